Background: an optimization exercise with open tools, aiming at small area. Do not read the settings as production practice.
Only simulation tests tie the RTL to the original design; equivalence was not proved.
Runs are listed by start time; runs that overlapped did not see each other's results, and the first one shown may already differ from the original design.
Some runs may be left out. An edit can pass the tests and still lose a function that they never use.

==> flow/run.sh <==
#!/bin/bash
# synth_recipe.tcl (not shown) runs the flow's synth.tcl, then flattens the netlist and writes it again
# the make line also repeats each setting of config.mk as NAME=value (left out here)
make -C /OpenROAD-flow-scripts/flow DESIGN_CONFIG=/design/flow/config.mk WORK_HOME=/design/flow/orfs CLKGATE_MAP_FILE= SYNTH_SCRIPT=/design/flow/synth_recipe.tcl finish
==> flow/config.mk <==
export PLATFORM = sky130hd
export DESIGN_NAME = trng_vn
export DESIGN_NICKNAME = trng_vn
export VERILOG_FILES = /design/flow/design.v
export SDC_FILE = /design/flow/constraint.sdc
export NUM_CORES = 4
export LEC_CHECK = 0
export CAP_MARGIN = 20
export CORE_MARGIN = 2
export CORE_UTILIZATION = 40
export SLEW_MARGIN = 20
==> flow/constraint.sdc <==
create_clock -name core_clock -period 5.0 [get_ports {SCLK}]
set_input_delay 1.0000 -clock core_clock [delete_from_list [all_inputs] [get_ports {SCLK}]]
set_output_delay 1.0000 -clock core_clock [all_outputs]
set_load 0.01 [all_outputs]
==> flow/design.v <==
module trng_vn #(
    parameter int WIDTH     = 512,
    parameter int REP_LIMIT = 32
) (
    input  logic             SCLK,
    input  logic             RST,
    input  logic             EN,
    input  logic             RAW_BIT,
    input  logic             RAW_VALID,
    input  logic             READY,
    output logic [WIDTH-1:0] RANDOM_NUMBER,
    output logic             VALID,
    output logic             FAULT
);
    localparam int CW = $clog2(WIDTH + 1);
    localparam int RW = $clog2(REP_LIMIT + 1);
    localparam logic [CW-1:0] LAST    = CW'(WIDTH - 1);
    localparam logic [RW-1:0] REP_MAX = RW'(REP_LIMIT);
    typedef enum logic [1:0] {
        COLLECT,
        FULL,
        FAULTED
    } state_t;
    state_t           state_q, state_d;
    logic             phase_q, phase_d;
    logic             first_q, first_d;
    logic             prev_q, prev_d;
    logic [RW-1:0]    rep_q, rep_d;
    logic [CW-1:0]    cnt_q, cnt_d;
    logic [WIDTH-1:0] sreg_q, sreg_d;
    logic [WIDTH-1:0] out_q, out_d;
    logic             valid_q, valid_d;
    logic             fault_q, fault_d;
    logic             sample;
    logic             xfer;
    logic             emit;
    logic             trip;
    logic [WIDTH-1:0] shifted;
    always_ff @(posedge SCLK or posedge RST) begin
        if (RST) begin
            state_q <= COLLECT;
            phase_q <= 1'b0;
            first_q <= 1'b0;
            prev_q  <= 1'b0;
            rep_q   <= '0;
            cnt_q   <= '0;
            sreg_q  <= '0;
            out_q   <= '0;
            valid_q <= 1'b0;
            fault_q <= 1'b0;
        end else begin
            state_q <= state_d;
            phase_q <= phase_d;
            first_q <= first_d;
            prev_q  <= prev_d;
            rep_q   <= rep_d;
            cnt_q   <= cnt_d;
            sreg_q  <= sreg_d;
            out_q   <= out_d;
            valid_q <= valid_d;
            fault_q <= fault_d;
        end
    end
    always_comb begin
        state_d = state_q;
        phase_d = phase_q;
        first_d = first_q;
        prev_d  = prev_q;
        rep_d   = rep_q;
        cnt_d   = cnt_q;
        sreg_d  = sreg_q;
        out_d   = out_q;
        valid_d = valid_q;
        fault_d = fault_q;
        sample  = EN & RAW_VALID & (state_q != FAULTED);
        xfer    = valid_q & READY;
        emit    = sample & phase_q & (first_q != RAW_BIT);
        shifted = {sreg_q[WIDTH-2:0], first_q};
        trip    = 1'b0;
        if (xfer)
            valid_d = 1'b0;
        if (sample) begin
            phase_d = ~phase_q;
            prev_d  = RAW_BIT;
            if (!phase_q)
                first_d = RAW_BIT;
            if (rep_q == '0 || RAW_BIT != prev_q)
                rep_d = RW'(1);
            else if (rep_q != REP_MAX)
                rep_d = rep_q + 1'b1;
            trip = (rep_d == REP_MAX);
        end
        if (!EN)
            phase_d = 1'b0;
        unique case (state_q)
            COLLECT: begin
                if (emit) begin
                    sreg_d = shifted;
                    if (cnt_q != LAST) begin
                        cnt_d = cnt_q + 1'b1;
                    end else if (!valid_q || READY) begin
                        out_d   = shifted;
                        valid_d = 1'b1;
                        cnt_d   = '0;
                    end else begin
                        cnt_d   = cnt_q + 1'b1;
                        state_d = FULL;
                    end
                end
            end
            FULL: begin
                if (xfer) begin
                    out_d   = sreg_q;
                    valid_d = 1'b1;
                    cnt_d   = '0;
                    state_d = COLLECT;
                end
            end
            FAULTED: begin
            end
            default: state_d = COLLECT;
        endcase
        if (trip) begin
            state_d = FAULTED;
            fault_d = 1'b1;
            valid_d = 1'b0;
            rep_d   = '0;
            phase_d = 1'b0;
            first_d = 1'b0;
            cnt_d   = '0;
            sreg_d  = '0;
            out_d   = '0;
        end
    end
    assign RANDOM_NUMBER = valid_q ? out_q : '0;
    assign VALID         = valid_q;
    assign FAULT         = fault_q;
endmodule
==> summary.txt, run 1 <==
Worst setup path
  • Buffer and inverter count on the worst path: 3
  • Arrival time worst endpoint: slightly below 3 ns
  • Critical path, cell by cell: buf_16, buf_12, and2_1, clkdlybuf4s50_1
  • Startpoint class of the critical path: flop
  • Critical setup path kind: flop to output port
  • CP Data Required Time: ~4 ns
  • Critical-path maximum fanout: a little under 70
  • Cell at the slowest stage of the critical path: sky130_fd_sc_hd__dfrtp_4
  • Type of element capturing the critical path: output port
  • Source of the worst register-to-register timing path: valid_q$_DFF_PP0_
  • Start point of the critical path: valid_q$_DFF_PP0_
  • Delay of the slowest critical-path stage: roughly 0.7 ns
  • Family with the most delay on the worst path: buffers and inverters

Drt
  • Aggregate routed wire length: about 140 mm
  • Count of TritonRoute iterations in the first routing pass: 7
  • Average wire length per cell after detail routing: between 15 and 20 µm
  • Starting DRC count in detailed routing: about 3,500
  • DRC Markers: 0
  • Mean number of vias per cell: approximately 5.3
  • Via count of the routed design: between 40,000 and 50,000
  • Post-route ant nets: 0

Clock tree
  • Clock buffers created by TritonCTS: 113
  • Clk Latency, worst-skew pair: 0.71 ns
  • Hold buffer count at CTS: 0
  • Sinks on Clock Net: around 1,000
  • Post-CTS Repair Setup Buffers: 0
  • Maximum clock insertion buffer count: 3
  • TritonCTS clock tree: done
  • CTS-repair resized insts: 0
  • Clk slew on worst S/H paths: about 0.060 ns
  • Root buf cell: sky130_fd_sc_hd__clkbuf_16
  • Max H-tree Level: 3

Global route
  • Grt total ovfl: 0
  • Pin count of the biggest net entering global routing: between 150 and 200
  • Via count of the first global-routing pass: just under 40,000
  • Wire length of the first global-routing pass: around 220 mm
  • Total routing resource utilization after global routing: a little over a fifth
  • Antenna violations before repair: 1

Flow run
  • Max-capacitance violation count: 0

Timing
  • Total negative slack: 0 ns
  • RSZ-0062 raised after global routing: no
  • Fmax: about 250 MHz
  • Post-route worst hold slack: between 0.4 and 0.5 ns
  • Final critical-path share of the clock period: about four fifths
  • Final critical delay including setup and external delays: around 3.9 ns
  • Max-slew headroom: approximately 27%
  • Hold Vio Cnt, Final: 0
  • Final slew viol count: 0
  • Maximum clock skew at final layout: 0.0372 ns
  • Worst Max-Slew Pin Slew: 1.09 ns
  • Setup violation total in the final timing report: 0

Synth
  • Async set-or-reset flop fraction in the synthesized netlist: 100%
  • Proportion of synthesized chip area in sequential cells: between 50% and 60%
  • Post-synthesis sequential element count: between 1,000 and 1,500
  • Post-synthesis cell area: ~49,000 µm²
  • Main synth FF type: sky130_fd_sc_hd__dfrtp_1
  • Number of enable-type register cells in the synthesized netlist: 0
  • Cell count after synthesis: about 5,800
  • Total of warnings raised by yosys: 1
  • Cell variety after synth: 54
  • Synth Area per Inst: 8.52 µm²
  • Post-synthesis net count: ~5,800

Placement
  • Half-perimeter wire length after placement: between 80 and 90 mm
  • Final RePlAce weighted congestion: between 0.7 and 0.8
  • Buffers added on ports: 519

Cells and area
  • Leading cell type in the layout, fill and taps excluded: sky130_fd_sc_hd__nand2_1
  • Post-synthesis to final-layout area growth: 20.4%
  • Post-layout nets: approximately 6,000
  • Share of layout cells above drive strength 1: 4.91%
  • Highest-count cells in the layout ignoring fill and taps: 2,069 x sky130_fd_sc_hd__nand2_1, 1,046 x sky130_fd_sc_hd__dfrtp_1, 526 x sky130_fd_sc_hd__nor2_1, 522 x sky130_fd_sc_hd__a21oi_1, 519 x sky130_fd_sc_hd__clkdlybuf4s50_1
  • FF+latch area: between 20,000 and 30,000 µm²
  • # fillers: 11,600
  • Multi-input gate area: roughly 21,000 µm²

Floorplanning
  • Standard cell core area: approximately 120,000 µm²
  • # rows: 128
  • Die H: around 360 µm
  • Top-Level Pins: 520
  • Initial core utilization: approximately two fifths
  • Die outline area: around 130,000 µm²
  • Die W: roughly 360 µm

Hold path
  • Launch point of the worst hold path: fault_q$_DFFE_PP0N_
  • Hold crit path type: flop to flop

Run status
  • Outcome: timing/DRC/antenna clean
==> per-stage QoR <==
| step | setup slack (ns) | std cells | util (%) | instance area, µm² |
|---|---|---|---|---|
| 2_1_floorplan | -10.44 | 5795 | - | 49400 |
| 3_3_place_gp | 1.09 | 7524 | 45.4 | 55500 |
| 3_5_place_dp | 0.976 | 7524 | 45.4 | 55500 |
| 4_1_cts | 0.729 | 7732 | 48.6 | 59400 |
| 5_1_grt | 0.798 | 7733 | 48.6 | 59400 |
| 6_report | 1.07 | 7734 | 48.6 | 59400 |
==> routing by layer <==
layer | up-vias | track usage (%) | wire, µm
met5 | - | 0 | 0
met4 | 0 | 7.72 | 4500
met3 | 212 | 2.55 | 6010
met2 | 946 | 33.8 | 63900
met1 | 20200 | 29.6 | 61700
li1 | 19700 | - | -
==> worst paths after layout <==
path                                      endpoint  slack [ns]  cells past startpoint
setup / recovery                RANDOM_NUMBER[218]        1.07                      4
hold / removal                 fault_q$_DFFE_PP0N_        0.48                      1
setup reg to reg             out_q[71]$_DFFE_PP0P_        1.85                      6
hold reg to reg                fault_q$_DFFE_PP0N_        0.48                      1
max in group asynchronous  sreg_q[138]$_DFFE_PP0P_        2.92                      4
min in group asynchronous  sreg_q[472]$_DFFE_PP0P_        0.85                      2
==> area by class of cell <==
class | count | area share, %
Antenna cell | 1 | 0.00421
Clock buffer | 160 | 5.46
Clock inverter | 48 | 1.12
Inverter | 4 | 0.0316
Multi-Input combinational cell | 4226 | 34.9
Sequential cell | 1047 | 44.1
Tap cell | 1625 | 3.42
Timing Repair Buffer | 623 | 11.0
==> worst reg2reg max path, delay by kind of cell (launching register included) <==
kind	cells	cell delay [ns]
buf+inv	2	1.02
compound gates	3	1.25
flops	1	0.65
simple gates	1	0.15
==> synth_stat cells, types with 2 or more instances <==
master / instances / area share, %
sky130_fd_sc_hd__a211oi_1: 3 / 0.046
sky130_fd_sc_hd__a21oi_1: 522 / 5.3
sky130_fd_sc_hd__a22oi_1: 2 / 0.030
sky130_fd_sc_hd__a311oi_1: 514 / 9.1
sky130_fd_sc_hd__a31oi_1: 3 / 0.038
sky130_fd_sc_hd__a41oi_1: 2 / 0.035
sky130_fd_sc_hd__and2_1: 515 / 6.5
sky130_fd_sc_hd__and4_1: 2 / 0.035
sky130_fd_sc_hd__buf_1: 17 / 0.13
sky130_fd_sc_hd__buf_2: 168 / 1.7
sky130_fd_sc_hd__buf_4: 54 / 0.82
sky130_fd_sc_hd__buf_6: 12 / 0.27
sky130_fd_sc_hd__clkbuf_1: 266 / 2.0
sky130_fd_sc_hd__dfrtp_1: 1047 / 53
sky130_fd_sc_hd__ha_1: 3 / 0.076
sky130_fd_sc_hd__inv_1: 3 / 0.023
sky130_fd_sc_hd__nand2_1: 2069 / 16
sky130_fd_sc_hd__nand2b_1: 3 / 0.038
sky130_fd_sc_hd__nand3_1: 6 / 0.061
sky130_fd_sc_hd__nand3b_1: 2 / 0.030
sky130_fd_sc_hd__nand4_1: 3 / 0.038
sky130_fd_sc_hd__nor2_1: 526 / 4.0
sky130_fd_sc_hd__nor2b_1: 2 / 0.025
sky130_fd_sc_hd__nor3_1: 4 / 0.041
sky130_fd_sc_hd__nor3b_1: 3 / 0.046
sky130_fd_sc_hd__o211ai_1: 2 / 0.030
sky130_fd_sc_hd__o21ai_0: 10 / 0.10
sky130_fd_sc_hd__o21bai_1: 2 / 0.030
sky130_fd_sc_hd__or2_2: 2 / 0.025
sky130_fd_sc_hd__or3_1: 2 / 0.025
sky130_fd_sc_hd__xor2_1: 3 / 0.053
==> logic make-up after synthesis <==
family                     share of synthesized area (%)
DFF                                                 53.1
AOI/OAI and AO/OA                                   15.0
xor gates and xnor gates                          0.0710
muxes                                             0.0203
and+or+nand+nor                                     26.8
buffers and inverters                               5.00
adders and majority gates                         0.0760
==> registers in the layout, indices dropped and copies added (netlist names) <==
| register | cells |
|---|---|
| state_q | 2 |
| out_q | 512 |
| fault_q | 1 |
| sreg_q | 512 |
| valid_q | 1 |
| prev_q | 1 |
| first_q | 1 |
| cnt_q | 10 |
| rep_q | 6 |
| phase_q | 1 |
Power of run 1 is not shown: the default activity estimate is doubtful for this run.
==> run 2: changes to the inputs <==
==> flow/design.v (replaced) <==
module trng_vn #(
    parameter int WIDTH     = 512,
    parameter int REP_LIMIT = 32
) (
    input  logic             SCLK,
    input  logic             RST,
    input  logic             EN,
    input  logic             RAW_BIT,
    input  logic             RAW_VALID,
    input  logic             READY,
    output logic [WIDTH-1:0] RANDOM_NUMBER,
    output logic             VALID,
    output logic             FAULT
);
    localparam int CW = $clog2(WIDTH);
    localparam int RW = $clog2(REP_LIMIT);
    localparam logic [CW-1:0] LAST    = CW'(WIDTH - 1);
    localparam logic [RW-1:0] REP_TOP = RW'(REP_LIMIT - 2);   
    logic             phase_q;    
    logic             run_q;      
    logic             full_q;     
    logic [CW-1:0]    cnt_q;      
    logic             valid_q;
    logic             fault_q;
    logic [WIDTH-1:0] out_q;      
    logic             first_q;    
    logic             prev_q;     
    logic [RW-1:0]    rep_q;      
    logic             last_q;     
    logic [WIDTH-2:0] sreg_q;     
    logic sample, emit, same, trip, at_last, done, load, keep, shift;
    logic nbit;
    assign sample  = EN & RAW_VALID & ~fault_q;
    assign same    = run_q & (RAW_BIT == prev_q);
    assign trip    = sample & same & (rep_q == REP_TOP);
    assign emit    = sample & phase_q & (first_q ^ RAW_BIT) & ~full_q;
    assign at_last = (cnt_q == LAST);
    assign done    = emit & at_last;               
    assign load    = ~trip & ((done & (~valid_q | READY)) | (full_q & READY));
    assign keep    = ~trip & valid_q & ~READY;
    assign shift   = emit & ~at_last;
    assign nbit    = full_q ? last_q : first_q;
    always_ff @(posedge SCLK or posedge RST) begin
        if (RST) begin
            phase_q <= 1'b0;
            run_q   <= 1'b0;
            full_q  <= 1'b0;
            cnt_q   <= '0;
            valid_q <= 1'b0;
            fault_q <= 1'b0;
            out_q   <= '0;
        end else begin
            if (sample) begin
                phase_q <= ~phase_q;
                run_q   <= 1'b1;
            end
            if (!EN || trip)
                phase_q <= 1'b0;
            if (trip)
                fault_q <= 1'b1;
            if (trip || load)
                full_q <= 1'b0;
            else if (done)
                full_q <= 1'b1;
            if (trip || load)
                cnt_q <= '0;
            else if (shift)
                cnt_q <= cnt_q + 1'b1;
            valid_q <= ~trip & (load | keep);
            for (int i = 0; i < WIDTH; i++)
                out_q[i] <= (load & (i == 0 ? nbit : sreg_q[i == 0 ? 0 : i-1]))
                          | (keep & out_q[i]);
        end
    end
    always_ff @(posedge SCLK) begin
        if (sample) begin
            prev_q <= RAW_BIT;
            rep_q  <= same ? rep_q + 1'b1 : '0;
            if (!phase_q)
                first_q <= RAW_BIT;
        end
        if (done)
            last_q <= first_q;
        if (shift)
            sreg_q <= {sreg_q[WIDTH-3:0], first_q};
    end
    assign RANDOM_NUMBER = out_q;
    assign VALID         = valid_q;
    assign FAULT         = fault_q;
endmodule
==> summary.txt, run 2 <==
Clock tree
  • Clock buffers created by TritonCTS: 105
  • Post-CTS Repair Setup Buffers: 0
  • Hold buffer count at CTS: 0
  • Clk Latency, worst-skew pair: ~0.66 ns
  • CTS-repair resized insts: 0
  • Root buf cell: sky130_fd_sc_hd__clkbuf_16
  • TritonCTS clock tree: done
  • Max H-tree Level: 3
  • Maximum clock insertion buffer count: 3
  • Clk slew on worst S/H paths: 0.06 ns
  • Sinks on Clock Net: approximately 1,000

Synth
  • Main synth FF type: sky130_fd_sc_hd__dfrtp_1
  • Post-synthesis cell area: between 30,000 and 40,000 µm²
  • Proportion of synthesized chip area in sequential cells: ~84%
  • Cell count after synthesis: ~1,800
  • Total of warnings raised by yosys: 1
  • Biggest area contributors in the synthesized netlist: sky130_fd_sc_hd__edfxtp_1 45%, sky130_fd_sc_hd__dfrtp_1 38%, sky130_fd_sc_hd__a22o_1 13%
  • Cell type with the highest aggregate area in the netlist: sky130_fd_sc_hd__edfxtp_1
  • Cell variety after synth: 33
  • Most frequent cells after synthesis: 526 x sky130_fd_sc_hd__dfrtp_1, 519 x sky130_fd_sc_hd__edfxtp_1, 512 x sky130_fd_sc_hd__a22o_1, 59 x sky130_fd_sc_hd__clkbuf_1, 33 x sky130_fd_sc_hd__buf_2
  • Post-synthesis sequential element count: between 1,000 and 1,500
  • Number of enable-type register cells in the synthesized netlist: 519
  • Async set-or-reset flop fraction in the synthesized netlist: between 50% and 60%
  • Share of Yosys cell area claimed by the top area cell type: 45.5%
  • Synth Area per Inst: a little under 20 µm²
  • Count leader, synth: sky130_fd_sc_hd__dfrtp_1
  • Post-synthesis net count: about 1,800

Cells and area
  • Top reg by flops: out_q
  • Post-synthesis to final-layout area growth: 30.3%
  • Max reg flops: 512
  • Post-layout nets: around 2,300
  • # fillers: roughly 6,800
  • Largest registers: out_q: 512 flops, sreg_q: 511 flops, cnt_q: 9 flops
  • Count of inserted antenna diode cells: 0
  • Share of layout cells above drive strength 1: between 9 and 10%
  • Highest-count cells in the layout ignoring fill and taps: 526 x sky130_fd_sc_hd__dfrtp_1, 519 x sky130_fd_sc_hd__edfxtp_1, 519 x sky130_fd_sc_hd__clkdlybuf4s50_1, 512 x sky130_fd_sc_hd__a22o_1, 108 x sky130_fd_sc_hd__clkbuf_16
  • Leading cell type in the layout, fill and taps excluded: sky130_fd_sc_hd__dfrtp_1

Floorplanning
  • Die H: between 200 and 300 µm
  • Die W: 297 µm
  • Top-Level Pins: 520
  • Initial core utilization: roughly two fifths
  • Standard cell core area: approximately 85,000 µm²
  • Die outline area: just under 90,000 µm²
  • # rows: between 100 and 150

Drt
  • Count of TritonRoute iterations in the first routing pass: 5
  • Via count of the routed design: roughly 19,000
  • Post-route ant nets: 0
  • Starting DRC count in detailed routing: 1,470
  • Mean number of vias per cell: ~5.2
  • Average wire length per cell after detail routing: between 20 and 25 µm
  • Aggregate routed wire length: between 70 and 80 mm
  • DRC Markers: 0

Timing
  • Maximum clock skew at final layout: about 0.034 ns
  • Setup violation total in the final timing report: 0
  • Fmax: around 300 MHz
  • Hold Vio Cnt, Final: 0
  • Max-slew headroom: 27.8%
  • Final critical delay including setup and external delays: 3.32 ns
  • Final critical-path share of the clock period: around 66%
  • Total negative slack: 0 ns
  • RSZ-0062 raised after global routing: no
  • Final slew viol count: 0
  • Worst Max-Slew Pin Slew: approximately 1.1 ns

Run status
  • Outcome: timing/DRC/antenna clean

Worst setup path
  • Critical-path maximum fanout: 57
  • Delay of the slowest critical-path stage: between 0.7 and 0.8 ns
  • Arrival time worst endpoint: between 3 and 4 ns
  • Critical path, cell by cell: ha_1, nand3_1, nor2_1, ha_1, nor4bb_1, nand3_4, clkinvlp_4, buf_12, buf_12
  • CP Data Required Time: roughly 5.3 ns
  • Type of element capturing the critical path: flop
  • Critical setup path kind: flop to flop
  • Cell at the slowest stage of the critical path: sky130_fd_sc_hd__nor4bb_1
  • Startpoint class of the critical path: flop

Global route
  • Pin count of the biggest net entering global routing: 144
  • Grt total ovfl: 0
  • Via count of the first global-routing pass: just under 20,000
  • Antenna violations before repair: 0
  • Wire length of the first global-routing pass: 122 mm
  • Total routing resource utilization after global routing: between 10% and 20%

Flow run
  • Max-capacitance violation count: 0

Placement
  • Buffers added on ports: 519
  • Final RePlAce weighted congestion: a little under 0.8
  • Half-perimeter wire length after placement: around 50 mm

Hold path
  • Hold crit path type: flop to flop
==> run 2: cell count changes after synthesis, moves of 34 or more <==
cell and change:
sky130_fd_sc_hd__a21oi_1 -518, sky130_fd_sc_hd__buf_4 -34, sky130_fd_sc_hd__and2_1 -514, sky130_fd_sc_hd__nor2_1 -511, sky130_fd_sc_hd__nand2_1 -2064, sky130_fd_sc_hd__dfrtp_1 -521
sky130_fd_sc_hd__buf_2 -135, sky130_fd_sc_hd__clkbuf_1 -207, sky130_fd_sc_hd__edfxtp_1 +519, sky130_fd_sc_hd__a311oi_1 -514, sky130_fd_sc_hd__a22o_1 +512
==> run 2: cell families (layout without fill, tap and decap cells) <==
| family | Yosys count | after routing | synth area share, % |
|---|---|---|---|
| AOI/OAI and AO/OA | 524 | 524 | 13.3 |
| buffers and inverters | 117 | 780 | 1.62 |
| DFF | 1045 | 1045 | 83.8 |
| adders and majority gates | 4 | 4 | 0.146 |
| xor gates and xnor gates | 9 | 9 | 0.230 |
| muxes | 3 | 3 | 0.0912 |
| and+or+nand+nor | 48 | 48 | 0.741 |
==> run 2: path summary, 6_finish.rpt <==
check	from	to	slack (ns)	cells after the start
worst max-delay path	cnt_q[0]$_DFFE_PP0P_	sreg_q[91]$_DFFE_PP_	1.69	9
worst min-delay path	sreg_q[405]$_DFFE_PP_	sreg_q[406]$_DFFE_PP_	0.43	0
worst max register to register	cnt_q[0]$_DFFE_PP0P_	sreg_q[91]$_DFFE_PP_	1.69	9
worst min register to register	sreg_q[405]$_DFFE_PP_	sreg_q[406]$_DFFE_PP_	0.43	0
max in group asynchronous	RST	out_q[237]$_DFF_PP0_	3.01	3
min in group asynchronous	RST	out_q[268]$_DFF_PP0_	0.72	2
==> run 2: area by class of cell <==
class | instances | area [µm²] | area share, %
flip-flops and latches | 1045 | 28700 | 64.3
repair buffers | 575 | 5820 | 13.0
inverters | 5 | 26.3 | 0.0588
clock inverters | 49 | 586 | 1.31
multi-input cells | 588 | 5030 | 11.3
clock buffers | 151 | 3040 | 6.81
well taps | 1144 | 1430 | 3.20
==> run 2: routing by layer <==
layer / part of all wire, % / vias up / global-route usage (%)
met5: 0 / - / 0
met4: 2.1 / 0 / 4.92
met3: 8.0 / 104 / 5.64
met2: 47 / 597 / 26.9
met1: 43 / 9841 / 24.2
li1: - / 8063 / -
==> run 2: worst max-delay path, delay by kind of cell (launching register included) <==
family	cells	cell delay, ns
AND/OR/NAND/NOR	4	1.09
buffers and inverters	3	0.95
adder cells (fa/ha/maj)	2	0.47
flip-flops	1	0.40
==> run 2: metrics by stage <==
stage | worst slack (ns) | hold WS, ns | utilization (%) | instance area, µm² | std cells
finish | 1.69 | 0.430 | 52.6 | 44700 | 3557
global route | 1.46 | 0.445 | 52.6 | 44700 | 3557
CTS | 1.65 | 0.424 | 52.6 | 44700 | 3557
detailed placement | 1.18 | 0.434 | 48.3 | 41000 | 3357
global placement | 1.17 | 0.430 | 48.3 | 41000 | 3357
floorplan | -4.38 | 0.427 | - | 34300 | 1750
Power of run 2 is not shown: the default activity estimate is doubtful for this run.
==> run 3: changes to the inputs <==
==> flow/flow/run.sh (new file) <==
#!/bin/bash
# Standard ORFS layout (standard.sh) with two changes:
#  * port buffers use the smallest buffer, sky130_fd_sc_hd__buf_1;
#  * CTS builds its tree from clkbuf_8 with sink clusters of up to 18
#    flip-flops and no dummy loads.
set -euo pipefail
bash standard.sh \
  "BUFFER_PORTS_ARGS=-buffer_cell sky130_fd_sc_hd__buf_1" \
  "CTS_ARGS=-sink_clustering_enable -repair_clock_nets -buf_list sky130_fd_sc_hd__clkbuf_8 -sink_clustering_size 18 -sink_clustering_max_diameter 80 -dont_use_dummy_load" \
  finish > flow_make.log 2>&1
==> flow/standard.sh (new file) <==
#!/bin/bash
# synth_recipe.tcl (not shown) runs the flow's synth.tcl, then flattens the netlist and writes it again
# the make line also repeats each setting of config.mk as NAME=value (left out here)
make -C /OpenROAD-flow-scripts/flow DESIGN_CONFIG=/design/flow/config.mk WORK_HOME=/design/flow/orfs CLKGATE_MAP_FILE= SYNTH_SCRIPT=/design/flow/synth_recipe.tcl "${@:-finish}"
removed: flow/run.sh
==> summary.txt, run 3 <==
Cells and area
  • Final Core Density: 45.5%
  • Share of layout cells above drive strength 1: 5.75%
  • Largest registers: out_q: 512 flops, sreg_q: 511 flops, cnt_q: 9 flops
  • Post-layout nets: approximately 2,300
  • Leading cell type in the layout, fill and taps excluded: sky130_fd_sc_hd__dfrtp_1
  • Max reg flops: 512
  • Post-synthesis to final-layout area growth: 12.9%
  • Highest-count cells in the layout ignoring fill and taps: 526 x sky130_fd_sc_hd__dfrtp_1, 519 x sky130_fd_sc_hd__edfxtp_1, 519 x sky130_fd_sc_hd__buf_1, 512 x sky130_fd_sc_hd__a22o_1, 70 x sky130_fd_sc_hd__clkbuf_8
  • Top reg by flops: out_q
  • Finished Cell Area: approximately 39,000 µm²

Drt
  • Count of TritonRoute iterations in the first routing pass: 5
  • Via count of the routed design: 18,500
  • DRC Markers: 0
  • Starting DRC count in detailed routing: about 1,500
  • Average wire length per cell after detail routing: ~22 µm
  • Post-route ant nets: 0
  • Mean number of vias per cell: between 5 and 6
  • Aggregate routed wire length: about 76 mm

Timing
  • Worst Max-Slew Pin Slew: 0.920 ns
  • Hold Vio Cnt, Final: 0
  • Maximum clock skew at final layout: 0.108 ns
  • Final critical delay including setup and external delays: about 3.5 ns
  • Setup violation total in the final timing report: 0
  • Fmax: around 280 MHz
  • RSZ-0062 raised after global routing: no
  • Max-slew headroom: between 30% and 40%
  • Final slew viol count: 0
  • Post-route worst hold slack: around 0.37 ns
  • Final critical-path share of the clock period: a little under three quarters

Synth
  • Total of warnings raised by yosys: 1
  • Post-synthesis net count: approximately 1,800
  • Cell count after synthesis: roughly 1,800
  • Number of enable-type register cells in the synthesized netlist: just over 500
  • Post-synthesis sequential element count: 1,045
  • Most frequent cells after synthesis: 526 x sky130_fd_sc_hd__dfrtp_1, 519 x sky130_fd_sc_hd__edfxtp_1, 512 x sky130_fd_sc_hd__a22o_1, 59 x sky130_fd_sc_hd__clkbuf_1, 33 x sky130_fd_sc_hd__buf_2
  • Cell variety after synth: 33
  • Proportion of synthesized chip area in sequential cells: between 80% and 90%
  • Count leader, synth: sky130_fd_sc_hd__dfrtp_1
  • Post-synthesis cell area: between 30,000 and 40,000 µm²
  • Share of Yosys cell area claimed by the top area cell type: between 40% and 50%
  • Synth Area per Inst: roughly 20 µm²
  • Cell type with the highest aggregate area in the netlist: sky130_fd_sc_hd__edfxtp_1
  • Async set-or-reset flop fraction in the synthesized netlist: 50.3%
  • Biggest area contributors in the synthesized netlist: sky130_fd_sc_hd__edfxtp_1 45%, sky130_fd_sc_hd__dfrtp_1 38%, sky130_fd_sc_hd__a22o_1 13%
  • Main synth FF type: sky130_fd_sc_hd__dfrtp_1

Worst setup path
  • Critical path, cell by cell: ha_1, nand3_1, nor2_1, ha_1, nor4bb_1, nand3_4, clkinvlp_4, buf_4
  • Critical-path maximum fanout: 50
  • Capture point of the worst reg-to-reg path: sreg_q[439]$_DFFE_PP_
  • Flop-to-flop setup slack: between 1 and 1.5 ns
  • Source of the worst register-to-register timing path: cnt_q[0]$_DFFE_PP0P_
  • Critical setup path kind: flop to flop
  • Delay of the slowest critical-path stage: slightly below 0.8 ns
  • Arrival time worst endpoint: around 3.8 ns
  • Most Frequent Cell on Critical Path: sky130_fd_sc_hd__ha_1
  • Type of element capturing the critical path: flop
  • CP Data Required Time: approximately 5.3 ns
  • Startpoint class of the critical path: flop
  • Cell at the slowest stage of the critical path: sky130_fd_sc_hd__nor4bb_1
  • Reg2Reg Depth: 8

Floorplanning
  • Die W: approximately 300 µm
  • Top-Level Pins: 520
  • Die outline area: between 80,000 and 90,000 µm²
  • Die H: 297 µm
  • Standard cell core area: ~85,000 µm²
  • # rows: roughly 110
  • Initial core utilization: about two fifths

Global route
  • Grt total ovfl: 0
  • Antenna violations before repair: 2
  • Wire length of the first global-routing pass: about 120 mm
  • Total routing resource utilization after global routing: between 15 and 20%
  • Via count of the first global-routing pass: about 19,000
  • Pin count of the biggest net entering global routing: roughly 150

Hold path
  • Hold crit path type: flop to flop
  • Hold endpoint: sreg_q[189]$_DFFE_PP_
  • Number of instances on the worst hold path: 0
  • Launch point of the worst hold path: sreg_q[188]$_DFFE_PP_

Placement
  • Standard cell area after detailed placement: approximately 38,000 µm²
  • Buffers added on ports: ~520
  • Final RePlAce weighted congestion: 0.805
  • Half-perimeter wire length after placement: between 40 and 50 mm

Clock tree
  • TritonCTS clock tree: done
  • CTS-repair resized insts: 0
  • Maximum clock insertion buffer count: 3
  • Sinks on Clock Net: around 1,000
  • Hold buffer count at CTS: 0
  • Clock buffers created by TritonCTS: 70
  • Max H-tree Level: 3
  • Clk slew on worst S/H paths: roughly 0.11 ns
  • Root buf cell: sky130_fd_sc_hd__clkbuf_8
  • Post-CTS Repair Setup Buffers: 0
  • Clk Latency, worst-skew pair: between 0.6 and 0.7 ns

Run status
  • Outcome: timing/DRC/antenna clean

Flow run
  • Max-capacitance violation count: 0
-- run 3: cell families after synthesis --
| logic type | Yosys count | share of synthesized area [%] |
|---|---|---|
| buf+inv | 117 | 1.62 |
| mux | 3 | 0.0912 |
| compound gates | 524 | 13.3 |
| simple gates | 48 | 0.741 |
| xor+xnor | 9 | 0.230 |
| flops | 1045 | 83.8 |
| fa+ha+maj | 4 | 0.146 |
-- run 3: cell type report --
cell class                      instances  area, µm²
Tap cell                             1144       1430
Multi-Input combinational cell        588       5030
Antenna cell                            1       2.50
Inverter                                5       26.3
Timing Repair Buffer                  571       2510
Sequential cell                      1045      28700
Clock buffer                           70        963
Fill cell                            7357      46300
-- run 3: through the flow --
stage               setup TNS, ns  std cells  setup WS [ns]
floorplan                -3893.09       1750          -4.38
detailed placement              0       3353           1.37
finish                          0       3424           1.46
CTS                             0       3423           1.38
global placement                0       3353           1.44
global route                    0       3424           1.28
-- run 3: how the worst max path moves through the flow --
stage,startpoint,end,slack (ns),cells after the start
3_5_place_dp,RAW_VALID,sreg_q[438]$_DFFE_PP_,1.37,5
4_1_cts,cnt_q[0]$_DFFE_PP0P_,sreg_q[392]$_DFFE_PP_,1.38,8
6_report,cnt_q[0]$_DFFE_PP0P_,sreg_q[439]$_DFFE_PP_,1.46,8
3_3_place_gp,RAW_VALID,sreg_q[451]$_DFFE_PP_,1.44,5
2_1_floorplan,RAW_BIT,sreg_q[0]$_DFFE_PP_,-4.38,3
5_1_grt,cnt_q[0]$_DFFE_PP0P_,sreg_q[392]$_DFFE_PP_,1.28,8
-- run 3: layer usage --
metal | GRT usage (%) | up-vias | part of all wire, %
li1 | - | 7864 | -
met1 | 23.9 | 9843 | 43
met2 | 25.8 | 655 | 47
met3 | 4.32 | 127 | 7.2
met4 | 5.46 | 0 | 2.7
met5 | 0 | - | 0
-- run 3: worst max-delay path, delay by kind of cell (launching register included) --
family                     cells  cell delay (ns)
adders and majority gates      2             0.47
buffers and inverters          2             1.07
DFF                            1             0.42
and+or+nand+nor                4             1.14
Power of run 3 is not shown: the default activity estimate is doubtful for this run.
==> run 4: changes to the inputs <==
--- a/flow/design.v
+++ b/flow/design.v
@@ -26,10 +26,8 @@
     logic             first_q;    
     logic             prev_q;     
     logic [RW-1:0]    rep_q;      
-    logic             last_q;     
     logic [WIDTH-2:0] sreg_q;     
     logic sample, emit, same, trip, at_last, done, load, keep, shift;
-    logic nbit;
     assign sample  = EN & RAW_VALID & ~fault_q;
     assign same    = run_q & (RAW_BIT == prev_q);
     assign trip    = sample & same & (rep_q == REP_TOP);
@@ -39,7 +37,17 @@
     assign load    = ~trip & ((done & (~valid_q | READY)) | (full_q & READY));
     assign keep    = ~trip & valid_q & ~READY;
     assign shift   = emit & ~at_last;
-    assign nbit    = full_q ? last_q : first_q;
+    logic [WIDTH-1:0] slot_src, out_d;
+    assign slot_src = {sreg_q, first_q};
+    for (genvar i = 0; i < WIDTH; i++) begin : g_slot
+        trng_vn_slot_mux u_mux (
+            .load (load),
+            .keep (keep),
+            .d    (slot_src[i]),
+            .q    (out_q[i]),
+            .y    (out_d[i])
+        );
+    end
     always_ff @(posedge SCLK or posedge RST) begin
         if (RST) begin
             phase_q <= 1'b0;
@@ -67,20 +75,16 @@
             else if (shift)
                 cnt_q <= cnt_q + 1'b1;
             valid_q <= ~trip & (load | keep);
-            for (int i = 0; i < WIDTH; i++)
-                out_q[i] <= (load & (i == 0 ? nbit : sreg_q[i == 0 ? 0 : i-1]))
-                          | (keep & out_q[i]);
+            out_q   <= out_d;
         end
     end
     always_ff @(posedge SCLK) begin
         if (sample) begin
             prev_q <= RAW_BIT;
             rep_q  <= same ? rep_q + 1'b1 : '0;
-            if (!phase_q)
+            if (!phase_q && (!full_q || READY))
                 first_q <= RAW_BIT;
         end
-        if (done)
-            last_q <= first_q;
         if (shift)
             sreg_q <= {sreg_q[WIDTH-3:0], first_q};
     end
@@ -88,3 +92,12 @@
     assign VALID         = valid_q;
     assign FAULT         = fault_q;
 endmodule
+module trng_vn_slot_mux (
+    input  logic load,
+    input  logic keep,
+    input  logic d,
+    input  logic q,
+    output logic y
+);
+    assign y = (load & d) | (keep & q);
+endmodule
--- a/flow/config.mk
+++ b/flow/config.mk
@@ -9,3 +9,4 @@
 export CORE_MARGIN = 2
 export CORE_UTILIZATION = 40
 export SLEW_MARGIN = 20
+export SYNTH_HIERARCHICAL = 1
==> summary.txt, run 4 <==
Synth
  • Count leader, synth: sky130_fd_sc_hd__dfrtp_1
  • Share of synthesized area spent on multiplexers: less than 1%
  • XOR/XNOR Fraction of Synth Area: less than 1%
  • Biggest area contributors in the synthesized netlist: sky130_fd_sc_hd__edfxtp_1 46%, sky130_fd_sc_hd__dfrtp_1 39%, sky130_fd_sc_hd__a22o_1 13%
  • Cell variety after synth: 32
  • Post-synthesis net count: around 1,600
  • Cell type with the highest aggregate area in the netlist: sky130_fd_sc_hd__edfxtp_1
  • Proportion of synthesized chip area in sequential cells: a little under nine tenths
  • Main synth FF type: sky130_fd_sc_hd__dfrtp_1
  • Simple logic cell fraction of the synthesized area: 0.731%
  • Async set-or-reset flop fraction in the synthesized netlist: approximately half
  • Synth Area per Inst: 20.6 µm²
  • Total of warnings raised by yosys: 7
  • Number of enable-type register cells in the synthesized netlist: between 500 and 600
  • Post-synthesis sequential element count: around 1,000
  • Cell count after synthesis: 1,634
  • Adder and majority gate portion of the synthesized area: less than 1%
  • Compound-Gate Fraction of Synth Area: a little over an eighth
  • Dominant combinational cell family by area after synthesis: compound AO/OA/AOI/OAI gates
  • Post-synthesis cell area: between 30,000 and 40,000 µm²
  • Most frequent cells after synthesis: 526 x sky130_fd_sc_hd__dfrtp_1, 518 x sky130_fd_sc_hd__edfxtp_1, 512 x sky130_fd_sc_hd__a22o_1, 14 x sky130_fd_sc_hd__nor2_1, 7 x sky130_fd_sc_hd__nand2_1
  • Share of Yosys cell area claimed by the top area cell type: a little under half

Drt
  • Aggregate routed wire length: around 76 mm
  • DRC Markers: 0
  • Post-route ant nets: 0
  • Via count of the routed design: about 18,000
  • Count of TritonRoute iterations in the first routing pass: 5
  • Mean number of vias per cell: approximately 5.4
  • Starting DRC count in detailed routing: between 1,000 and 1,500
  • Average wire length per cell after detail routing: roughly 22 µm

Cells and area
  • Final Core Density: between 40 and 50%
  • Leading cell type in the layout, fill and taps excluded: sky130_fd_sc_hd__dfrtp_1
  • Largest registers: out_q: 512 flops, sreg_q: 511 flops, cnt_q: 9 flops
  • Top reg by flops: out_q
  • Share of layout cells above drive strength 1: roughly 6.3%
  • Post-synthesis to final-layout area growth: 14.9%
  • Post-layout nets: 2,294
  • Highest-count cells in the layout ignoring fill and taps: 526 x sky130_fd_sc_hd__dfrtp_1, 519 x sky130_fd_sc_hd__buf_1, 518 x sky130_fd_sc_hd__edfxtp_1, 512 x sky130_fd_sc_hd__a22o_1, 69 x sky130_fd_sc_hd__clkbuf_8
  • Max reg flops: 512

Timing
  • Setup violation total in the final timing report: 0
  • Final critical-path share of the clock period: between 60% and 70%
  • Final slew viol count: 0
  • Max-slew headroom: between 40% and 50%
  • Final critical delay including setup and external delays: between 3 and 4 ns
  • Maximum clock skew at final layout: just under 0.1 ns
  • Worst Max-Slew Pin Slew: roughly 0.84 ns
  • Fmax: just under 300 MHz
  • RSZ-0062 raised after global routing: no
  • Hold Vio Cnt, Final: 0

Clock tree
  • Clock buffers created by TritonCTS: between 60 and 70
  • Max H-tree Level: 3
  • CTS-repair resized insts: 0
  • Maximum clock insertion buffer count: 3
  • Clk slew on worst S/H paths: between 0.1 and 0.15 ns
  • TritonCTS clock tree: done
  • Sinks on Clock Net: around 1,000
  • Hold buffer count at CTS: 0
  • Post-CTS Repair Setup Buffers: 0
  • Root buf cell: sky130_fd_sc_hd__clkbuf_8
  • Clk Latency, worst-skew pair: 0.67 ns

Worst setup path
  • Capture point of the worst reg-to-reg path: sreg_q[26]$_DFFE_PP_
  • Arrival time worst endpoint: 3.71 ns
  • Reg2Reg Depth: 10
  • Flop-to-flop setup slack: 1.58 ns
  • Critical-path maximum fanout: 35
  • Critical setup path kind: flop to flop
  • Startpoint class of the critical path: flop
  • Source of the worst register-to-register timing path: cnt_q[0]$_DFFE_PP0P_
  • Type of element capturing the critical path: flop
  • CP Data Required Time: 5.28 ns

Global route
  • Total routing resource utilization after global routing: approximately 17%
  • Antenna violations before repair: 1
  • Wire length of the first global-routing pass: around 120 mm
  • Via count of the first global-routing pass: roughly 19,000
  • Pin count of the biggest net entering global routing: approximately 120
  • Grt total ovfl: 0

Placement
  • Buffers added on ports: about 520
  • Final RePlAce weighted congestion: approximately 0.81
  • Half-perimeter wire length after placement: a little under 50 mm

Hold path
  • Number of instances on the worst hold path: 0
  • Hold crit path type: flop to flop
  • Hold endpoint: sreg_q[289]$_DFFE_PP_
  • Launch point of the worst hold path: sreg_q[288]$_DFFE_PP_

Floorplanning
  • Die outline area: between 80,000 and 90,000 µm²
  • # rows: approximately 110
  • Standard cell core area: 83,600 µm²
  • Die H: between 200 and 300 µm
  • Top-Level Pins: 520
  • Initial core utilization: between 40 and 50%
  • Die W: approximately 300 µm

Flow run
  • Max-capacitance violation count: 0

Run status
  • Outcome: timing/DRC/antenna clean
-- run 4: changes by cell type in the layout (fill, tap and decap cells not counted), moves of 2 or more --
cell,delta
sky130_fd_sc_hd__xor2_1,-3
sky130_fd_sc_hd__buf_4,+2
sky130_fd_sc_hd__nor4_1,-2
sky130_fd_sc_hd__nor2_1,-2
sky130_fd_sc_hd__buf_12,+6
sky130_fd_sc_hd__and3_1,-2
sky130_fd_sc_hd__xnor2_1,+2
sky130_fd_sc_hd__nand3_1,-2
sky130_fd_sc_hd__a21oi_1,+2
sky130_fd_sc_hd__nand2b_1,-2
-- run 4: logic make-up after synthesis --
logic type,count (synthesis)
flops,1044
compound gates,526
simple gates,44
xor+xnor,8
buf+inv,6
fa+ha+maj,4
mux,2
-- run 4: final cells by class --
| cell class | count | area, µm² |
|---|---|---|
| diodes | 1 | 2.50 |
| clock buffers | 69 | 950 |
| fillers | 7251 | 44800 |
| inverters | 5 | 26.3 |
| multi-input cells | 584 | 5010 |
| flip-flops and latches | 1044 | 28700 |
| well taps | 1080 | 1350 |
| repair buffers | 580 | 2680 |
-- run 4: per-stage QoR --
stage	area (µm²)	hold WS [ns]	cells	TNS (ns)	setup slack, ns
5_1_grt	38700	0.403	3362	0	1.32
4_1_cts	38700	0.375	3361	0	1.52
3_5_place_dp	37800	0.434	3292	0	1.21
2_1_floorplan	33800	0.427	1634	-5346.68	-4.57
6_report	38700	0.393	3363	0	1.58
3_3_place_gp	37800	0.429	3292	0	1.32
-- run 4: critical path, cell delays in order (launching register included) --
cell and delay (ns):
sky130_fd_sc_hd__dfrtp_1 0.42, sky130_fd_sc_hd__ha_1 0.22, sky130_fd_sc_hd__and2_1 0.18, sky130_fd_sc_hd__nand2_1 0.07, sky130_fd_sc_hd__nor2_1 0.04, sky130_fd_sc_hd__ha_1 0.22, sky130_fd_sc_hd__nor2_1 0.26, sky130_fd_sc_hd__nand4_1 0.29
sky130_fd_sc_hd__clkinvlp_4 0.57, sky130_fd_sc_hd__buf_12 0.29, sky130_fd_sc_hd__buf_4 0.45
-- run 4: how the worst max path moves through the flow --
stage / startpoint / end / slack [ns] / cells after the start
global placement: RAW_BIT / out_q[376]$_DFF_PP0_ / 1.32 / 7
finish: cnt_q[0]$_DFFE_PP0P_ / sreg_q[26]$_DFFE_PP_ / 1.58 / 10
CTS: cnt_q[0]$_DFFE_PP0P_ / sreg_q[27]$_DFFE_PP_ / 1.52 / 10
global route: cnt_q[0]$_DFFE_PP0P_ / sreg_q[22]$_DFFE_PP_ / 1.32 / 10
floorplan: EN / sreg_q[0]$_DFFE_PP_ / -4.57 / 4
detailed placement: RAW_BIT / out_q[374]$_DFF_PP0_ / 1.21 / 7
-- run 4: routing by layer --
| layer | part of all wire (%) | global-route usage (%) |
|---|---|---|
| met1 | 44 | 24.0 |
| met2 | 47 | 26.2 |
| met3 | 7.0 | 4.31 |
| met4 | 2.4 | 5.04 |
| met5 | 0 | 0 |
-- run 4: Yosys stat by module, one instance, submodules excluded --
| module | cells inside | area [µm²] | flops+latches |
|---|---|---|---|
| trng_vn | 1122 | 29200 | 1044 |
| trng_vn_slot_mux | 1 | 8.76 | 0 |
Power of run 4 is not shown: the default activity estimate is doubtful for this run.
==> run 5: changes to the inputs <==
--- a/flow/design.v
+++ b/flow/design.v
@@ -48,6 +48,19 @@
             .y    (out_d[i])
         );
     end
+    logic             hold;
+    logic [WIDTH-2:0] sreg_src, sreg_d;
+    assign hold     = ~shift;
+    assign sreg_src = {sreg_q[WIDTH-3:0], first_q};
+    for (genvar i = 0; i < WIDTH-1; i++) begin : g_sreg
+        trng_vn_slot_mux u_mux (
+            .load (shift),
+            .keep (hold),
+            .d    (sreg_src[i]),
+            .q    (sreg_q[i]),
+            .y    (sreg_d[i])
+        );
+    end
     always_ff @(posedge SCLK or posedge RST) begin
         if (RST) begin
             phase_q <= 1'b0;
@@ -85,8 +98,7 @@
             if (!phase_q && (!full_q || READY))
                 first_q <= RAW_BIT;
         end
-        if (shift)
-            sreg_q <= {sreg_q[WIDTH-3:0], first_q};
+        sreg_q <= sreg_d;
     end
     assign RANDOM_NUMBER = out_q;
     assign VALID         = valid_q;
==> summary.txt, run 5 <==
Drt
  • Mean number of vias per cell: around 5.7
  • Aggregate routed wire length: about 83 mm
  • Starting DRC count in detailed routing: around 1,600
  • Count of TritonRoute iterations in the first routing pass: 5
  • Via count of the routed design: ~22,000
  • Average wire length per cell after detail routing: about 22 µm
  • DRC Markers: 0
  • Post-route ant nets: 0

Synth
  • Biggest area contributors in the synthesized netlist: sky130_fd_sc_hd__dfrtp_1 40%, sky130_fd_sc_hd__dfxtp_1 31%, sky130_fd_sc_hd__a22o_1 27%
  • Count leader, synth: sky130_fd_sc_hd__a22o_1
  • Total of warnings raised by yosys: 7
  • Post-synthesis cell area: approximately 33,000 µm²
  • Share of Yosys cell area claimed by the top area cell type: around two fifths
  • Cell count after synthesis: 2,146
  • Main synth FF type: sky130_fd_sc_hd__dfrtp_1
  • Number of enable-type register cells in the synthesized netlist: 7
  • Proportion of synthesized chip area in sequential cells: 71.4%
  • Async set-or-reset flop fraction in the synthesized netlist: 50.4%
  • Post-synthesis net count: 2,156
  • Post-synthesis sequential element count: roughly 1,000
  • Most frequent cells after synthesis: 1,023 x sky130_fd_sc_hd__a22o_1, 526 x sky130_fd_sc_hd__dfrtp_1, 511 x sky130_fd_sc_hd__dfxtp_1, 14 x sky130_fd_sc_hd__nor2_1, 7 x sky130_fd_sc_hd__edfxtp_1
  • Synth Area per Inst: 15.4 µm²
  • Cell type with the highest aggregate area in the netlist: sky130_fd_sc_hd__dfrtp_1
  • Cell variety after synth: 33

Clock tree
  • CTS-repair resized insts: 0
  • Post-CTS Repair Setup Buffers: 0
  • Maximum clock insertion buffer count: 3
  • Clk slew on worst S/H paths: between 0.1 and 0.15 ns
  • Hold buffer count at CTS: 0
  • Clock buffers created by TritonCTS: 69
  • TritonCTS clock tree: done
  • Max H-tree Level: 3
  • Root buf cell: sky130_fd_sc_hd__clkbuf_8
  • Clk Latency, worst-skew pair: between 0.6 and 0.7 ns
  • Sinks on Clock Net: around 1,000

Floorplanning
  • Die outline area: around 85,000 µm²
  • Die W: 292 µm
  • Standard cell core area: roughly 82,000 µm²
  • Top-Level Pins: 520
  • # rows: 105
  • Initial core utilization: 40.3%
  • Die H: a little under 300 µm

Timing
  • RSZ-0062 raised after global routing: no
  • Hold Vio Cnt, Final: 0
  • Maximum clock skew at final layout: roughly 0.11 ns
  • Worst Max-Slew Pin Slew: around 1.1 ns
  • Setup violation total in the final timing report: 0
  • Final critical delay including setup and external delays: roughly 3.2 ns
  • Fmax: about 320 MHz
  • Max-slew headroom: between 20 and 30%
  • Total negative slack: 0 ns
  • Final critical-path share of the clock period: between 60% and 70%
  • Final slew viol count: 0

Worst setup path
  • Startpoint class of the critical path: flop
  • Critical setup path kind: flop to flop
  • CP Data Required Time: 5.55 ns
  • Cell at the slowest stage of the critical path: sky130_fd_sc_hd__buf_4
  • Critical-path maximum fanout: 90
  • Start point of the critical path: cnt_q[0]$_DFFE_PP0P_
  • Arrival time worst endpoint: approximately 3.7 ns
  • Capture point of the worst reg-to-reg path: sreg_q[312]$_DFF_P_
  • Source of the worst register-to-register timing path: cnt_q[0]$_DFFE_PP0P_
  • Type of element capturing the critical path: flop
  • Flop-to-flop setup slack: around 1.8 ns
  • Capture point of the critical path: sreg_q[312]$_DFF_P_
  • Reg2Reg Depth: 10
  • Critical path, cell by cell: ha_1, nand3_1, nor2_1, ha_1, nor2_1, nand4_1, buf_4, inv_8, buf_4, a22o_1
  • Delay of the slowest critical-path stage: around 0.52 ns

Run status
  • Outcome: timing/DRC/antenna clean

Cells and area
  • Largest registers: out_q: 512 flops, sreg_q: 511 flops, cnt_q: 9 flops
  • Top reg by flops: out_q
  • Final cell count without fillers: slightly below 4,000
  • Post-layout nets: between 2,000 and 3,000
  • Final Core Density: a little under half
  • Leading cell type in the layout, fill and taps excluded: sky130_fd_sc_hd__a22o_1
  • Highest-count cells in the layout ignoring fill and taps: 1,023 x sky130_fd_sc_hd__a22o_1, 526 x sky130_fd_sc_hd__dfrtp_1, 519 x sky130_fd_sc_hd__buf_1, 511 x sky130_fd_sc_hd__dfxtp_1, 69 x sky130_fd_sc_hd__clkbuf_8
  • Post-synthesis to final-layout area growth: 14.8%
  • Max reg flops: 512
  • Share of layout cells above drive strength 1: 4.67%

Global route
  • Wire length of the first global-routing pass: between 100 and 150 mm
  • Global-route track usage on met2: slightly below 30%
  • Antenna violations before repair: 1
  • Pin count of the biggest net entering global routing: a little under 200
  • Grt total ovfl: 0
  • Met3 GRT Util: roughly 4.1%
  • Fraction of met1 tracks used by global routing: between 20% and 30%
  • Via count of the first global-routing pass: 21,700
  • Total routing resource utilization after global routing: a little under a fifth
  • Most heavily used metal layer in global routing: met2

Placement
  • Final RePlAce weighted congestion: ~0.81
  • Half-perimeter wire length after placement: roughly 52 mm
  • Buffers added on ports: just over 500
  • Number of placed instances with taps included: between 3,000 and 4,000

Flow run
  • Max-capacitance violation count: 0

Hold path
  • Hold crit path type: flop to flop
run 5: changes by cell type in the layout (fill, tap and decap cells not counted), moves of 2 or more:
cell                         change
sky130_fd_sc_hd__a22o_1        +511
sky130_fd_sc_hd__buf_4          -11
sky130_fd_sc_hd__clkinvlp_4      -2
sky130_fd_sc_hd__dfxtp_1       +511
sky130_fd_sc_hd__edfxtp_1      -511
sky130_fd_sc_hd__inv_8           +2
sky130_fd_sc_hd__nand3_1         +3
run 5: layout make-up:
| cell class | instances | area (µm²) |
|---|---|---|
| antenna | 2 | 5.00 |
| clock buffer | 69 | 950 |
| fill | 7324 | 44000 |
| inverter | 5 | 33.8 |
| multi-input combinational | 1095 | 9460 |
| sequential | 1044 | 23600 |
| tap | 1070 | 1340 |
| timing repair buffer | 569 | 2590 |
run 5: modules after synthesis, one instance, submodules excluded:
module / flops+latches / area [µm²] / cells
trng_vn: 1044 / 24100 / 1123
trng_vn_slot_mux: 0 / 8.76 / 1
run 5: worst min-delay path by stage:
| stage | start | to | slack (ns) | cells past startpoint |
|---|---|---|---|---|
| after floorplan | sreg_q[510]$_DFF_P_ | sreg_q[510]$_DFF_P_ | 0.44 | 1 |
| after global placement | sreg_q[510]$_DFF_P_ | sreg_q[510]$_DFF_P_ | 0.46 | 1 |
| after detailed placement | sreg_q[510]$_DFF_P_ | sreg_q[510]$_DFF_P_ | 0.46 | 1 |
| after CTS | sreg_q[432]$_DFF_P_ | sreg_q[433]$_DFF_P_ | 0.45 | 1 |
| after global routing | sreg_q[75]$_DFF_P_ | sreg_q[76]$_DFF_P_ | 0.48 | 1 |
| final | sreg_q[432]$_DFF_P_ | sreg_q[433]$_DFF_P_ | 0.45 | 1 |
run 5: cell families (layout without fill, tap and decap cells):
group,after synthesis,count (layout),share of synthesized area [%]
compound gates,1037,1037,27.4
simple gates,44,44,0.723
xor+xnor,8,8,0.235
mux,2,2,0.0605
buf+inv,7,643,0.106
other cells,0,2,0
flops,1044,1044,71.4
fa+ha+maj,4,4,0.151
run 5: worst max-delay path: cells and delay by family, from the launching register on:
kind | cells | cell delay, ns
flops | 1 | 0.43
compound gates | 1 | 0.22
buf+inv | 3 | 1.25
simple gates | 4 | 0.50
fa+ha+maj | 2 | 0.45
run 5: per-layer routing:
| metal | share of wire, % | routed length (µm) |
|---|---|---|
| met3 | 5.8 | 4820 |
| met5 | 0 | 0 |
| met1 | 45 | 37500 |
| met2 | 47 | 38900 |
| met4 | 2.4 | 2020 |
run 5: per-stage QoR:
step / worst slack (ns) / instance area, µm² / hold WS, ns
floorplan: -28.51 / 33100 / 0.440
global placement: 1.45 / 37000 / 0.458
detailed placement: 1.33 / 37000 / 0.462
CTS: 1.83 / 38000 / 0.446
global route: 1.63 / 38000 / 0.477
finish: 1.84 / 38000 / 0.448
Power of run 5 is not shown: the default activity estimate is doubtful for this run.
==> run 6: changes to the inputs <==
--- a/flow/design.v
+++ b/flow/design.v
@@ -22,12 +22,13 @@
     logic [CW-1:0]    cnt_q;      
     logic             valid_q;
     logic             fault_q;
-    logic [WIDTH-1:0] out_q;      
     logic             first_q;    
     logic             prev_q;     
     logic [RW-1:0]    rep_q;      
-    logic [WIDTH-2:0] sreg_q;     
-    logic sample, emit, same, trip, at_last, done, load, keep, shift;
+    logic [WIDTH-2:0] sreg_n;     
+    logic [WIDTH-1:0] outn_q;     
+    logic sample, emit, same, trip, at_last, done, load, keep, shift, hold;
+    logic oload, okeep, valid_n;
     assign sample  = EN & RAW_VALID & ~fault_q;
     assign same    = run_q & (RAW_BIT == prev_q);
     assign trip    = sample & same & (rep_q == REP_TOP);
@@ -37,28 +38,35 @@
     assign load    = ~trip & ((done & (~valid_q | READY)) | (full_q & READY));
     assign keep    = ~trip & valid_q & ~READY;
     assign shift   = emit & ~at_last;
-    logic [WIDTH-1:0] slot_src, out_d;
-    assign slot_src = {sreg_q, first_q};
-    for (genvar i = 0; i < WIDTH; i++) begin : g_slot
-        trng_vn_slot_mux u_mux (
-            .load (load),
-            .keep (keep),
-            .d    (slot_src[i]),
-            .q    (out_q[i]),
-            .y    (out_d[i])
+    assign hold    = ~shift;
+    assign oload   = (done & (~valid_q | READY)) | (full_q & READY);
+    assign okeep   = ~oload;
+    assign valid_n = ~valid_q;
+    logic [WIDTH-2:0] sreg_src, sreg_d;
+    logic [WIDTH-1:0] slot_src, outn_d;
+    assign sreg_src = {sreg_n[WIDTH-3:0], ~first_q};
+    assign slot_src = {sreg_n, ~first_q};
+    for (genvar i = 0; i < WIDTH-1; i++) begin : g_sreg
+        trng_vn_sel u_sel (
+            .a  (shift),
+            .b  (hold),
+            .da (sreg_src[i]),
+            .db (sreg_n[i]),
+            .y  (sreg_d[i])
         );
     end
-    logic             hold;
-    logic [WIDTH-2:0] sreg_src, sreg_d;
-    assign hold     = ~shift;
-    assign sreg_src = {sreg_q[WIDTH-3:0], first_q};
-    for (genvar i = 0; i < WIDTH-1; i++) begin : g_sreg
-        trng_vn_slot_mux u_mux (
-            .load (shift),
-            .keep (hold),
-            .d    (sreg_src[i]),
-            .q    (sreg_q[i]),
-            .y    (sreg_d[i])
+    for (genvar i = 0; i < WIDTH; i++) begin : g_slot
+        trng_vn_sel u_sel (
+            .a  (oload),
+            .b  (okeep),
+            .da (slot_src[i]),
+            .db (outn_q[i]),
+            .y  (outn_d[i])
+        );
+        trng_vn_mask u_mask (
+            .qn (outn_q[i]),
+            .vn (valid_n),
+            .y  (RANDOM_NUMBER[i])
         );
     end
     always_ff @(posedge SCLK or posedge RST) begin
@@ -69,7 +77,6 @@
             cnt_q   <= '0;
             valid_q <= 1'b0;
             fault_q <= 1'b0;
-            out_q   <= '0;
         end else begin
             if (sample) begin
                 phase_q <= ~phase_q;
@@ -88,7 +95,6 @@
             else if (shift)
                 cnt_q <= cnt_q + 1'b1;
             valid_q <= ~trip & (load | keep);
-            out_q   <= out_d;
         end
     end
     always_ff @(posedge SCLK) begin
@@ -98,18 +104,25 @@
             if (!phase_q && (!full_q || READY))
                 first_q <= RAW_BIT;
         end
-        sreg_q <= sreg_d;
+        sreg_n <= sreg_d;
+        outn_q <= outn_d;
     end
-    assign RANDOM_NUMBER = out_q;
-    assign VALID         = valid_q;
-    assign FAULT         = fault_q;
+    assign VALID = valid_q;
+    assign FAULT = fault_q;
 endmodule
-module trng_vn_slot_mux (
-    input  logic load,
-    input  logic keep,
-    input  logic d,
-    input  logic q,
+module trng_vn_sel (
+    input  logic a,
+    input  logic b,
+    input  logic da,
+    input  logic db,
     output logic y
 );
-    assign y = (load & d) | (keep & q);
+    assign y = (a & da) | (b & db);
 endmodule
+module trng_vn_mask (
+    input  logic qn,
+    input  logic vn,
+    output logic y
+);
+    assign y = ~(qn | vn);
+endmodule
==> summary.txt, run 6 <==
Run status
  • Outcome: timing/DRC/antenna clean

Floorplanning
  • Die outline area: 83,300 µm²
  • # rows: 104
  • Standard cell core area: just over 80,000 µm²
  • Top-Level Pins: between 500 and 600
  • Die H: just under 300 µm
  • Die W: 289 µm
  • Initial core utilization: roughly two fifths

Worst setup path
  • Critical path, cell by cell: inv_8, buf_4, nor2_1, buf_1
  • Reg2Reg Depth: 10
  • Flop-to-flop setup slack: between 1.5 and 2 ns
  • Critical-path maximum fanout: 158
  • Cell at the slowest stage of the critical path: sky130_fd_sc_hd__inv_8
  • Arrival time worst endpoint: approximately 2.7 ns
  • Critical setup path kind: flop to output port
  • CP Data Required Time: about 4.0 ns
  • Startpoint class of the critical path: flop
  • Type of element capturing the critical path: output port
  • Delay of the slowest critical-path stage: about 0.64 ns

Placement
  • Buffers added on ports: 519
  • Final RePlAce weighted congestion: 0.762
  • Half-perimeter wire length after placement: 49.8 mm

Timing
  • Hold Vio Cnt, Final: 0
  • Post-route worst hold slack: ~0.36 ns
  • Final slew viol count: 0
  • Fmax: 271 MHz
  • Maximum clock skew at final layout: 0.0863 ns
  • Final critical delay including setup and external delays: ~3.7 ns
  • Max-slew headroom: between 20% and 30%
  • Total negative slack: 0 ns
  • RSZ-0062 raised after global routing: no
  • Worst Max-Slew Pin Slew: 1.06 ns
  • Setup violation total in the final timing report: 0
  • Final critical-path share of the clock period: roughly three quarters

Synth
  • Synth Area per Inst: between 10 and 15 µm²
  • Cell variety after synth: 30
  • Post-synthesis net count: ~2,700
  • Async set-or-reset flop fraction in the synthesized netlist: under 10%
  • Share of Yosys cell area claimed by the top area cell type: between 60% and 70%
  • Main synth FF type: sky130_fd_sc_hd__dfxtp_1
  • Number of enable-type register cells in the synthesized netlist: 7
  • Proportion of synthesized chip area in sequential cells: 64.9%
  • Cell count after synthesis: between 2,000 and 3,000
  • Biggest area contributors in the synthesized netlist: sky130_fd_sc_hd__dfxtp_1 63%, sky130_fd_sc_hd__a22o_1 28%, sky130_fd_sc_hd__nor2_1 6.1%
  • Post-synthesis cell area: around 32,000 µm²
  • Cell type with the highest aggregate area in the netlist: sky130_fd_sc_hd__dfxtp_1
  • Post-synthesis sequential element count: between 1,000 and 1,500
  • Total of warnings raised by yosys: 7
  • Most frequent cells after synthesis: 1,023 x sky130_fd_sc_hd__a22o_1, 1,023 x sky130_fd_sc_hd__dfxtp_1, 528 x sky130_fd_sc_hd__nor2_1, 14 x sky130_fd_sc_hd__dfrtp_1, 8 x sky130_fd_sc_hd__inv_1

Clock tree
  • Maximum clock insertion buffer count: 3
  • Clk Latency, worst-skew pair: roughly 0.7 ns
  • Sinks on Clock Net: approximately 1,000
  • Max H-tree Level: 3
  • Clk slew on worst S/H paths: ~0.11 ns
  • CTS-repair resized insts: 0
  • Root buf cell: sky130_fd_sc_hd__clkbuf_8
  • TritonCTS clock tree: done
  • Post-CTS Repair Setup Buffers: 0
  • Hold buffer count at CTS: 0
  • Clock buffers created by TritonCTS: 68

Drt
  • Aggregate routed wire length: about 80 mm
  • Post-route ant nets: 0
  • Via count of the routed design: approximately 24,000
  • Count of TritonRoute iterations in the first routing pass: 5
  • Starting DRC count in detailed routing: 1,605
  • Average wire length per cell after detail routing: about 19 µm
  • DRC Markers: 0
  • Mean number of vias per cell: 5.41

Cells and area
  • Highest-count cells in the layout ignoring fill and taps: 1,023 x sky130_fd_sc_hd__a22o_1, 1,023 x sky130_fd_sc_hd__dfxtp_1, 527 x sky130_fd_sc_hd__nor2_1, 519 x sky130_fd_sc_hd__buf_1, 68 x sky130_fd_sc_hd__clkbuf_8
  • Max reg flops: 512
  • Largest registers: outn_q: 512 flops, sreg_n: 511 flops, cnt_q: 9 flops
  • Post-layout nets: 3,301
  • Top reg by flops: outn_q
  • Count of inserted antenna diode cells: 0
  • Post-synthesis to final-layout area growth: 15.0%
  • Share of layout cells above drive strength 1: under 10%

Global route
  • Wire length of the first global-routing pass: 123 mm
  • Most heavily used metal layer in global routing: met2
  • Met3 GRT Util: around 2.5%
  • Total routing resource utilization after global routing: between 10% and 20%
  • Grt total ovfl: 0
  • Global-route track usage on met2: roughly 27%
  • Via count of the first global-routing pass: around 21,000
  • Antenna violations before repair: 0
  • Pin count of the biggest net entering global routing: between 150 and 200
  • Fraction of met1 tracks used by global routing: roughly 27%

Hold path
  • Hold crit path type: primary input to async pin

Flow run
  • Max-capacitance violation count: 0
-- run 6: routing by layer --
| layer | wire length [µm] | part of all wire, % | vias to the layer above |
|---|---|---|---|
| met2 | 35300 | 44 | 544 |
| met1 | 40100 | 50 | 11400 |
| met3 | 3600 | 4.5 | 98 |
| met4 | 1610 | 2.0 | 0 |
| li1 | - | - | 11500 |
| met5 | 0 | 0 | - |
-- run 6: cell type report --
class                      instances  area (µm²)
fill                            7529       43100
sequential                      1044       21000
multi-input combinational       1606       11400
timing repair buffer             563        2540
tap                             1060        1330
clock buffer                      68         936
inverter                           8        48.8
-- run 6: kinds of logic after synthesis --
kind of cell | synth area share (%)
AO/OA/AOI/OAI | 27.9
XOR/XNOR | 0.239
adder cells (fa/ha/maj) | 0.154
buffers and inverters | 0.108
flip-flops | 64.9
multiplexers | 0.0926
AND/OR/NAND/NOR | 6.62
-- run 6: through the flow --
step           area [µm²]  worst slack [ns]  utilization (%)  std cells
4_1_cts             37300              1.21             46.3       4349
6_report            37300              1.31             46.3       4349
2_1_floorplan       32500            -15.84                -       2659
3_5_place_dp        36300              1.53             45.2       4281
3_3_place_gp        36300              1.59             45.2       4281
5_1_grt             37300              1.12             46.3       4349
-- run 6: critical path, delay by kind of cell (launching register included) --
| family | cells | cell delay (ns) |
|---|---|---|
| buf+inv | 3 | 1.27 |
| flops | 1 | 0.49 |
| simple gates | 1 | 0.11 |
-- run 6: final timing paths --
path                                      startpoint                  end
worst max-delay path               valid_q$_DFF_PP0_    RANDOM_NUMBER[70]
worst min-delay path                             RST  phase_q$_DFFE_PP0P_
worst max register to register  cnt_q[0]$_DFFE_PP0P_  sreg_n[401]$_DFF_P_
worst min register to register   sreg_n[412]$_DFF_P_  sreg_n[413]$_DFF_P_
max in group asynchronous                        RST   full_q$_DFFE_PP0P_
min in group core_clock          sreg_n[412]$_DFF_P_  sreg_n[413]$_DFF_P_
-- run 6: Yosys stat by module, one instance, submodules excluded --
| module | area (µm²) | times used |
|---|---|---|
| trng_vn_mask | 3.75 | 512 |
| trng_vn_sel | 8.76 | 1023 |
| trng_vn | 21500 | 1 |
Power of run 6 is not shown: the default activity estimate is doubtful for this run.
==> run 7: changes to the inputs <==
--- a/flow/design.v
+++ b/flow/design.v
@@ -25,7 +25,7 @@
     logic             first_q;    
     logic             prev_q;     
     logic [RW-1:0]    rep_q;      
-    logic [WIDTH-2:0] sreg_n;     
+    logic [WIDTH-2:0] sreg_p;     
     logic [WIDTH-1:0] outn_q;     
     logic sample, emit, same, trip, at_last, done, load, keep, shift, hold;
     logic oload, okeep, valid_n;
@@ -44,25 +44,33 @@
     assign valid_n = ~valid_q;
     logic [WIDTH-2:0] sreg_src, sreg_d;
     logic [WIDTH-1:0] slot_src, outn_d;
-    assign sreg_src = {sreg_n[WIDTH-3:0], ~first_q};
-    assign slot_src = {sreg_n, ~first_q};
+    assign sreg_src = {sreg_p[WIDTH-3:0], first_q};
+    assign slot_src = {sreg_p, first_q};    
     for (genvar i = 0; i < WIDTH-1; i++) begin : g_sreg
-        trng_vn_sel u_sel (
-            .a  (shift),
-            .b  (hold),
-            .da (sreg_src[i]),
-            .db (sreg_n[i]),
+        trng_vn_seli u_sel (
+            .h  (hold),
+            .q  (sreg_p[i]),
+            .s  (sreg_src[i]),
             .y  (sreg_d[i])
         );
     end
     for (genvar i = 0; i < WIDTH; i++) begin : g_slot
-        trng_vn_sel u_sel (
-            .a  (oload),
-            .b  (okeep),
-            .da (slot_src[i]),
-            .db (outn_q[i]),
-            .y  (outn_d[i])
-        );
+        if (i % 2 == 0) begin : g_even
+            trng_vn_seli u_sel (
+                .h  (okeep),
+                .q  (outn_q[i]),
+                .s  (slot_src[i]),
+                .y  (outn_d[i])
+            );
+        end else begin : g_odd
+            trng_vn_sel u_sel (
+                .a  (oload),
+                .b  (okeep),
+                .da (slot_src[i]),
+                .db (outn_q[i]),
+                .y  (outn_d[i])
+            );
+        end
         trng_vn_mask u_mask (
             .qn (outn_q[i]),
             .vn (valid_n),
@@ -104,7 +112,7 @@
             if (!phase_q && (!full_q || READY))
                 first_q <= RAW_BIT;
         end
-        sreg_n <= sreg_d;
+        sreg_p <= sreg_d;
         outn_q <= outn_d;
     end
     assign VALID = valid_q;
@@ -119,6 +127,14 @@
 );
     assign y = (a & da) | (b & db);
 endmodule
+module trng_vn_seli (
+    input  logic h,
+    input  logic q,
+    input  logic s,
+    output logic y
+);
+    assign y = ~((~h | ~q) & (h | s));
+endmodule
 module trng_vn_mask (
     input  logic qn,
     input  logic vn,
==> summary.txt, run 7 <==
Timing
  • Max-slew headroom: between 30% and 40%
  • Worst Max-Slew Pin Slew: between 0.9 and 1 ns
  • Setup violation total in the final timing report: 0
  • RSZ-0062 raised after global routing: no
  • Hold Vio Cnt, Final: 0
  • Final critical delay including setup and external delays: 4.09 ns
  • Final slew viol count: 0
  • Maximum clock skew at final layout: between 0.04 and 0.05 ns
  • Final critical-path share of the clock period: 81.9%
  • Fmax: 244 MHz

Drt
  • Routed length on met1: between 30 and 40 mm
  • Count of TritonRoute iterations in the first routing pass: 4
  • Starting DRC count in detailed routing: 1,306
  • Metal2 WL: about 35 mm
  • Mean number of vias per cell: around 4.8
  • Average wire length per cell after detail routing: approximately 15 µm
  • Aggregate routed wire length: 77.2 mm
  • Uppermost signal routing layer after detailed routing: met4
  • Post-route ant nets: 0
  • Routed wl met3: 3.29 mm
  • Via count of the routed design: 24,700
  • DRC Markers: 0

Clock tree
  • Sinks on Clock Net: between 1,000 and 1,500
  • Max H-tree Level: 3
  • Clk slew on worst S/H paths: approximately 0.11 ns
  • Root buf cell: sky130_fd_sc_hd__clkbuf_8
  • CTS-repair resized insts: 0
  • Hold buffer count at CTS: 0
  • Clock buffers created by TritonCTS: 68
  • Post-CTS Repair Setup Buffers: 0
  • Clk Latency, worst-skew pair: around 0.67 ns
  • TritonCTS clock tree: done
  • Maximum clock insertion buffer count: 3

Cells and area
  • Max reg flops: roughly 510
  • Share of layout cells above drive strength 1: 2.77%
  • Post-layout nets: approximately 4,100
  • # fillers: approximately 8,000
  • Post-synthesis to final-layout area growth: 14.4%
  • Final cell count without fillers: between 5,000 and 6,000
  • Largest registers: outn_q: 512 flops, sreg_p: 511 flops, cnt_q: 9 flops
  • Top reg by flops: outn_q
  • Final Core Density: 46.2%
  • Highest-count cells in the layout ignoring fill and taps: 1,023 x sky130_fd_sc_hd__dfxtp_1, 774 x sky130_fd_sc_hd__nand2_1, 767 x sky130_fd_sc_hd__o21ai_1, 525 x sky130_fd_sc_hd__nor2_1, 519 x sky130_fd_sc_hd__buf_1
  • Leading cell type in the layout, fill and taps excluded: sky130_fd_sc_hd__dfxtp_1

Placement
  • Half-perimeter wire length after placement: around 50 mm
  • Number of placed instances with taps included: 5,038
  • Final RePlAce weighted congestion: 0.763
  • Buffers added on ports: ~520

Global route
  • Total routing resource utilization after global routing: roughly 18%
  • Wire length of the first global-routing pass: around 120 mm
  • Antenna violations before repair: 1
  • Pin count of the biggest net entering global routing: between 150 and 200
  • Via count of the first global-routing pass: approximately 22,000
  • Grt total ovfl: 0

Synth
  • Synth Area per Inst: approximately 9.5 µm²
  • Count leader, synth: sky130_fd_sc_hd__dfxtp_1
  • Number of enable-type register cells in the synthesized netlist: 7
  • Share of Yosys cell area claimed by the top area cell type: 63.1%
  • Post-synthesis cell area: around 32,000 µm²
  • Most frequent cells after synthesis: 1,023 x sky130_fd_sc_hd__dfxtp_1, 774 x sky130_fd_sc_hd__nand2_1, 767 x sky130_fd_sc_hd__o21ai_1, 525 x sky130_fd_sc_hd__nor2_1, 256 x sky130_fd_sc_hd__a22o_1
  • Cell variety after synth: 35
  • Total of warnings raised by yosys: 7
  • Async set-or-reset flop fraction in the synthesized netlist: between 1 and 1.5%
  • Cell type with the highest aggregate area in the netlist: sky130_fd_sc_hd__dfxtp_1
  • Proportion of synthesized chip area in sequential cells: between 60% and 70%
  • Biggest area contributors in the synthesized netlist: sky130_fd_sc_hd__dfxtp_1 63%, sky130_fd_sc_hd__o21ai_1 12%, sky130_fd_sc_hd__nand2_1 9.0%
  • Cell count after synthesis: 3,428
  • Main synth FF type: sky130_fd_sc_hd__dfxtp_1
  • Post-synthesis net count: between 3,000 and 4,000
  • Post-synthesis sequential element count: around 1,000

Hold path
  • Hold crit path type: primary input to async pin

Floorplanning
  • Initial core utilization: about two fifths
  • Standard cell core area: just over 80,000 µm²
  • Die W: around 290 µm
  • Die H: 289 µm
  • # rows: around 100
  • Top-Level Pins: 520
  • Die outline area: around 83,000 µm²

Worst setup path
  • CP Data Required Time: roughly 4.0 ns
  • Arrival time worst endpoint: 3.09 ns
  • Type of element capturing the critical path: output port
  • Reg2Reg Depth: 9
  • Startpoint class of the critical path: flop
  • Critical-path maximum fanout: roughly 100
  • Critical setup path kind: flop to output port

Run status
  • Outcome: timing/DRC/antenna clean

Flow run
  • Max-capacitance violation count: 0
[run 7: changes by cell type after synthesis, sizes merged, moves of 2 or more]
cell | before | now
nand2b | 0 | 3
a22o | 1023 | 256
nand3 | 7 | 4
xor2 | 5 | 3
nor2 | 528 | 525
a31o | 0 | 2
nand2 | 5 | 774
o21ai | 2 | 768
nor4 | 0 | 3
xnor2 | 3 | 7
a21oi | 6 | 3
[run 7: kinds of logic after synthesis]
family / synth area share, %
and+or+nand+nor: 15.6
xor gates and xnor gates: 0.270
adders and majority gates: 0.154
DFF: 64.8
buffers and inverters: 0.127
muxes: 0.0617
AOI/OAI and AO/OA: 18.9
[run 7: per-stage QoR]
stage | setup TNS, ns | setup slack (ns) | hold slack, ns | instance area (µm²)
after floorplan | -5560.95 | -8.95 | 0.429 | 32500
after global placement | 0 | 1.55 | 0.443 | 36200
after detailed placement | 0 | 1.50 | 0.442 | 36200
after CTS | 0 | 0.788 | 0.297 | 37100
after global routing | 0 | 0.580 | 0.352 | 37100
final | 0 | 0.905 | 0.372 | 37100
[run 7: worst paths after layout]
kind | slack (ns) | end | from
max | 0.91 | RANDOM_NUMBER[205] | valid_q$_DFF_PP0_
min | 0.37 | valid_q$_DFF_PP0_ | RST
max reg2reg | 1.72 | sreg_p[294]$_DFF_P_ | cnt_q[2]$_DFFE_PP0P_
min reg2reg | 0.42 | sreg_p[334]$_DFF_P_ | sreg_p[333]$_DFF_P_
max in group asynchronous | 4.22 | cnt_q[5]$_DFFE_PP0P_ | RST
min in group core_clock | 0.42 | sreg_p[334]$_DFF_P_ | sreg_p[333]$_DFF_P_
[run 7: layer usage]
| layer | global-route usage (%) | vias to the layer above |
|---|---|---|
| met5 | 0 | - |
| met2 | 28.6 | 411 |
| met4 | 5.27 | 0 |
| li1 | - | 13100 |
| met1 | 24.2 | 11100 |
| met3 | 2.77 | 102 |
[run 7: cell type report]
type                    instances  area (µm²)  area share (%)
diodes                          1        2.50         0.00674
clock buffers                  68         936            2.52
inverters                       7        37.5           0.101
multi-input cells            2375       11400            30.7
flip-flops and latches       1044       21000            56.7
well taps                    1060        1330            3.57
repair buffers                552        2370            6.39
[run 7: critical path, cell delays in order (launching register included)]
cell	delay, ns
sky130_fd_sc_hd__dfrtp_1	0.44
sky130_fd_sc_hd__clkinvlp_4	0.17
sky130_fd_sc_hd__buf_4	0.61
sky130_fd_sc_hd__buf_4	0.78
sky130_fd_sc_hd__nor2_1	0.13
sky130_fd_sc_hd__buf_1	0.17
[run 7: Yosys stat by module, one instance, submodules excluded]
module,times used,cell area (µm²)
trng_vn,1,21600
trng_vn_sel,256,8.76
trng_vn_seli,767,8.76
trng_vn_mask,512,3.75
Power of run 7 is not shown: the default activity estimate is doubtful for this run.
==> run 8: changes to the inputs <==
--- a/flow/design.v
+++ b/flow/design.v
@@ -23,12 +23,13 @@
     logic             valid_q;
     logic             fault_q;
     logic             first_q;    
+    logic             last_q;     
     logic             prev_q;     
     logic [RW-1:0]    rep_q;      
     logic [WIDTH-2:0] sreg_p;     
     logic [WIDTH-1:0] outn_q;     
     logic sample, emit, same, trip, at_last, done, load, keep, shift, hold;
-    logic oload, okeep, valid_n;
+    logic oload, okeep, valid_n, nbit;
     assign sample  = EN & RAW_VALID & ~fault_q;
     assign same    = run_q & (RAW_BIT == prev_q);
     assign trip    = sample & same & (rep_q == REP_TOP);
@@ -42,10 +43,11 @@
     assign oload   = (done & (~valid_q | READY)) | (full_q & READY);
     assign okeep   = ~oload;
     assign valid_n = ~valid_q;
+    assign nbit    = full_q ? last_q : first_q;
     logic [WIDTH-2:0] sreg_src, sreg_d;
     logic [WIDTH-1:0] slot_src, outn_d;
     assign sreg_src = {sreg_p[WIDTH-3:0], first_q};
-    assign slot_src = {sreg_p, first_q};    
+    assign slot_src = {sreg_p, nbit};       
     for (genvar i = 0; i < WIDTH-1; i++) begin : g_sreg
         trng_vn_seli u_sel (
             .h  (hold),
@@ -109,9 +111,11 @@
         if (sample) begin
             prev_q <= RAW_BIT;
             rep_q  <= same ? rep_q + 1'b1 : '0;
-            if (!phase_q && (!full_q || READY))
+            if (!phase_q)
                 first_q <= RAW_BIT;
         end
+        if (done)
+            last_q <= first_q;
         sreg_p <= sreg_d;
         outn_q <= outn_d;
     end
==> summary.txt, run 8 <==
Placement
  • Final RePlAce weighted congestion: about 0.78
  • Half-perimeter wire length after placement: between 50 and 60 mm
  • Buffers added on ports: slightly above 500

Global route
  • Wire length of the first global-routing pass: around 120 mm
  • Via count of the first global-routing pass: about 22,000
  • Pin count of the biggest net entering global routing: about 200
  • Grt total ovfl: 0
  • Total routing resource utilization after global routing: between 10% and 20%
  • Antenna violations before repair: 1

Synth
  • Post-synthesis cell area: around 33,000 µm²
  • Async set-or-reset flop fraction in the synthesized netlist: 1.34%
  • Proportion of synthesized chip area in sequential cells: around two thirds
  • Number of enable-type register cells in the synthesized netlist: 8
  • Main synth FF type: sky130_fd_sc_hd__dfxtp_1
  • Compound-Gate Fraction of Synth Area: roughly a fifth
  • Share of Yosys cell area claimed by the top area cell type: between 60% and 70%
  • Cell type with the highest aggregate area in the netlist: sky130_fd_sc_hd__dfxtp_1
  • Biggest area contributors in the synthesized netlist: sky130_fd_sc_hd__dfxtp_1 63%, sky130_fd_sc_hd__o21ai_1 12%, sky130_fd_sc_hd__nand2_1 8.9%
  • Post-synthesis net count: 3,438
  • Post-synthesis sequential element count: about 1,000
  • Synth Area per Inst: 9.48 µm²
  • Share of synthesized area spent on multiplexers: 0.0962%
  • Cell count after synthesis: approximately 3,400
  • Cell variety after synth: 35
  • Most frequent cells after synthesis: 1,023 x sky130_fd_sc_hd__dfxtp_1, 774 x sky130_fd_sc_hd__nand2_1, 768 x sky130_fd_sc_hd__o21ai_1, 523 x sky130_fd_sc_hd__nor2_1, 256 x sky130_fd_sc_hd__a22o_1
  • Simple logic cell fraction of the synthesized area: 15.6%
  • XOR/XNOR Fraction of Synth Area: less than 1%
  • Dominant combinational cell family by area after synthesis: compound AO/OA/AOI/OAI gates
  • Adder and majority gate portion of the synthesized area: less than 1%
  • Count leader, synth: sky130_fd_sc_hd__dfxtp_1
  • Total of warnings raised by yosys: 7

Clock tree
  • Clock buffers created by TritonCTS: slightly below 70
  • TritonCTS clock tree: done
  • Maximum clock insertion buffer count: 3
  • Sinks on Clock Net: 1,045
  • Clk slew on worst S/H paths: about 0.12 ns
  • Clk Latency, worst-skew pair: roughly 0.69 ns
  • Max H-tree Level: 3
  • Root buf cell: sky130_fd_sc_hd__clkbuf_8
  • Post-CTS Repair Setup Buffers: 0
  • CTS-repair resized insts: 0
  • Hold buffer count at CTS: 0

Cells and area
  • Final Core Density: 46.3%
  • Max reg flops: 512
  • Post-layout nets: about 4,100
  • Leading cell type in the layout, fill and taps excluded: sky130_fd_sc_hd__dfxtp_1
  • Share of layout cells above drive strength 1: around 3.4%
  • Highest-count cells in the layout ignoring fill and taps: 1,023 x sky130_fd_sc_hd__dfxtp_1, 774 x sky130_fd_sc_hd__nand2_1, 768 x sky130_fd_sc_hd__o21ai_1, 523 x sky130_fd_sc_hd__nor2_1, 519 x sky130_fd_sc_hd__buf_1
  • Top reg by flops: outn_q
  • Post-synthesis to final-layout area growth: 14.8%
  • Largest registers: outn_q: 512 flops, sreg_p: 511 flops, cnt_q: 9 flops

Worst setup path
  • Reg2Reg Depth: 10
  • Startpoint class of the critical path: flop
  • Type of element capturing the critical path: output port
  • Capture point of the worst reg-to-reg path: sreg_p[417]$_DFF_P_
  • Critical setup path kind: flop to output port
  • Critical-path maximum fanout: between 100 and 150
  • Source of the worst register-to-register timing path: cnt_q[0]$_DFFE_PP0P_
  • Flop-to-flop setup slack: 1.84 ns
  • Start point of the critical path: valid_q$_DFF_PP0_
  • CP Data Required Time: approximately 4 ns
  • Arrival time worst endpoint: 3.22 ns

Timing
  • Maximum clock skew at final layout: between 0.06 and 0.07 ns
  • RSZ-0062 raised after global routing: no
  • Final critical-path share of the clock period: 84.5%
  • Setup violation total in the final timing report: 0
  • Final critical delay including setup and external delays: between 4 and 5 ns
  • Final slew viol count: 0
  • Max-slew headroom: 31.4%
  • Fmax: around 240 MHz
  • Worst Max-Slew Pin Slew: about 1.0 ns
  • Hold Vio Cnt, Final: 0

Run status
  • Outcome: timing/DRC/antenna clean

Floorplanning
  • Die outline area: 83,600 µm²
  • # rows: 104
  • Top-Level Pins: 520
  • Die H: about 290 µm
  • Initial core utilization: ~40%
  • Die W: a little under 300 µm
  • Standard cell core area: 80,500 µm²

Drt
  • Average wire length per cell after detail routing: 15.0 µm
  • Via count of the routed design: 24,900
  • Mean number of vias per cell: slightly below 5
  • Count of TritonRoute iterations in the first routing pass: 5
  • Aggregate routed wire length: between 70 and 80 mm
  • Post-route ant nets: 0
  • Starting DRC count in detailed routing: around 1,500
  • DRC Markers: 0

Flow run
  • Max-capacitance violation count: 0

Hold path
  • Hold crit path type: primary input to async pin
==> run 8: cell count changes after synthesis, sizes merged, moves of 3 or more <==
cell   before  now
xnor2       7    2
and4        0    4
nor2      525  528
nor4        3    0
o21ai     768  771
==> run 8: Yosys stat by module (local to each module, per instance) <==
module        flip-flops and latches  area (µm²)  copies in the design  cells
trng_vn_sel                        0        8.76                   256      1
trng_vn_mask                       0        3.75                   512      1
trng_vn                         1045       21600                     1   1126
trng_vn_seli                       0        8.76                   767      2
==> run 8: cell families (layout without fill, tap and decap cells) <==
kind of cell             after synthesis  count (layout)
AND/OR/NAND/NOR                     1325            1325
flip-flops                          1045            1045
AO/OA/AOI/OAI                       1036            1036
buffers and inverters                  8             641
XOR/XNOR                               7               7
adder cells (fa/ha/maj)                4               4
multiplexers                           3               3
other                                  0               4
==> run 8: worst max-delay path, cell delays in order, from the launching register on <==
cell and delay [ns]:
sky130_fd_sc_hd__dfrtp_2 0.43, sky130_fd_sc_hd__clkinvlp_4 0.82, sky130_fd_sc_hd__buf_12 0.53, sky130_fd_sc_hd__nor2_1 0.38, sky130_fd_sc_hd__buf_1 0.19
==> run 8: worst max path at each step <==
stage	to	slack (ns)
finish	RANDOM_NUMBER[169]	0.78
CTS	RANDOM_NUMBER[170]	0.82
floorplan	outn_q[101]$_DFF_P_	-18.20
detailed placement	RANDOM_NUMBER[170]	1.57
global route	RANDOM_NUMBER[344]	0.59
global placement	RANDOM_NUMBER[143]	1.58
==> run 8: per-stage QoR <==
step	hold WS [ns]	setup TNS [ns]	cells	cell area, µm²	setup WS, ns
floorplan	0.430	-8009.19	3428	32500	-18.20
global placement	0.437	0	5053	36400	1.58
detailed placement	0.443	0	5053	36400	1.57
CTS	0.262	0	5121	37300	0.815
global route	0.331	0	5125	37300	0.594
finish	0.337	0	5125	37300	0.776
==> run 8: final cells by class <==
cell class	count	area, µm²
Tap cell	1060	1330
Multi-Input combinational cell	2375	11400
Timing Repair Buffer	568	2530
Antenna cell	4	10.0
Fill cell	7999	43200
Clock buffer	68	936
Inverter	5	30.0
Sequential cell	1045	21100
==> run 8: routing by layer <==
layer  vias up  wire length [µm]  track usage, %
met5         -                 0               0
met1     11200             36900            24.4
met2       435             35100            28.5
met4         0              1760            5.52
met3       100              3360            2.79
li1      13200                 -               -
Power of run 8 is not shown: the default activity estimate is doubtful for this run.
==> run 9: changes to the inputs <==
==> flow/flow/run.sh (replaced) <==
#!/bin/bash
# Standard ORFS layout (standard.sh) with two changes:
#  * port buffers use the smallest buffer, sky130_fd_sc_hd__buf_1;
#  * CTS builds its tree from clkbuf_8 with sink clusters of up to 20
#    flip-flops within 60 um, and no dummy loads.
set -euo pipefail
bash standard.sh \
  "BUFFER_PORTS_ARGS=-buffer_cell sky130_fd_sc_hd__buf_1" \
  "CTS_ARGS=-sink_clustering_enable -repair_clock_nets -buf_list sky130_fd_sc_hd__clkbuf_8 -sink_clustering_size 20 -sink_clustering_max_diameter 60 -dont_use_dummy_load" \
  finish > flow_make.log 2>&1
--- a/flow/config.mk
+++ b/flow/config.mk
@@ -7,6 +7,7 @@
 export LEC_CHECK = 0
 export CAP_MARGIN = 20
 export CORE_MARGIN = 2
-export CORE_UTILIZATION = 40
+export CORE_UTILIZATION = 75
+export PLACE_DENSITY = 0.85
 export SLEW_MARGIN = 20
 export SYNTH_HIERARCHICAL = 1
==> summary.txt, run 9 <==
Clock tree
  • CTS-repair resized insts: 0
  • TritonCTS clock tree: done
  • Hold buffer count at CTS: 0
  • Clk Latency, worst-skew pair: around 0.70 ns
  • Sinks on Clock Net: 1,045
  • Clock buffers created by TritonCTS: 58
  • Clk slew on worst S/H paths: 0.11 ns
  • Max H-tree Level: 2
  • Root buf cell: sky130_fd_sc_hd__clkbuf_8
  • Post-CTS Repair Setup Buffers: 0
  • Maximum clock insertion buffer count: 3

Cells and area
  • Highest-count cells in the layout ignoring fill and taps: 1,023 x sky130_fd_sc_hd__dfxtp_1, 774 x sky130_fd_sc_hd__nand2_1, 768 x sky130_fd_sc_hd__o21ai_1, 523 x sky130_fd_sc_hd__nor2_1, 519 x sky130_fd_sc_hd__buf_1
  • Post-layout nets: between 4,000 and 5,000
  • Top reg by flops: outn_q
  • Largest registers: outn_q: 512 flops, sreg_p: 511 flops, cnt_q: 9 flops
  • Share of layout cells above drive strength 1: 2.51%
  • Max reg flops: between 500 and 600
  • Count of inserted antenna diode cells: 0
  • Leading cell type in the layout, fill and taps excluded: sky130_fd_sc_hd__dfxtp_1
  • Final cell count without fillers: approximately 4,600
  • Final Core Density: about 85%
  • Post-synthesis to final-layout area growth: 11.7%

Drt
  • Count of TritonRoute iterations in the first routing pass: 5
  • Average wire length per cell after detail routing: 17.1 µm
  • Aggregate routed wire length: a little under 80 mm
  • Post-route ant nets: 0
  • Via count of the routed design: 26,600
  • Starting DRC count in detailed routing: 2,869
  • Mean number of vias per cell: between 5 and 6
  • DRC Markers: 0

Timing
  • Final critical-path share of the clock period: a little under 80%
  • Worst Max-Slew Pin Slew: 1.30 ns
  • Maximum clock skew at final layout: approximately 0.035 ns
  • Max-slew headroom: between 10% and 20%
  • Worst Setup Slack, final: 1.07 ns
  • RSZ-0062 raised after global routing: no
  • Setup violation total in the final timing report: 0
  • Hold Vio Cnt, Final: 0
  • Fmax: 254 MHz
  • Final critical delay including setup and external delays: approximately 4 ns
  • Final slew viol count: 0

Synth
  • Count leader, synth: sky130_fd_sc_hd__dfxtp_1
  • Number of enable-type register cells in the synthesized netlist: 8
  • Most frequent cells after synthesis: 1,023 x sky130_fd_sc_hd__dfxtp_1, 774 x sky130_fd_sc_hd__nand2_1, 768 x sky130_fd_sc_hd__o21ai_1, 523 x sky130_fd_sc_hd__nor2_1, 256 x sky130_fd_sc_hd__a22o_1
  • Share of Yosys cell area claimed by the top area cell type: a little over three fifths
  • Cell variety after synth: 35
  • Main synth FF type: sky130_fd_sc_hd__dfxtp_1
  • Biggest area contributors in the synthesized netlist: sky130_fd_sc_hd__dfxtp_1 63%, sky130_fd_sc_hd__o21ai_1 12%, sky130_fd_sc_hd__nand2_1 8.9%
  • Cell type with the highest aggregate area in the netlist: sky130_fd_sc_hd__dfxtp_1
  • Async set-or-reset flop fraction in the synthesized netlist: 1.34%
  • Proportion of synthesized chip area in sequential cells: roughly two thirds
  • Synth Area per Inst: 9.48 µm²
  • Post-synthesis cell area: about 33,000 µm²
  • Total of warnings raised by yosys: 7
  • Cell count after synthesis: between 3,000 and 4,000
  • Post-synthesis net count: 3,438
  • Post-synthesis sequential element count: 1,045

Floorplanning
  • Die W: between 200 and 250 µm
  • Die outline area: roughly 45,000 µm²
  • Die H: around 210 µm
  • # rows: 76
  • Standard cell core area: around 43,000 µm²
  • Initial core utilization: between 70% and 80%
  • Top-Level Pins: 520

Run status
  • Outcome: timing/DRC/antenna clean

Worst setup path
  • Critical setup path kind: flop to flop
  • Flop-to-flop setup slack: around 1.1 ns
  • Reg2Reg Depth: 11
  • Type of element capturing the critical path: flop
  • Arrival time worst endpoint: 4.54 ns
  • CP Data Required Time: around 5.6 ns
  • Critical-path maximum fanout: around 220
  • Source of the worst register-to-register timing path: cnt_q[2]$_DFFE_PP0P_
  • Capture point of the worst reg-to-reg path: sreg_p[48]$_DFF_P_
  • Startpoint class of the critical path: flop

Global route
  • Grt total ovfl: 0
  • Pin count of the biggest net entering global routing: about 280
  • Wire length of the first global-routing pass: about 120 mm
  • Total routing resource utilization after global routing: roughly 33%
  • Fraction of met1 tracks used by global routing: 44.2%
  • Via count of the first global-routing pass: roughly 24,000
  • Met3 GRT Util: between 5 and 6%
  • Most heavily used metal layer in global routing: met2
  • Antenna violations before repair: 0
  • Global-route track usage on met2: between 50% and 60%

Flow run
  • Max-capacitance violation count: 0

Placement
  • Buffers added on ports: approximately 520
  • Number of placed instances with taps included: between 4,000 and 5,000
  • Post-Place Worst Slack: between 1 and 1.5 ns
  • Half-perimeter wire length after placement: 52.0 mm
  • Final RePlAce weighted congestion: 0.862

Hold path
  • Hold crit path type: primary input to async pin
run 9: changes by cell type in the layout (fill, tap and decap cells not counted), sizes merged:
cell | previous run | this run
clkbuf | 68 | 58
buf | 568 | 542
diode | 4 | 0
run 9: logic make-up after synthesis:
kind of cell	after synthesis	synth area share, %
flops	1045	64.8
buf+inv	8	0.150
simple gates	1325	15.6
compound gates	1036	19.0
xor+xnor	7	0.189
fa+ha+maj	4	0.154
mux	3	0.0962
run 9: area by class of cell:
cell class	instances	area, µm²
Clock buffer	58	798
Fill cell	2559	6590
Inverter	5	30.0
Multi-Input combinational cell	2375	11400
Sequential cell	1045	21100
Tap cell	585	732
Timing Repair Buffer	542	2260
run 9: worst max-delay path by stage:
stage                     cells past startpoint             endpoint            startpoint  slack, ns
final                                        11   sreg_p[48]$_DFF_P_  cnt_q[2]$_DFFE_PP0P_       1.07
after floorplan                               4  outn_q[101]$_DFF_P_                 READY     -18.20
after detailed placement                      8  outn_q[284]$_DFF_P_               RAW_BIT       1.28
after global routing                         11   sreg_p[48]$_DFF_P_  cnt_q[0]$_DFFE_PP0P_       0.83
after global placement                        8  outn_q[148]$_DFF_P_               RAW_BIT       1.41
after CTS                                     4   RANDOM_NUMBER[271]     valid_q$_DFF_PP0_       1.13
run 9: routing by layer:
layer  wire (µm)  vias up
met2       36300      987
met3        5570      191
li1            -    13100
met4        4230        0
met5           0        -
met1       32600    12300
run 9: Yosys stat by module (local to each module, per instance):
| module | flops+latches | area (µm²) |
|---|---|---|
| trng_vn_seli | 0 | 8.76 |
| trng_vn | 1045 | 21600 |
| trng_vn_mask | 0 | 3.75 |
| trng_vn_sel | 0 | 8.76 |
run 9: stage by stage:
| stage | cell area (µm²) | hold WS (ns) | setup TNS, ns |
|---|---|---|---|
| 2_1_floorplan | 32500 | 0.430 | -8009.19 |
| 3_3_place_gp | 35500 | 0.439 | 0 |
| 3_5_place_dp | 35500 | 0.447 | 0 |
| 4_1_cts | 36300 | 0.310 | 0 |
| 5_1_grt | 36300 | 0.352 | 0 |
| 6_report | 36300 | 0.331 | 0 |
run 9: worst max-delay path: stages, from the launching register on:
cell,delay [ns]
sky130_fd_sc_hd__dfrtp_1,0.45
sky130_fd_sc_hd__and4_1,0.22
sky130_fd_sc_hd__nand2_1,0.10
sky130_fd_sc_hd__nor2_1,0.13
sky130_fd_sc_hd__ha_1,0.24
sky130_fd_sc_hd__and4bb_1,0.29
sky130_fd_sc_hd__nand3_4,0.19
sky130_fd_sc_hd__buf_12,0.27
sky130_fd_sc_hd__buf_16,0.58
sky130_fd_sc_hd__buf_4,0.85
sky130_fd_sc_hd__nand2_1,0.17
sky130_fd_sc_hd__o21ai_1,0.14
Power of run 9 is not shown: the default activity estimate is doubtful for this run.
==> run 10: changes to the inputs <==
==> flow/flow/run.sh (replaced) <==
#!/bin/bash
# Standard ORFS layout (standard.sh) with two changes:
#  * port buffers use the smallest buffer, sky130_fd_sc_hd__buf_1;
#  * CTS builds its tree from clkbuf_8 with sink clusters of up to 18
#    flip-flops and no dummy loads.
set -euo pipefail
bash standard.sh \
  "BUFFER_PORTS_ARGS=-buffer_cell sky130_fd_sc_hd__buf_1" \
  "CTS_ARGS=-sink_clustering_enable -repair_clock_nets -buf_list sky130_fd_sc_hd__clkbuf_8 -sink_clustering_size 18 -sink_clustering_max_diameter 80 -dont_use_dummy_load" \
  finish > flow_make.log 2>&1
==> summary.txt, run 10 <==
Floorplanning
  • Standard cell core area: approximately 43,000 µm²
  • # rows: 76
  • Die H: about 210 µm
  • Die outline area: between 40,000 and 50,000 µm²
  • Die W: 212 µm
  • Top-Level Pins: 520
  • Initial core utilization: 75.8%

Drt
  • Mean number of vias per cell: 5.76
  • Average wire length per cell after detail routing: between 15 and 20 µm
  • Aggregate routed wire length: approximately 79 mm
  • Post-route ant nets: 0
  • Starting DRC count in detailed routing: ~3,000
  • DRC Markers: 0
  • Count of TritonRoute iterations in the first routing pass: 6
  • Via count of the routed design: ~27,000

Clock tree
  • Hold buffer count at CTS: 0
  • Maximum clock insertion buffer count: 3
  • Clock buffers created by TritonCTS: just under 70
  • Clk Latency, worst-skew pair: around 0.66 ns
  • Clk slew on worst S/H paths: 0.11 ns
  • Root buf cell: sky130_fd_sc_hd__clkbuf_8
  • TritonCTS clock tree: done
  • Post-CTS Repair Setup Buffers: 0
  • Max H-tree Level: 3
  • Sinks on Clock Net: between 1,000 and 1,500
  • CTS-repair resized insts: 0

Placement
  • Half-perimeter wire length after placement: approximately 52 mm
  • Buffers added on ports: 519
  • Final RePlAce weighted congestion: ~0.86
  • Standard cell area after detailed placement: between 30,000 and 40,000 µm²
  • Number of placed instances with taps included: between 4,000 and 5,000

Worst setup path
  • Critical path, cell by cell: and4_1, nand2_1, nor2_1, ha_1, and4bb_1, nand3_4, buf_12, buf_16, buf_4, nand2_1, o21ai_1
  • Cell at the slowest stage of the critical path: sky130_fd_sc_hd__buf_4
  • Source of the worst register-to-register timing path: cnt_q[2]$_DFFE_PP0P_
  • Buffer and inverter count on the worst path: 3
  • Delay of the slowest critical-path stage: 0.86 ns
  • Arrival time worst endpoint: 4.50 ns
  • Type of element capturing the critical path: flop
  • Critical setup path kind: flop to flop
  • Family with the most delay on the worst path: buffers and inverters
  • Levels on crit path: 11
  • CP Data Required Time: 5.58 ns
  • Most Frequent Cell on Critical Path: sky130_fd_sc_hd__nand2_1
  • Flop-to-flop setup slack: approximately 1.1 ns
  • Startpoint class of the critical path: flop
  • Capture point of the worst reg-to-reg path: sreg_p[174]$_DFF_P_
  • Capture point of the critical path: sreg_p[174]$_DFF_P_
  • Start point of the critical path: cnt_q[2]$_DFFE_PP0P_
  • Critical-path maximum fanout: ~220
  • Reg2Reg Depth: 11

Synth
  • Share of Yosys cell area claimed by the top area cell type: roughly 63%
  • Cell count after synthesis: 3,428
  • Proportion of synthesized chip area in sequential cells: around two thirds
  • Post-synthesis cell area: between 30,000 and 40,000 µm²
  • Main synth FF type: sky130_fd_sc_hd__dfxtp_1
  • Post-synthesis sequential element count: 1,045
  • Biggest area contributors in the synthesized netlist: sky130_fd_sc_hd__dfxtp_1 63%, sky130_fd_sc_hd__o21ai_1 12%, sky130_fd_sc_hd__nand2_1 8.9%
  • Number of enable-type register cells in the synthesized netlist: 8
  • Post-synthesis net count: between 3,000 and 4,000
  • Cell type with the highest aggregate area in the netlist: sky130_fd_sc_hd__dfxtp_1
  • Total of warnings raised by yosys: 7
  • Most frequent cells after synthesis: 1,023 x sky130_fd_sc_hd__dfxtp_1, 774 x sky130_fd_sc_hd__nand2_1, 768 x sky130_fd_sc_hd__o21ai_1, 523 x sky130_fd_sc_hd__nor2_1, 256 x sky130_fd_sc_hd__a22o_1
  • Count leader, synth: sky130_fd_sc_hd__dfxtp_1
  • Cell variety after synth: 35
  • Synth Area per Inst: between 9 and 10 µm²
  • Async set-or-reset flop fraction in the synthesized netlist: 1.34%

Cells and area
  • Count of inserted antenna diode cells: 0
  • Largest registers: outn_q: 512 flops, sreg_p: 511 flops, cnt_q: 9 flops
  • Max reg flops: about 500
  • Leading cell type in the layout, fill and taps excluded: sky130_fd_sc_hd__dfxtp_1
  • Highest-count cells in the layout ignoring fill and taps: 1,023 x sky130_fd_sc_hd__dfxtp_1, 774 x sky130_fd_sc_hd__nand2_1, 768 x sky130_fd_sc_hd__o21ai_1, 523 x sky130_fd_sc_hd__nor2_1, 519 x sky130_fd_sc_hd__buf_1
  • Post-synthesis to final-layout area growth: 12.1%
  • Finished Cell Area: 36,400 µm²
  • Top reg by flops: outn_q
  • Final Core Density: around 85%
  • Final cell count without fillers: 4,620
  • Share of layout cells above drive strength 1: about 2.8%
  • Post-layout nets: 4,047

Run status
  • Outcome: timing/DRC/antenna clean

Timing
  • RSZ-0062 raised after global routing: no
  • Total negative slack: 0 ns
  • Worst Max-Slew Pin Slew: roughly 1.3 ns
  • Maximum clock skew at final layout: ~0.069 ns
  • Final slew viol count: 0
  • Final critical-path share of the clock period: 78.4%
  • Setup violation total in the final timing report: 0
  • Max-slew headroom: roughly an eighth
  • Hold Vio Cnt, Final: 0
  • Fmax: around 260 MHz
  • Final critical delay including setup and external delays: a little under 4 ns

Flow run
  • Max-capacitance violation count: 0

Global route
  • Antenna violations before repair: 0
  • Wire length of the first global-routing pass: about 120 mm
  • Via count of the first global-routing pass: roughly 24,000
  • Total routing resource utilization after global routing: 33.3%
  • Grt total ovfl: 0
  • Pin count of the biggest net entering global routing: roughly 280

Hold path
  • Hold crit path type: primary input to async pin
==> run 10: changes by cell type in the layout (fill, tap and decap cells not counted), sizes merged <==
cell    change
clkbuf     +10
==> run 10: cell type report <==
| cell class | instances | area (µm²) |
|---|---|---|
| Multi-Input combinational cell | 2375 | 11400 |
| Clock buffer | 68 | 936 |
| Fill cell | 2519 | 6450 |
| Tap cell | 585 | 732 |
| Sequential cell | 1045 | 21100 |
| Inverter | 5 | 30.0 |
| Timing Repair Buffer | 542 | 2260 |
==> run 10: through the flow <==
| stage | hold WS (ns) | setup slack, ns |
|---|---|---|
| 2_1_floorplan | 0.430 | -18.20 |
| 3_3_place_gp | 0.439 | 1.41 |
| 3_5_place_dp | 0.447 | 1.28 |
| 4_1_cts | 0.352 | 1.17 |
| 5_1_grt | 0.395 | 0.883 |
| 6_report | 0.377 | 1.08 |
==> run 10: Yosys stat by module (local to each module, per instance) <==
module | area [µm²] | flip-flops and latches
trng_vn | 21600 | 1045
trng_vn_seli | 8.76 | 0
trng_vn_sel | 8.76 | 0
trng_vn_mask | 3.75 | 0
==> run 10: cells by family (layout without fill, tap and decap cells) <==
family          Yosys count  in the layout  share of synthesized area, %
fa+ha+maj                 4              4                         0.154
flops                  1045           1045                          64.8
compound gates         1036           1036                          19.0
mux                       3              3                        0.0962
xor+xnor                  7              7                         0.189
simple gates           1325           1325                          15.6
buf+inv                   8            615                         0.150
==> run 10: worst min path at each step <==
| stage | start | to | slack [ns] | depth (start not counted) |
|---|---|---|---|---|
| final | RST | cnt_q[5]$_DFFE_PP0P_ | 0.38 | 2 |
| after global routing | RST | cnt_q[7]$_DFFE_PP0P_ | 0.40 | 2 |
| after CTS | RST | valid_q$_DFF_PP0_ | 0.35 | 2 |
| after detailed placement | sreg_p[169]$_DFF_P_ | outn_q[170]$_DFF_P_ | 0.45 | 1 |
| after global placement | sreg_p[510]$_DFF_P_ | sreg_p[510]$_DFF_P_ | 0.44 | 2 |
| after floorplan | sreg_p[510]$_DFF_P_ | sreg_p[510]$_DFF_P_ | 0.43 | 2 |
==> run 10: layer usage <==
metal  vias up  part of all wire, %  GRT usage [%]
met5         -                    0              0
met4         0                  5.3           17.6
met3       214                  7.2           6.35
met2       967                   46           52.8
met1     12400                   41           43.8
li1      13000                    -              -
==> run 10: worst reg2reg max path: stages, from the launching register on <==
cell                       delay (ns)
sky130_fd_sc_hd__dfrtp_1         0.46
sky130_fd_sc_hd__and4_1          0.22
sky130_fd_sc_hd__nand2_1         0.09
sky130_fd_sc_hd__nor2_1          0.13
sky130_fd_sc_hd__ha_1            0.24
sky130_fd_sc_hd__and4bb_1        0.29
sky130_fd_sc_hd__nand3_4         0.20
sky130_fd_sc_hd__buf_12          0.28
sky130_fd_sc_hd__buf_16          0.59
sky130_fd_sc_hd__buf_4           1.02
sky130_fd_sc_hd__nand2_1         0.22
sky130_fd_sc_hd__o21ai_1         0.12
Power of run 10 is not shown: the default activity estimate is doubtful for this run.
==> run 11: changes to the inputs <==
--- a/flow/design.v
+++ b/flow/design.v
@@ -12,10 +12,16 @@
     output logic             VALID,
     output logic             FAULT
 );
-    localparam int CW = $clog2(WIDTH);
-    localparam int RW = $clog2(REP_LIMIT);
-    localparam logic [CW-1:0] LAST    = CW'(WIDTH - 1);
-    localparam logic [RW-1:0] REP_TOP = RW'(REP_LIMIT - 2);   
+    localparam int CW = 10;
+    localparam int RW = 5;
+    localparam logic [CW-1:0] LAST    = 10'd248;
+    function automatic logic [CW-1:0] cnt_step(input logic [CW-1:0] s);
+        cnt_step = {s[CW-2:0], ~(s[9] ^ s[6])};
+    endfunction
+    localparam logic [RW-1:0] REP_TOP = 5'd16;
+    function automatic logic [RW-1:0] rep_step(input logic [RW-1:0] s);
+        rep_step = {s[RW-2:0], ~(s[4] ^ s[2])};
+    endfunction
     logic             phase_q;    
     logic             run_q;      
     logic             full_q;     
@@ -103,14 +109,14 @@
             if (trip || load)
                 cnt_q <= '0;
             else if (shift)
-                cnt_q <= cnt_q + 1'b1;
+                cnt_q <= cnt_step(cnt_q);
             valid_q <= ~trip & (load | keep);
         end
     end
     always_ff @(posedge SCLK) begin
         if (sample) begin
             prev_q <= RAW_BIT;
-            rep_q  <= same ? rep_q + 1'b1 : '0;
+            rep_q  <= same ? rep_step(rep_q) : '0;
             if (!phase_q)
                 first_q <= RAW_BIT;
         end
==> flow/flow/run.sh (replaced) <==
#!/bin/bash
# Standard ORFS layout (standard.sh) with two changes:
#  * port buffers use the smallest buffer, sky130_fd_sc_hd__buf_1;
#  * CTS builds its tree from clkbuf_8 with sink clusters of up to 20
#    flip-flops within 60 um, and no dummy loads.
set -euo pipefail
bash standard.sh \
  "BUFFER_PORTS_ARGS=-buffer_cell sky130_fd_sc_hd__buf_1" \
  "CTS_ARGS=-sink_clustering_enable -repair_clock_nets -buf_list sky130_fd_sc_hd__clkbuf_8 -sink_clustering_size 20 -sink_clustering_max_diameter 60 -dont_use_dummy_load" \
  finish > flow_make.log 2>&1
==> summary.txt, run 11 <==
Clock tree
  • Clk slew on worst S/H paths: 0.12 ns
  • Root buf cell: sky130_fd_sc_hd__clkbuf_8
  • Max H-tree Level: 2
  • Sinks on Clock Net: 1,046
  • CTS-repair resized insts: 0
  • TritonCTS clock tree: done
  • Hold buffer count at CTS: 0
  • Post-CTS Repair Setup Buffers: 0
  • Clk Latency, worst-skew pair: ~0.7 ns
  • Clock buffers created by TritonCTS: 58
  • Maximum clock insertion buffer count: 3

Worst setup path
  • Critical-path maximum fanout: slightly below 90
  • Family with the most delay on the worst path: buffers and inverters
  • CP Data Required Time: about 4.0 ns
  • Critical path, cell by cell: clkinvlp_4, buf_12, nor2_1, buf_1
  • Type of element capturing the critical path: output port
  • Delay of the slowest critical-path stage: ~0.70 ns
  • Critical setup path kind: flop to output port
  • Arrival time worst endpoint: 2.98 ns
  • Cell at the slowest stage of the critical path: sky130_fd_sc_hd__clkinvlp_4
  • Startpoint class of the critical path: flop
  • Buffer and inverter count on the worst path: 3

Synth
  • Biggest area contributors in the synthesized netlist: sky130_fd_sc_hd__dfxtp_1 63%, sky130_fd_sc_hd__o21ai_1 12%, sky130_fd_sc_hd__nand2_1 9.0%
  • Total of warnings raised by yosys: 7
  • Cell count after synthesis: 3,421
  • Most frequent cells after synthesis: 1,023 x sky130_fd_sc_hd__dfxtp_1, 775 x sky130_fd_sc_hd__nand2_1, 770 x sky130_fd_sc_hd__o21ai_1, 517 x sky130_fd_sc_hd__nor2_1, 256 x sky130_fd_sc_hd__a22o_1
  • Number of enable-type register cells in the synthesized netlist: 8
  • Count leader, synth: sky130_fd_sc_hd__dfxtp_1
  • Cell variety after synth: 37
  • Synth Area per Inst: ~9.5 µm²
  • Cell type with the highest aggregate area in the netlist: sky130_fd_sc_hd__dfxtp_1
  • Async set-or-reset flop fraction in the synthesized netlist: roughly 1.4%
  • Post-synthesis cell area: between 30,000 and 40,000 µm²
  • Post-synthesis sequential element count: approximately 1,000
  • Share of Yosys cell area claimed by the top area cell type: between 60 and 70%
  • Proportion of synthesized chip area in sequential cells: about 65%
  • Main synth FF type: sky130_fd_sc_hd__dfxtp_1
  • Post-synthesis net count: ~3,400

Timing
  • Final slew viol count: 0
  • Maximum clock skew at final layout: 0.0204 ns
  • Final critical delay including setup and external delays: 3.98 ns
  • Final critical-path share of the clock period: 79.5%
  • Max-slew headroom: between 20 and 30%
  • Worst Setup Slack, final: 1.02 ns
  • Fmax: 251 MHz
  • Hold Vio Cnt, Final: 0
  • RSZ-0062 raised after global routing: no
  • Worst Max-Slew Pin Slew: 1.12 ns
  • Setup violation total in the final timing report: 0

Placement
  • Standard cell area after detailed placement: about 36,000 µm²
  • Buffers added on ports: about 520
  • Final RePlAce weighted congestion: 0.886
  • Half-perimeter wire length after placement: approximately 53 mm
  • Post-Place Worst Slack: 1.01 ns

Global route
  • Pin count of the biggest net entering global routing: 173
  • Total routing resource utilization after global routing: between 30% and 40%
  • Antenna violations before repair: 0
  • Via count of the first global-routing pass: between 20,000 and 25,000
  • Wire length of the first global-routing pass: ~120 mm
  • Grt total ovfl: 0

Drt
  • Aggregate routed wire length: 80.4 mm
  • Starting DRC count in detailed routing: between 2,000 and 3,000
  • Mean number of vias per cell: about 5.8
  • Average wire length per cell after detail routing: ~17 µm
  • DRC Markers: 0
  • Count of TritonRoute iterations in the first routing pass: 5
  • Via count of the routed design: roughly 27,000
  • Post-route ant nets: 0

Cells and area
  • Largest registers: outn_q: 512 flops, sreg_p: 511 flops, cnt_q: 10 flops
  • Max reg flops: 512
  • Highest-count cells in the layout ignoring fill and taps: 1,023 x sky130_fd_sc_hd__dfxtp_1, 774 x sky130_fd_sc_hd__nand2_1, 771 x sky130_fd_sc_hd__o21ai_1, 519 x sky130_fd_sc_hd__buf_1, 517 x sky130_fd_sc_hd__nor2_1
  • Top reg by flops: outn_q
  • Leading cell type in the layout, fill and taps excluded: sky130_fd_sc_hd__dfxtp_1
  • Final Core Density: 85.0%
  • Post-synthesis to final-layout area growth: 12.4%
  • Share of layout cells above drive strength 1: between 2 and 3%
  • Post-layout nets: around 4,000
  • Count of inserted antenna diode cells: 0
  • Finished Cell Area: 36,400 µm²

Floorplanning
  • Die outline area: approximately 45,000 µm²
  • Initial core utilization: ~76%
  • Die W: around 210 µm
  • Die H: approximately 210 µm
  • Top-Level Pins: 520
  • Standard cell core area: approximately 43,000 µm²
  • # rows: between 70 and 80

Flow run
  • Max-capacitance violation count: 0

Hold path
  • Hold crit path type: primary input to async pin

Run status
  • Outcome: timing/DRC/antenna clean
[run 11: layout make-up]
class                           count  area (µm²)
Sequential cell                  1046       21100
Timing Repair Buffer              552        2450
Inverter                            5        22.5
Multi-Input combinational cell   2366       11400
Clock buffer                       58         798
Fill cell                        2553        6440
Tap cell                          585         732
[run 11: cells by family after synthesis]
family,count (synthesis),synth area share [%]
AOI/OAI and AO/OA,1038,19.0
DFF,1046,65.0
muxes,5,0.158
xor gates and xnor gates,4,0.108
buffers and inverters,9,0.120
and+or+nand+nor,1319,15.5
[run 11: path summary, 6_finish.rpt]
kind	from	endpoint	slack (ns)	depth (start not counted)
hold / removal	RST	fault_q$_DFFE_PP0P_	0.34	2
setup reg to reg	fault_q$_DFFE_PP0P_	outn_q[219]$_DFF_P_	1.55	7
min in group core_clock	sreg_p[9]$_DFF_P_	sreg_p[10]$_DFF_P_	0.45	1
setup / recovery	valid_q$_DFF_PP0_	RANDOM_NUMBER[135]	1.02	4
max in group asynchronous	RST	valid_q$_DFF_PP0_	4.20	2
hold reg to reg	sreg_p[9]$_DFF_P_	sreg_p[10]$_DFF_P_	0.45	1
[run 11: per-layer routing]
metal  share of wire [%]  wire [µm]  track usage, %  vias up
li1                    -          -               -    13000
met1                  41      32900            45.4    12600
met2                  47      37600            54.0     1074
met3                 7.3       5890            6.14      207
met4                 4.8       3890            17.0        0
met5                   0          0               0        -
[run 11: per-stage QoR]
stage / setup TNS [ns] / cells / hold WS, ns
floorplan: -1526.32 / 3421 / 0.430
global placement: 0 / 4554 / 0.437
detailed placement: 0 / 4554 / 0.443
CTS: 0 / 4612 / 0.328
global route: 0 / 4612 / 0.367
finish: 0 / 4612 / 0.341
[run 11: Yosys stat by module (local to each module, per instance)]
module / copies in the design / cells / flops+latches
trng_vn_sel: 256 / 1 / 0
trng_vn: 1 / 1119 / 1046
trng_vn_mask: 512 / 1 / 0
trng_vn_seli: 767 / 2 / 0
Power of run 11 is not shown: the default activity estimate is doubtful for this run.

-- what the ideal ports hide --
Ports are ideal in the flow. The routed layouts listed here were re-timed in OpenROAD. Step 1: set_driving_cell puts a clkbuf_16 on SCLK and a buf_2 on each other input, an assumption about the parent block. Step 2, shift: input delay + t, output delay - t, t = (earliest + latest rising clock arrival at the registers) / 2. This alone moves slack from input paths to output paths. Slacks: ideal ports / drivers / drivers and shift; pairs: ideal ports / drivers.
run	t (ns)	slack for setup (ns)	latest minus earliest clock arrival (ns)
run 1	0.762	1.072 / 1.004 / 0.869	0.037 / 0.037
run 2	0.701	1.685 / 1.685 / 1.154	0.038 / 0.038
run 3	0.683	1.457 / 1.457 / 1.404	0.114 / 0.114
run 4	0.681	1.576 / 1.576 / 1.329	0.111 / 0.111
run 5	0.700	1.837 / 1.837 / 1.245	0.111 / 0.112
run 6	0.707	1.307 / 1.251 / 1.486	0.087 / 0.087
run 7	0.706	0.905 / 0.844 / 1.528	0.049 / 0.049
run 8	0.724	0.776 / 0.713 / 1.437	0.060 / 0.061
run 9	0.737	1.066 / 1.066 / 1.066	0.040 / 0.040
run 10	0.684	1.079 / 1.079 / 1.079	0.084 / 0.083
run 11	0.748	1.023 / 0.966 / 0.870	0.029 / 0.029
After both steps setup and hold are still met in every run listed. For run 5, which loses most, drivers alone change the setup slack by 0.000 ns; drivers and shift together by -0.592 ns.
